Background: an optimization exercise with open tools, aiming at a short achievable clock period and few clock cycles. Do not read the settings as production practice.
The RTL was checked by simulation tests, not by an equivalence proof against the original design.
Runs are listed by start time; runs that overlapped did not see each other's results, and the first one shown may already differ from the original design.
Some runs may be left out. An edit can pass the tests and still lose a function that they never use.

[design.v]
module rpn_ram #(
	parameter int WIDTH = 32,
	parameter int DEPTH = 16,
	localparam int AW = (DEPTH > 1) ? $clog2(DEPTH) : 1
) (
	input  logic             clk,
	input  logic             we,
	input  logic [AW-1:0]    waddr,
	input  logic [WIDTH-1:0] wdata,
	input  logic [AW-1:0]    raddr,
	output logic [WIDTH-1:0] rdata
);
	logic [WIDTH-1:0] mem_q [DEPTH];
	always_ff @(posedge clk) begin
		if (we) begin
			mem_q[waddr] <= wdata;
		end
		rdata <= mem_q[raddr];
	end
endmodule
module rpn_front (
	input  logic        clk,
	input  logic        arst_n,
	input  logic        in_valid,
	output logic        in_ready,
	input  logic [2:0]  kind,
	input  logic [1:0]  op_code,
	input  logic [4:0]  var_index,
	input  logic [31:0] literal,
	output logic        q_valid,
	output logic [36:0] q_tok,
	input  logic        q_pop
);
	logic [36:0] fifo_q [2];
	logic        wr_ptr_q;
	logic        rd_ptr_q;
	logic [1:0]  fill_q;
	logic [2:0]  new_cls;
	logic [31:0] new_data;
	logic        push;
	logic        pop;
	always_comb begin
		new_data = literal;
		case (kind)
			3'd0: new_cls = 3'd1;
			3'd1: new_cls = 3'd2;
			3'd2: begin
				new_cls  = 3'd3;
				new_data = {27'd0, var_index};
			end
			3'd3: new_cls = 3'd4;
			3'd4: new_cls = 3'd5;
			default: new_cls = 3'd0;
		endcase
	end
	assign in_ready = (fill_q != 2'd2);
	assign push     = in_valid && in_ready;
	assign pop      = q_pop && (fill_q != 2'd0);
	assign q_valid = (fill_q != 2'd0);
	assign q_tok   = fifo_q[rd_ptr_q];
	always_ff @(posedge clk or negedge arst_n) begin
		if (!arst_n) begin
			wr_ptr_q <= 1'b0;
			rd_ptr_q <= 1'b0;
			fill_q   <= 2'd0;
		end else begin
			if (push) begin
				wr_ptr_q <= !wr_ptr_q;
			end
			if (pop) begin
				rd_ptr_q <= !rd_ptr_q;
			end
			if (push && !pop) begin
				fill_q <= fill_q + 2'd1;
			end else if (pop && !push) begin
				fill_q <= fill_q - 2'd1;
			end
		end
	end
	always_ff @(posedge clk) begin
		if (push) begin
			fifo_q[wr_ptr_q] <= {new_cls, op_code, new_data};
		end
	end
endmodule
module rpn_div (
	input  logic        clk,
	input  logic        arst_n,
	input  logic        start,
	input  logic [31:0] dividend,
	input  logic [31:0] divisor,
	output logic        done,
	output logic [31:0] quotient
);
	logic [31:0] rem_q;
	logic [31:0] quo_q;
	logic [31:0] dsr_q;
	logic [5:0]  step_q;
	logic        neg_q;
	logic        done_q;
	logic [32:0] rem_sh;
	logic        ge;
	logic [31:0] mag_a;
	logic [31:0] mag_b;
	assign mag_a = dividend[31] ? (32'd0 - dividend) : dividend;
	assign mag_b = divisor[31]  ? (32'd0 - divisor)  : divisor;
	assign rem_sh = {rem_q, quo_q[31]};
	assign ge     = (rem_sh >= {1'b0, dsr_q});
	always_ff @(posedge clk or negedge arst_n) begin
		if (!arst_n) begin
			step_q <= 6'd0;
			done_q <= 1'b0;
		end else begin
			done_q <= 1'b0;
			if (start) begin
				step_q <= 6'd32;
			end else if (step_q != 6'd0) begin
				step_q <= step_q - 6'd1;
				done_q <= (step_q == 6'd1);
			end
		end
	end
	always_ff @(posedge clk) begin
		if (start) begin
			rem_q <= 32'd0;
			quo_q <= mag_a;
			dsr_q <= mag_b;
			neg_q <= dividend[31] ^ divisor[31];
		end else if (step_q != 6'd0) begin
			rem_q <= ge ? 32'(rem_sh - {1'b0, dsr_q}) : rem_sh[31:0];
			quo_q <= {quo_q[30:0], ge};
		end
	end
	assign done     = done_q;
	assign quotient = neg_q ? (32'd0 - quo_q) : quo_q;
endmodule
module rpn_exec #(
	parameter int STACK_DEPTH = 16,
	parameter int NUM_VARS = 32
) (
	input  logic               clk,
	input  logic               arst_n,
	input  logic               q_valid,
	input  logic [36:0]        q_tok,
	output logic               q_pop,
	output logic               out_valid,
	input  logic               out_ready,
	output logic               print_valid,
	output logic signed [31:0] print_value,
	output logic [2:0]         status
);
	localparam int AW = $clog2(STACK_DEPTH);
	localparam int CW = $clog2(STACK_DEPTH + 1);
	localparam int VW = (NUM_VARS > 1) ? $clog2(NUM_VARS) : 1;
	localparam int VCMP_W = 9;
	localparam logic [2:0] CLS_ASSIGN   = 3'd1;
	localparam logic [2:0] CLS_OPER     = 3'd2;
	localparam logic [2:0] CLS_PUSH_REF = 3'd3;
	localparam logic [2:0] CLS_PUSH_VAL = 3'd4;
	localparam logic [2:0] CLS_PRINT    = 3'd5;
	localparam logic [1:0] OP_ADD = 2'd0;
	localparam logic [1:0] OP_SUB = 2'd1;
	localparam logic [1:0] OP_MUL = 2'd2;
	localparam logic [1:0] OP_DIV = 2'd3;
	localparam logic [2:0] ST_OK     = 3'd0;
	localparam logic [2:0] ST_UNDER  = 3'd1;
	localparam logic [2:0] ST_OVER   = 3'd2;
	localparam logic [2:0] ST_DIV0   = 3'd3;
	localparam logic [2:0] ST_NOTVAR = 3'd4;
	localparam logic [2:0] S_IDLE    = 3'd0;
	localparam logic [2:0] S_RD_TOP  = 3'd1;
	localparam logic [2:0] S_RES_TOP = 3'd2;
	localparam logic [2:0] S_RES_SEC = 3'd3;
	localparam logic [2:0] S_DIV     = 3'd4;
	localparam logic [2:0] S_WB      = 3'd5;
	logic [2:0]    state_q, state_d;
	logic [CW-1:0] cnt_q, cnt_d;
	logic [36:0]   tok_q, tok_d;
	logic [32:0]   top_q, top_d;
	logic [31:0]   b_q, b_d;
	logic [31:0]   r_q, r_d;
	logic          res_valid_q, res_valid_d;
	logic          res_pvalid_q, res_pvalid_d;
	logic [31:0]   res_pval_q, res_pval_d;
	logic [2:0]    res_status_q, res_status_d;
	logic [NUM_VARS-1:0] vvalid_q;
	logic          vok_q;
	logic [CW-1:0]     cm1, cm2;
	logic              s_we;
	logic [AW-1:0]     s_waddr, s_raddr;
	logic [32:0]       s_wdata, s_rdata;
	logic [2:0]        q_cls, t_cls;
	logic [1:0]        t_op;
	logic              v_we;
	logic [VW-1:0]     v_waddr, v_raddr;
	logic [31:0]       v_wdata, v_rdata;
	logic [4:0]        ridx;
	logic [VCMP_W-1:0] ridx_ext, widx_ext;
	logic              r_in_range, w_in_range;
	logic [31:0]       rv;
	logic              div_start, div_done;
	logic [31:0]       div_q;
	assign cm1   = cnt_q - CW'(1);
	assign cm2   = cnt_q - CW'(2);
	assign q_cls = q_tok[36:34];
	assign t_cls = tok_q[36:34];
	assign t_op  = tok_q[33:32];
	assign ridx_ext   = {{(VCMP_W-5){1'b0}}, ridx};
	assign r_in_range = (ridx_ext < VCMP_W'(NUM_VARS));
	assign v_raddr    = ridx_ext[VW-1:0];
	assign widx_ext   = {{(VCMP_W-5){1'b0}}, s_rdata[4:0]};
	assign w_in_range = (widx_ext < VCMP_W'(NUM_VARS));
	assign v_waddr    = widx_ext[VW-1:0];
	assign rv = top_q[32] ? (vok_q ? v_rdata : 32'd0) : top_q[31:0];
	rpn_ram #(.WIDTH(33), .DEPTH(STACK_DEPTH)) u_stack (
		.clk   (clk),
		.we    (s_we),
		.waddr (s_waddr),
		.wdata (s_wdata),
		.raddr (s_raddr),
		.rdata (s_rdata)
	);
	rpn_ram #(.WIDTH(32), .DEPTH(NUM_VARS)) u_vars (
		.clk   (clk),
		.we    (v_we),
		.waddr (v_waddr),
		.wdata (v_wdata),
		.raddr (v_raddr),
		.rdata (v_rdata)
	);
	rpn_div u_div (
		.clk      (clk),
		.arst_n   (arst_n),
		.start    (div_start),
		.dividend (rv),
		.divisor  (b_q),
		.done     (div_done),
		.quotient (div_q)
	);
	always_comb begin
		state_d      = state_q;
		cnt_d        = cnt_q;
		tok_d        = tok_q;
		top_d        = top_q;
		b_d          = b_q;
		r_d          = r_q;
		res_valid_d  = res_valid_q && !out_ready;
		res_pvalid_d = res_pvalid_q;
		res_pval_d   = res_pval_q;
		res_status_d = res_status_q;
		q_pop        = 1'b0;
		s_we         = 1'b0;
		s_waddr      = cm2[AW-1:0];
		s_wdata      = 33'd0;
		s_raddr      = cm1[AW-1:0];
		v_we         = 1'b0;
		v_wdata      = rv;
		ridx         = 5'd0;
		div_start    = 1'b0;
		case (state_q)
			S_IDLE: begin
				if (q_valid && !res_valid_q) begin
					q_pop        = 1'b1;
					tok_d        = q_tok;
					res_pvalid_d = 1'b0;
					res_pval_d   = 32'd0;
					res_status_d = ST_OK;
					case (q_cls)
						CLS_PUSH_REF, CLS_PUSH_VAL: begin
							res_valid_d = 1'b1;
							if (cnt_q == CW'(STACK_DEPTH)) begin
								res_status_d = ST_OVER;
							end else begin
								s_we    = 1'b1;
								s_waddr = cnt_q[AW-1:0];
								s_wdata = {q_cls == CLS_PUSH_REF, q_tok[31:0]};
								cnt_d   = cnt_q + CW'(1);
							end
						end
						CLS_PRINT: begin
							if (cnt_q == '0) begin
								res_valid_d  = 1'b1;
								res_status_d = ST_UNDER;
							end else begin
								state_d = S_RD_TOP;
							end
						end
						CLS_OPER, CLS_ASSIGN: begin
							if (cnt_q < CW'(2)) begin
								res_valid_d  = 1'b1;
								res_status_d = ST_UNDER;
							end else begin
								state_d = S_RD_TOP;
							end
						end
						default: res_valid_d = 1'b1;
					endcase
				end
			end
			S_RD_TOP: begin
				top_d   = s_rdata;
				ridx    = s_rdata[4:0];
				s_raddr = cm2[AW-1:0];
				state_d = S_RES_TOP;
			end
			S_RES_TOP: begin
				b_d = rv;
				if (t_cls == CLS_PRINT) begin
					res_valid_d  = 1'b1;
					res_pvalid_d = 1'b1;
					res_pval_d   = rv;
					cnt_d        = cm1;
					state_d      = S_IDLE;
				end else if (t_cls == CLS_ASSIGN) begin
					res_valid_d = 1'b1;
					state_d     = S_IDLE;
					if (!s_rdata[32]) begin
						res_status_d = ST_NOTVAR;
					end else begin
						v_we  = w_in_range;
						cnt_d = cm2;
					end
				end else begin
					top_d   = s_rdata;
					ridx    = s_rdata[4:0];
					state_d = S_RES_SEC;
				end
			end
			S_RES_SEC: begin
				case (t_op)
					OP_ADD: begin
						r_d     = rv + b_q;
						state_d = S_WB;
					end
					OP_SUB: begin
						r_d     = rv - b_q;
						state_d = S_WB;
					end
					OP_MUL: begin
						r_d     = rv * b_q;
						state_d = S_WB;
					end
					default: begin
						if (b_q == 32'd0) begin
							res_valid_d  = 1'b1;
							res_status_d = ST_DIV0;
							state_d      = S_IDLE;
						end else begin
							div_start = 1'b1;
							state_d   = S_DIV;
						end
					end
				endcase
			end
			S_DIV: begin
				if (div_done) begin
					r_d     = div_q;
					state_d = S_WB;
				end
			end
			S_WB: begin
				s_we        = 1'b1;
				s_wdata     = {1'b0, r_q};
				cnt_d       = cm1;
				res_valid_d = 1'b1;
				state_d     = S_IDLE;
			end
			default: state_d = S_IDLE;
		endcase
	end
	always_ff @(posedge clk or negedge arst_n) begin
		if (!arst_n) begin
			state_q <= S_IDLE;
		end else begin
			state_q <= state_d;
		end
	end
	always_ff @(posedge clk or negedge arst_n) begin
		if (!arst_n) begin
			cnt_q       <= '0;
			res_valid_q <= 1'b0;
			vvalid_q    <= '0;
		end else begin
			cnt_q       <= cnt_d;
			res_valid_q <= res_valid_d;
			if (v_we) begin
				vvalid_q[v_waddr] <= 1'b1;
			end
		end
	end
	always_ff @(posedge clk) begin
		tok_q        <= tok_d;
		top_q        <= top_d;
		b_q          <= b_d;
		r_q          <= r_d;
		res_pvalid_q <= res_pvalid_d;
		res_pval_q   <= res_pval_d;
		res_status_q <= res_status_d;
		vok_q        <= r_in_range && vvalid_q[v_raddr];
	end
	assign out_valid   = res_valid_q;
	assign print_valid = res_pvalid_q;
	assign print_value = res_pval_q;
	assign status      = res_status_q;
endmodule
module rpn_stack_evaluator #(
	parameter int STACK_DEPTH = 16,
	parameter int NUM_VARS = 32
) (
	input  logic               clk,
	input  logic               arst_n,
	input  logic               in_valid,
	output logic               in_ready,
	input  logic [2:0]         kind,
	input  logic [1:0]         op_code,
	input  logic [4:0]         var_index,
	input  logic signed [31:0] literal,
	output logic               out_valid,
	input  logic               out_ready,
	output logic               print_valid,
	output logic signed [31:0] print_value,
	output logic [2:0]         status
);
	logic        tq_valid;
	logic [36:0] tq_tok;
	logic        t_pop;
	rpn_front u_front (
		.clk       (clk),
		.arst_n    (arst_n),
		.in_valid  (in_valid),
		.in_ready  (in_ready),
		.kind      (kind),
		.op_code   (op_code),
		.var_index (var_index),
		.literal   (literal),
		.q_valid   (tq_valid),
		.q_tok     (tq_tok),
		.q_pop     (t_pop)
	);
	rpn_exec #(.STACK_DEPTH(STACK_DEPTH), .NUM_VARS(NUM_VARS)) u_exec (
		.clk         (clk),
		.arst_n      (arst_n),
		.q_valid     (tq_valid),
		.q_tok       (tq_tok),
		.q_pop       (t_pop),
		.out_valid   (out_valid),
		.out_ready   (out_ready),
		.print_valid (print_valid),
		.print_value (print_value),
		.status      (status)
	);
endmodule
[run.sh]
#!/bin/bash
# synth_recipe.tcl (not shown) runs the flow's synth.tcl, then flattens the netlist and writes it again
# the make line also repeats each setting of config.mk as NAME=value (left out here)
make -C /OpenROAD-flow-scripts/flow DESIGN_CONFIG=/design/flow/config.mk WORK_HOME=/design/flow/orfs CLKGATE_MAP_FILE= SYNTH_SCRIPT=/design/flow/synth_recipe.tcl finish
[config.mk]
export PLATFORM = sky130hd
export DESIGN_NAME = rpn_stack_evaluator
export DESIGN_NICKNAME = rpn_stack_evaluator
export VERILOG_FILES = /design/flow/design.v
export SDC_FILE = /design/flow/constraint.sdc
export NUM_CORES = 4
export LEC_CHECK = 0
export ABC_AREA = 0
export CAP_MARGIN = 20
export CORE_MARGIN = 2
export CORE_UTILIZATION = 40
export PLACE_DENSITY = 0.6
export SLEW_MARGIN = 20
[constraint.sdc]
create_clock -name core_clock -period 13.0 [get_ports {clk}]
set_input_delay 2.6000 -clock core_clock [delete_from_list [all_inputs] [get_ports {clk}]]
set_output_delay 2.6000 -clock core_clock [all_outputs]
set_load 0.01 [all_outputs]
==> flow_summary.toml, run 1 <==
[synthesis]
ys_seq_elements = 1979
post_synth_and_or_nand_nor_area_fraction = 0.0763
post_synth_edffs = 1829
synth_area_leaders = "edfxtp_1, fa_1, mux4_2"
netlist_area_sq_um = 98400
fraction_of_synthesized_area_in_multiplexers = 0.0984
yosysWarningCount = 5
yosysMostFrequentCell = "edfxtp_1"
synth_compound_area_frac = 0.0657
combinational_family_with_the_most_area_after_synthesis = "adder cells"
postSynthAreaPerCell_sq_um = 14.2
synth_area_leader_cell = "edfxtp_1"
asyncSetResetFlopFracSynth = 0.0263
ys_seq_area_frac = 0.592
postSynthNetCount = 7600
number_of_standard_cells_after_synthesis = 6937
postSynth.topFlopCell = "edfxtp_1"
ys_top_cells_by_count = "edfxtp_1, nand2_1, inv_1, fa_1, nor2_1"
yosys.area_share.adder = 0.110
post_synth_xor_area_fraction = 0.0239
netlist-cell-type-count = 89
yosys.area.top_type_share = 0.558

[timing]
timing_worst_slew_pin_value_ns = 1.13
relSlewSlack = 0.249
maxSlewViolCount = 0
grt_setup_unrepaired = "no"
timing.clock.skew_ns = 0.0592
fin_setup_tns_ns = 0
fmaxAchievable_mhz = 106
finalSetupViolCount = 0
post-route-min-period_ns = 9.42
min_period_over_period = 0.725
final_hold_viol_count = 0

[placement]
globalplace.congestion = 0.935
place.port_buffers = 83
hpwl_after_detailed_placement_um = 170000

[detailed_routing]
detail_route.drc_violations = 0
post_route_antenna_net_violation_count = 0
post_drt_wl_per_cell_um = 27.2
vias_per_cell = 5.64
drtIter0Drc = 5788
firstDrtPassIters = 6
routed_via_count = 58700
drt_wl_total_um = 282000

[clock_tree]
post_cts_buffers = 0
clkSinkCount = 1979
clk_latency_ns = 0.89
cts_tree = "built"
cts-root-buf = "clkbuf_16"
htree_num_levels = 4
ctsLongestPathBuffers = 3
cts.hold.buffers_added = 0
numCtsBuffers = 201
clkTransAtPathRegs_ns = 0.07
cts_resized = 0

[final_layout]
drive_above_1_share = 0.141
final_core_util = 0.450
layout.nets = 7666
syn2layout_area_growth_pct = 12.2
fill_cells = 21500

[run]
timing.max_cap.violations = 0

[floorplan]
design.portCount = 84
floorplan.initialDensity = 0.401
floorplan.die.height_um = 500
std_cell_rows = 182
core_box_area_sq_um = 245000
die-width_um = 500
design.die.area_sq_um = 250000

[worst_setup_path]
r2r-end = "u_exec.r_q[21]$_DFFE_PP_"
beginning_of_the_critical_path = "u_exec.top_q[32]$_DFFE_PP_"
timing.critical_path.to = "u_exec.r_q[21]$_DFFE_PP_"
endpoint_kind = "flop"
worst_r2r_startpoint = "u_exec.top_q[32]$_DFFE_PP_"
timing.critical_path.slowest_stage_cell = "and2_4"
worst_path_largest_cell_delay_ns = 0.59
critPathLaunchType = "flop"
cp_data_arrival_time_ns = 9.99
reg2reg_depth = 29
timing.critical_path.required_ns = 13.57
cp.depth = 29
critical_path_buf_inv_count = 7
critical-path-top-cell-by-count = "fa_1"
crit_type = "reg2reg"
critPathMaxFanout = 46
reg2reg_setup_slack_ns = 3.58
critical-path-top-delay-family = "adder cells"

[grt]
grt_pass1_wl_um = 412000
antenna_found_initial = 13
grt_use_total = 0.225
via_count_of_the_first_global_routing_pass = 59700
grt-ovfl-total = 0
grt_max_degree = 177

[status]
run_status = "finished clean"

[worst_hold_path]
worstHoldPathType = "reg2reg"
-- cells by family after synthesis --
logic type	after synthesis
compound gates	1014
xor+xnor	259
fa+ha+maj	617
buf+inv	876
flops	1979
mux	619
simple gates	1573
-- registers in the layout (all words and copies together) (netlist names), 2 cells and up --
name and flops:
u_exec.u_stack.mem_q 528, u_exec.u_div.step_q 6, u_exec.res_pval_q 32, u_front.fill_q 2, u_exec.res_status_q 3, u_exec.u_vars.rdata 32
u_exec.state_q 3, u_exec.tok_q 5, u_exec.vvalid_q 32, u_exec.u_stack.rdata 33, u_exec.b_q 32, u_exec.r_q 32
u_exec.top_q 33, u_exec.cnt_q 5, u_exec.u_div.quo_q 32, u_front.fifo_q 74, u_exec.u_div.rem_q 32, u_exec.u_vars.mem_q 1024
u_exec.u_div.dsr_q 32
-- per-layer routing --
metal | vias to the layer above | global-route usage | wire (um) | share of wire
li1 | 25300 | - | - | -
met1 | 30600 | 0.310 | 118000 | 0.42
met2 | 2241 | 0.365 | 134000 | 0.48
met3 | 438 | 0.0367 | 20400 | 0.072
met4 | 0 | 0.0723 | 9140 | 0.032
met5 | - | 0 | 0 | 0
-- layout make-up --
type | count | area [sq um] | area share
Antenna cell | 2 | 5.00 | 0.0000453
Clock buffer | 277 | 5500 | 0.0498
Clock inverter | 101 | 1300 | 0.0118
Inverter | 475 | 1780 | 0.0162
Multi-Input combinational cell | 4082 | 37300 | 0.338
Sequential cell | 1979 | 58200 | 0.527
Tap cell | 3220 | 4030 | 0.0365
Timing Repair Buffer | 264 | 2260 | 0.0205
-- placed cells by master, fill, tap and decap left out, drive strengths merged, types with 170 or more instances in the layout --
cell and instances:
a21oi 170, inv 485, mux4 264, mux2i 213, clkbuf 277, edfxtp 1829
nor2 381, ha 207, xnor2 195, nand2 550, fa 410, o21ai 294
and2 321, buf 182
-- through the flow --
stage	instance area (sq um)	std cells	hold WS [ns]	setup WS [ns]
after global routing	110000	10400	0.397	3.23
after floorplan	98400	6937	0.386	4.61
after CTS	110000	10400	0.400	3.63
after detailed placement	104000	10000	0.393	3.70
final	110000	10400	0.399	3.58
after global placement	104000	10000	0.387	3.73
-- how the worst min path moves through the flow --
stage,end,startpoint,cells past startpoint
after floorplan,u_exec.top_q[10]$_DFFE_PP_,u_exec.u_stack.rdata[10]$_DFF_P_,0
after global placement,u_exec.top_q[27]$_DFFE_PP_,u_exec.u_stack.rdata[27]$_DFF_P_,0
after detailed placement,u_exec.top_q[25]$_DFFE_PP_,u_exec.u_stack.rdata[25]$_DFF_P_,0
after CTS,u_exec.top_q[19]$_DFFE_PP_,u_exec.u_stack.rdata[19]$_DFF_P_,0
after global routing,u_exec.top_q[19]$_DFFE_PP_,u_exec.u_stack.rdata[19]$_DFF_P_,0
final,u_exec.top_q[19]$_DFFE_PP_,u_exec.u_stack.rdata[19]$_DFF_P_,0
Testbench counts, summed over its fixed seeds: cycles 208,700.
Power of run 1 is left out: the tool's default activity adds up to more than one toggle a clock period on the data nets, which glitch-free logic cannot reach.
==> inputs of run 2 (changes only) <==
==> design.v (replaced) <==
module rpn_ram #(
	parameter int WIDTH = 32,
	parameter int DEPTH = 32,
	localparam int AW = (DEPTH > 1) ? $clog2(DEPTH) : 1
) (
	input  logic             clk,
	input  logic             arst_n,
	input  logic             we,
	input  logic [AW-1:0]    waddr,
	input  logic [WIDTH-1:0] wdata,
	input  logic [AW-1:0]    raddr,
	output logic [WIDTH-1:0] rdata
);
	logic [WIDTH-1:0] mem_q [DEPTH];
	always_ff @(posedge clk or negedge arst_n) begin
		if (!arst_n) begin
			for (int i = 0; i < DEPTH; i++) mem_q[i] <= '0;
		end else if (we) begin
			mem_q[waddr] <= wdata;
		end
	end
	assign rdata = mem_q[raddr];
endmodule
module rpn_front #(
	parameter int DEPTH = 4
) (
	input  logic        clk,
	input  logic        arst_n,
	input  logic        in_valid,
	output logic        in_ready,
	input  logic [2:0]  kind,
	input  logic [1:0]  op_code,
	input  logic [4:0]  var_index,
	input  logic [31:0] literal,
	output logic        q_valid,
	output logic [41:0] q_item,    
	input  logic        q_pop
);
	localparam int PW = $clog2(DEPTH);
	logic        acc_q;
	logic [41:0] in_q;
	logic [41:0] fifo_q [DEPTH];
	logic [PW-1:0] wr_q, rd_q;
	logic [PW:0]   fill_q, fill_d;
	logic          ready_q;
	logic          pop;
	assign in_ready = ready_q;
	assign pop      = q_pop && (fill_q != '0);
	assign q_valid  = (fill_q != '0);
	assign q_item   = fifo_q[rd_q];
	always_comb begin
		fill_d = fill_q;
		if (acc_q && !pop) fill_d = fill_q + 1'b1;
		else if (pop && !acc_q) fill_d = fill_q - 1'b1;
	end
	always_ff @(posedge clk or negedge arst_n) begin
		if (!arst_n) begin
			acc_q   <= 1'b0;
			ready_q <= 1'b0;
			wr_q    <= '0;
			rd_q    <= '0;
			fill_q  <= '0;
		end else begin
			acc_q   <= in_valid && ready_q;
			ready_q <= (fill_d <= (PW+1)'(DEPTH - 2));
			fill_q  <= fill_d;
			if (acc_q) wr_q <= wr_q + 1'b1;
			if (pop)   rd_q <= rd_q + 1'b1;
		end
	end
	always_ff @(posedge clk) begin
		in_q <= {kind, op_code, var_index, literal};
		if (acc_q) fifo_q[wr_q] <= in_q;
	end
endmodule
module rpn_div (
	input  logic        clk,
	input  logic        arst_n,
	input  logic        start,       
	input  logic [31:0] dividend,
	input  logic [31:0] divisor,
	input  logic        take,        
	output logic        busy,        
	output logic        fin,
	output logic [31:0] result
);
	localparam logic [1:0] D_IDLE = 2'd0, D_SETUP = 2'd1, D_DIG = 2'd2;
	logic [1:0]  st_q;
	logic [31:0] ma_q, mb_q;
	logic        neg_q;
	logic [31:0] r_q;         
	logic [31:0] rest_q;      
	logic [3:0]  nd_q;        
	logic [31:0] q_q;         
	logic [31:0] nq_q;        
	logic [35:0] mult_q [16];
	logic [5:0] la, lb;
	logic [5:0] n;
	logic [3:0] nd;
	logic [5:0] sh;
	logic       qzero;
	function automatic logic [5:0] blen(input logic [31:0] x);
		blen = 6'd0;
		for (int i = 0; i < 32; i++)
			if (x[i]) blen = 6'(i + 1);
	endfunction
	assign la    = blen(ma_q);
	assign lb    = blen(mb_q);
	assign qzero = (la < lb);
	assign n     = la - lb + 6'd1;            
	assign nd    = 4'((n + 6'd3) >> 2);       
	assign sh    = {nd, 2'b00};               
	logic [35:0] x;
	logic [15:1] ge;
	logic [3:0]  d;
	logic [31:0] r_new;
	logic [31:0] q_new, nq_new;
	assign x = {r_q, rest_q[31:28]};
	always_comb begin
		for (int j = 1; j < 16; j++)
			ge[j] = (x >= mult_q[j]);
		d = 4'd0;
		for (int j = 1; j < 16; j++)
			if (ge[j]) d = 4'(j);
	end
	assign r_new  = 32'(x - mult_q[d]);
	assign q_new  = {q_q[27:0], d};
	assign nq_new = (d == 4'd0) ? {nq_q[27:0], 4'd0} : {~q_q[27:0], 4'(5'd16 - {1'b0, d})};
	assign busy   = (st_q != D_IDLE);
	assign fin    = ((st_q == D_SETUP) && qzero) || ((st_q == D_DIG) && (nd_q == 4'd1));
	assign result = (st_q == D_SETUP) ? 32'd0 : (neg_q ? nq_new : q_new);
	always_ff @(posedge clk or negedge arst_n) begin
		if (!arst_n) begin
			st_q <= D_IDLE;
		end else begin
			case (st_q)
				D_IDLE:  if (start) st_q <= D_SETUP;
				D_SETUP: if (qzero) begin
					if (take) st_q <= D_IDLE;
				end else begin
					st_q <= D_DIG;
				end
				default: if (nd_q == 4'd1 && take) st_q <= D_IDLE;
			endcase
		end
	end
	always_ff @(posedge clk) begin
		case (st_q)
			D_IDLE: begin
				ma_q  <= dividend[31] ? (32'd0 - dividend) : dividend;
				mb_q  <= divisor[31]  ? (32'd0 - divisor)  : divisor;
				neg_q <= dividend[31] ^ divisor[31];
			end
			D_SETUP: begin
				r_q    <= (sh == 6'd32) ? 32'd0 : (ma_q >> sh);
				rest_q <= (sh == 6'd32) ? ma_q : (ma_q << (6'd32 - sh));
				nd_q   <= nd;
				q_q    <= 32'd0;
				nq_q   <= 32'd0;
				for (int j = 0; j < 16; j++)
					mult_q[j] <= 36'(mb_q) * 36'(j);
			end
			default: begin
				if (nd_q != 4'd1) begin
					r_q    <= r_new;
					rest_q <= {rest_q[27:0], 4'd0};
					nd_q   <= nd_q - 4'd1;
					q_q    <= q_new;
					nq_q   <= nq_new;
				end
			end
		endcase
	end
endmodule
module rpn_exec (
	input  logic               clk,
	input  logic               arst_n,
	input  logic               q_valid,
	input  logic [41:0]        q_item,
	output logic               q_pop,
	output logic               out_valid,
	input  logic               out_ready,
	output logic               print_valid,
	output logic signed [31:0] print_value,
	output logic [2:0]         status
);
	localparam int SD = 16;
	localparam logic [2:0] ST_OK     = 3'd0;
	localparam logic [2:0] ST_UNDER  = 3'd1;
	localparam logic [2:0] ST_OVER   = 3'd2;
	localparam logic [2:0] ST_DIV0   = 3'd3;
	localparam logic [2:0] ST_NOTVAR = 3'd4;
	logic        c_v;
	logic        c_pval, c_pvar, c_add, c_sub, c_mul, c_div, c_asg, c_prt;
	logic [4:0]  c_vi;
	logic [31:0] c_lit;
	logic        fire;
	logic        load;
	assign load  = q_valid && (!c_v || fire);
	assign q_pop = load;
	always_ff @(posedge clk or negedge arst_n) begin
		if (!arst_n) begin
			c_v <= 1'b0;
		end else if (load || fire) begin
			c_v <= load;
		end
	end
	always_ff @(posedge clk) begin
		if (load) begin
			c_pval <= (q_item[41:39] == 3'd3);
			c_pvar <= (q_item[41:39] == 3'd2);
			c_add  <= (q_item[41:39] == 3'd1) && (q_item[38:37] == 2'd0);
			c_sub  <= (q_item[41:39] == 3'd1) && (q_item[38:37] == 2'd1);
			c_mul  <= (q_item[41:39] == 3'd1) && (q_item[38:37] == 2'd2);
			c_div  <= (q_item[41:39] == 3'd1) && (q_item[38:37] == 2'd3);
			c_asg  <= (q_item[41:39] == 3'd0);
			c_prt  <= (q_item[41:39] == 3'd4);
			c_vi   <= q_item[36:32];
			c_lit  <= q_item[31:0];
		end
	end
	logic [31:0] sv_q [SD];      
	logic        sr_q [SD];      
	logic [4:0]  si_q [SD];      
	logic [4:0]  cnt_q;
	logic        e0, lt2, full;
	assign e0   = (cnt_q == 5'd0);
	assign lt2  = (cnt_q < 5'd2);
	assign full = (cnt_q == 5'd16);
	logic [31:0] var_rd;
	logic        var_we;
	rpn_ram #(.WIDTH(32), .DEPTH(32)) u_vars (
		.clk   (clk),
		.arst_n(arst_n),
		.we    (var_we),
		.waddr (si_q[1]),
		.wdata (sv_q[0]),
		.raddr (c_vi),
		.rdata (var_rd)
	);
	logic        mph_q;
	logic [31:0] pp_q [4];
	logic [31:0] mul_r;
	logic [31:0] ma, mb;
	assign ma = sv_q[1];
	assign mb = sv_q[0];
	always_ff @(posedge clk) begin
		pp_q[0] <= ma * {24'd0, mb[7:0]};
		pp_q[1] <= {24'(ma[23:0] * {16'd0, mb[15:8]}), 8'd0};
		pp_q[2] <= {16'(ma[15:0] * {8'd0, mb[23:16]}), 16'd0};
		pp_q[3] <= {8'(ma[7:0] * mb[31:24]), 24'd0};
	end
	assign mul_r = pp_q[0] + pp_q[1] + pp_q[2] + pp_q[3];
	logic        dv_start, dv_busy, dv_fin;
	logic [31:0] dv_res;
	rpn_div u_div (
		.clk      (clk),
		.arst_n   (arst_n),
		.start    (dv_start),
		.dividend (sv_q[1]),
		.divisor  (sv_q[0]),
		.take     (fire),
		.busy     (dv_busy),
		.fin      (dv_fin),
		.result   (dv_res)
	);
	logic        o_v_q, o_pv_q;
	logic [31:0] o_val_q;
	logic [2:0]  o_st_q;
	logic        k_v_q, k_pv_q;      
	logic [31:0] k_val_q;
	logic [2:0]  k_st_q;
	logic b0;
	logic op_ok, mul_go, div_go;
	logic push_ok, pop1, pop2;
	logic r_pv;
	logic [2:0] r_st;
	assign b0     = (sv_q[0] == 32'd0);
	assign op_ok  = !lt2;
	assign mul_go = c_mul && op_ok;
	assign div_go = c_div && op_ok;
	assign dv_start = c_v && div_go && !dv_busy && !b0;
	always_comb begin
		fire = 1'b0;
		if (c_v && !k_v_q) begin
			if (mul_go)      fire = mph_q;
			else if (div_go) fire = dv_busy ? dv_fin : b0;
			else             fire = 1'b1;
		end
	end
	assign push_ok = (c_pval || c_pvar) && !full;
	assign pop1    = ((c_add || c_sub || c_mul) && op_ok) || (div_go && dv_busy) || (c_prt && !e0);
	assign pop2    = c_asg && op_ok && sr_q[1];
	assign var_we  = fire && pop2;
	always_comb begin
		r_pv = 1'b0;
		r_st = ST_OK;
		if (c_pval || c_pvar) begin
			if (full) r_st = ST_OVER;
		end else if (c_prt) begin
			if (e0) r_st = ST_UNDER;
			else    r_pv = 1'b1;
		end else if (c_add || c_sub || c_mul || c_div) begin
			if (lt2) r_st = ST_UNDER;
			else if (c_div && !dv_busy) r_st = ST_DIV0;
		end else if (c_asg) begin
			if (lt2) r_st = ST_UNDER;
			else if (!sr_q[1]) r_st = ST_NOTVAR;
		end
	end
	always_ff @(posedge clk or negedge arst_n) begin
		if (!arst_n) begin
			mph_q <= 1'b0;
			cnt_q <= 5'd0;
			o_v_q <= 1'b0;
			k_v_q <= 1'b0;
		end else begin
			if (fire) mph_q <= 1'b0;
			else if (c_v && mul_go) mph_q <= 1'b1;
			if (fire) begin
				if (push_ok)   cnt_q <= cnt_q + 5'd1;
				else if (pop1) cnt_q <= cnt_q - 5'd1;
				else if (pop2) cnt_q <= cnt_q - 5'd2;
			end
			if (!o_v_q || out_ready) begin
				o_v_q <= k_v_q || fire;
				if (!k_v_q) k_v_q <= 1'b0;
				else k_v_q <= 1'b0;
			end else if (fire) begin
				k_v_q <= 1'b1;
			end
		end
	end
	always_ff @(posedge clk) begin
		if (!o_v_q || out_ready) begin
			if (k_v_q) begin
				o_pv_q  <= k_pv_q;
				o_val_q <= k_val_q;
				o_st_q  <= k_st_q;
			end else begin
				o_pv_q  <= r_pv;
				o_val_q <= r_pv ? sv_q[0] : 32'd0;
				o_st_q  <= r_st;
			end
		end else if (fire) begin
			k_pv_q  <= r_pv;
			k_val_q <= r_pv ? sv_q[0] : 32'd0;
			k_st_q  <= r_st;
		end
	end
	assign out_valid   = o_v_q;
	assign print_valid = o_pv_q;
	assign print_value = o_val_q;
	assign status      = o_st_q;
	logic [31:0] top_val;
	logic        top_ref;
	logic [4:0]  top_idx;
	always_comb begin
		top_ref = 1'b0;
		top_idx = c_vi;
		if (c_pval) begin
			top_val = c_lit;
		end else if (c_pvar) begin
			top_val = var_rd;
			top_ref = 1'b1;
		end else if (c_add) begin
			top_val = sv_q[1] + sv_q[0];
		end else if (c_sub) begin
			top_val = sv_q[1] - sv_q[0];
		end else if (c_mul) begin
			top_val = mul_r;
		end else begin
			top_val = dv_res;
		end
	end
	always_ff @(posedge clk) begin
		if (fire) begin
			if (push_ok) begin
				sv_q[0] <= top_val;
				sr_q[0] <= top_ref;
				si_q[0] <= top_idx;
				for (int i = 1; i < SD; i++) begin
					sv_q[i] <= sv_q[i-1];
					sr_q[i] <= sr_q[i-1];
					si_q[i] <= si_q[i-1];
				end
			end else if (pop1) begin
				if (c_prt) begin
					sv_q[0] <= sv_q[1];
					sr_q[0] <= sr_q[1];
					si_q[0] <= si_q[1];
				end else begin
					sv_q[0] <= top_val;
					sr_q[0] <= 1'b0;
					si_q[0] <= top_idx;
				end
				for (int i = 1; i < SD - 1; i++) begin
					sv_q[i] <= sv_q[i+1];
					sr_q[i] <= sr_q[i+1];
					si_q[i] <= si_q[i+1];
				end
			end else if (pop2) begin
				for (int i = 0; i < SD - 2; i++) begin
					sv_q[i] <= (sr_q[i+2] && si_q[i+2] == si_q[1]) ? sv_q[0] : sv_q[i+2];
					sr_q[i] <= sr_q[i+2];
					si_q[i] <= si_q[i+2];
				end
			end
		end
	end
endmodule
module rpn_stack_evaluator (
	input  logic               clk,
	input  logic               arst_n,
	input  logic               in_valid,
	output logic               in_ready,
	input  logic [2:0]         kind,
	input  logic [1:0]         op_code,
	input  logic [4:0]         var_index,
	input  logic signed [31:0] literal,
	output logic               out_valid,
	input  logic               out_ready,
	output logic               print_valid,
	output logic signed [31:0] print_value,
	output logic [2:0]         status
);
	logic        q_valid;
	logic [41:0] q_item;
	logic        q_pop;
	rpn_front #(.DEPTH(4)) u_front (
		.clk       (clk),
		.arst_n    (arst_n),
		.in_valid  (in_valid),
		.in_ready  (in_ready),
		.kind      (kind),
		.op_code   (op_code),
		.var_index (var_index),
		.literal   (literal),
		.q_valid   (q_valid),
		.q_item    (q_item),
		.q_pop     (q_pop)
	);
	rpn_exec u_exec (
		.clk         (clk),
		.arst_n      (arst_n),
		.q_valid     (q_valid),
		.q_item      (q_item),
		.q_pop       (q_pop),
		.out_valid   (out_valid),
		.out_ready   (out_ready),
		.print_valid (print_valid),
		.print_value (print_value),
		.status      (status)
	);
endmodule
--- a/config.mk
+++ b/config.mk
@@ -6,6 +6,7 @@
 export NUM_CORES = 4
 export LEC_CHECK = 0
 export ABC_AREA = 0
+export ABC_CLOCK_PERIOD_IN_PS = 3500
 export CAP_MARGIN = 20
 export CORE_MARGIN = 2
 export CORE_UTILIZATION = 40
==> flow_summary.toml, run 2 <==
[detailed_routing]
post_route_antenna_net_violation_count = 0
drt_wl_total_um = 583000
drtIter0Drc = 14500
firstDrtPassIters = 8
detail_route.drc_violations = 0
post_drt_wl_per_cell_um = 28.0
vias_per_cell = 5.99
routed_via_count = 125000

[clock_tree]
post_cts_buffers = 0
clkSinkCount = 2511
cts.hold.buffers_added = 0
htree_num_levels = 5
cts-root-buf = "clkbuf_16"
ctsLongestPathBuffers = 4
clk_latency_ns = 0.96
cts_tree = "built"
numCtsBuffers = 296
clkTransAtPathRegs_ns = 0.06
cts_resized = 0

[timing]
fmaxAchievable_mhz = 99.2
min_period_over_period = 0.776
post-route-min-period_ns = 10.08
finalSetupViolCount = 0
relSlewSlack = 0.129
final_hold_viol_count = 0
grt_setup_unrepaired = "no"
timing_worst_slew_pin_value_ns = 1.31
timing.clock.skew_ns = 0.0736
maxSlewViolCount = 0
fin_setup_tns_ns = 0

[final_layout]
seqCellArea_sq_um = 69000
fill_cells = 37600
commonest_non_fill_non_tap_cells_in_the_layout = "nand2_1, edfxtp_1, ha_1"
drive_above_1_share = 0.121
layout.nets = 16900
top_register = "u_exec.u_vars.mem_q"
mostFrequentLayoutCell = "nand2_1"
max_reg_flops = 1024
multi_input_comb_area_sq_um = 85100
syn2layout_area_growth_pct = 10.5

[synthesis]
number_of_standard_cells_after_synthesis = 15600
postSynthAreaPerCell_sq_um = 10.4
postSynth.topFlopCell = "edfxtp_1"
netlist_area_sq_um = 161000
netlist-cell-type-count = 102
yosysWarningCount = 14
ys_seq_elements = 2511
synth_area_leader_cell = "edfxtp_1"
synth_area_leaders = "edfxtp_1, dfrtp_1, ha_1"
yosys.area.top_type_share = 0.251
ys_seq_area_frac = 0.428
post_synth_edffs = 1345
asyncSetResetFlopFracSynth = 0.416
ys_top_cells_by_count = "nand2_1, edfxtp_1, ha_1, dfrtp_1, nor2_1"
postSynthNetCount = 17200
yosysMostFrequentCell = "nand2_1"

[floorplan]
floorplan.initialDensity = 0.401
std_cell_rows = 233
core_box_area_sq_um = 402000
design.die.area_sq_um = 408000
design.portCount = 84
die-width_um = 639
floorplan.die.height_um = 639

[worst_setup_path]
cp_data_arrival_time_ns = 10.75
timing.critical_path.slowest_stage_cell = "edfxtp_1"
critical_path_buf_inv_count = 0
endpoint_kind = "flop"
critical-path-top-delay-family = "compound AO/OA/AOI/OAI gates"
critPathMaxFanout = 17
worst_r2r_startpoint = "u_exec.u_div.r_q[10]$_DFFE_PP_"
timing.critical_path.to = "u_exec.u_div.r_q[31]$_DFFE_PP_"
reg2reg_setup_slack_ns = 2.92
beginning_of_the_critical_path = "u_exec.u_div.r_q[10]$_DFFE_PP_"
critPathLaunchType = "flop"
worst_path_largest_cell_delay_ns = 0.94
cp.depth = 27
crit_type = "reg2reg"
reg2reg_depth = 27
timing.critical_path.required_ns = 13.67
r2r-end = "u_exec.u_div.r_q[31]$_DFFE_PP_"

[status]
run_status = "finished clean"

[grt]
grt-ovfl-total = 0
grt_pass1_wl_um = 846000
grt_max_degree = 256
via_count_of_the_first_global_routing_pass = 120000
antenna_found_initial = 31
grt_use_total = 0.280

[run]
timing.max_cap.violations = 0

[placement]
globalplace.congestion = 0.993
place.port_buffers = 83
hpwl_after_detailed_placement_um = 393000

[worst_hold_path]
worstHoldPathType = "reg2reg"
## run 2: cells by family after synthesis
family	count (synthesis)	synth area share
AO/OA/AOI/OAI	3695	0.147
XOR/XNOR	514	0.0281
adder cells (fa/ha/maj)	1576	0.146
buffers and inverters	2048	0.0486
flip-flops	2511	0.428
multiplexers	1331	0.0935
AND/OR/NAND/NOR	3892	0.109
## run 2: layout make-up
class                      instances  area share
multi-input combinational      11000       0.478
sequential                      2511       0.387
clock buffer                     379      0.0453
tap                             5287      0.0372
inverter                        1027      0.0217
timing repair buffer             429      0.0200
clock inverter                   153      0.0101
antenna                           36    0.000506
## run 2: through the flow
| step | instances | worst slack, ns | cell area (sq um) | hold slack, ns | util |
|---|---|---|---|---|---|
| final | 20800 | 2.92 | 178000 | 0.466 | 0.443 |
| after global routing | 20800 | 2.29 | 178000 | 0.465 | 0.443 |
| after CTS | 20800 | 3.06 | 178000 | 0.456 | 0.442 |
| after detailed placement | 20300 | 3.12 | 168000 | 0.465 | 0.418 |
| after global placement | 20300 | 3.22 | 168000 | 0.456 | 0.418 |
| after floorplan | 15600 | 0.0327 | 161000 | 0.438 | - |
## run 2: worst min path at each step
stage / endpoint / startpoint / cells after the start
global route: u_exec.sv_q[15][24]$_DFFE_PP_ / u_exec.sv_q[14][24]$_DFFE_PP_ / 0
global placement: u_exec.u_vars.mem_q[0][10]$_DFFE_PN0P_ / u_exec.u_vars.mem_q[0][10]$_DFFE_PN0P_ / 2
detailed placement: u_exec.sv_q[15][5]$_DFFE_PP_ / u_exec.sv_q[14][5]$_DFFE_PP_ / 0
floorplan: u_front.fifo_q[0][0]$_DFFE_PP_ / u_front.in_q[0]$_DFF_P_ / 0
CTS: u_front.fifo_q[2][0]$_DFFE_PP_ / u_front.in_q[0]$_DFF_P_ / 0
finish: u_exec.sv_q[15][24]$_DFFE_PP_ / u_exec.sv_q[14][24]$_DFFE_PP_ / 0
## run 2: worst register-to-register path: cells and delay by family (launching register included)
kind | cells | cell delay [ns]
AO/OA/AOI/OAI | 18 | 5.58
AND/OR/NAND/NOR | 5 | 1.69
flip-flops | 1 | 0.94
XOR/XNOR | 1 | 0.40
adder cells (fa/ha/maj) | 3 | 1.21
## run 2: layer usage
| layer | share of wire | GRT usage | up-vias |
|---|---|---|---|
| met5 | 0.00010 | 0 | - |
| met3 | 0.089 | 0.0542 | 1316 |
| met4 | 0.069 | 0.159 | 8 |
| met2 | 0.44 | 0.426 | 5754 |
| met1 | 0.41 | 0.373 | 62400 |
| li1 | - | - | 55200 |
Testbench counts for the RTL of run 2, summed over its fixed seeds: cycles 48,890.
Power of run 2 is left out for the same reason.
==> inputs of run 3 (changes only) <==
==> design.v (replaced) <==
module rpn_ram #(
	parameter int WIDTH = 32,
	parameter int DEPTH = 32,
	localparam int AW = (DEPTH > 1) ? $clog2(DEPTH) : 1
) (
	input  logic             clk,
	input  logic             arst_n,
	input  logic             we,
	input  logic [AW-1:0]    waddr,
	input  logic [WIDTH-1:0] wdata,
	input  logic [AW-1:0]    raddr0,
	output logic [WIDTH-1:0] rdata0,
	input  logic [AW-1:0]    raddr1,
	output logic [WIDTH-1:0] rdata1
);
	logic [WIDTH-1:0] mem_q [DEPTH];
	always_ff @(posedge clk or negedge arst_n) begin
		if (!arst_n) begin
			for (int i = 0; i < DEPTH; i++) mem_q[i] <= '0;
		end else if (we) begin
			mem_q[waddr] <= wdata;
		end
	end
	assign rdata0 = mem_q[raddr0];
	assign rdata1 = mem_q[raddr1];
endmodule
module rpn_front #(
	parameter int DEPTH = 16
) (
	input  logic        clk,
	input  logic        arst_n,
	input  logic        in_valid,
	output logic        in_ready,
	input  logic [2:0]  kind,
	input  logic [1:0]  op_code,
	input  logic [4:0]  var_index,
	input  logic [31:0] literal,
	output logic [1:0]  q_avail,   
	output logic [41:0] q_item0,   
	output logic [41:0] q_item1,
	input  logic [1:0]  q_pop      
);
	localparam int PW = $clog2(DEPTH);
	logic          acc_q;
	logic [41:0]   in_q;
	logic [41:0]   fifo_q [DEPTH];
	logic [PW:0]   wr_q, rd_q;
	logic [PW-1:0] rd1;
	logic [PW:0]   fill_q, fill_w;
	logic          ready_q;
	assign in_ready = ready_q;
	assign rd1      = rd_q[PW-1:0] + 1'b1;
	assign q_item0  = fifo_q[rd_q[PW-1:0]];
	assign q_item1  = fifo_q[rd1];
	assign q_avail  = (fill_q >= (PW+1)'(2)) ? 2'd2 : 2'(fill_q);
	assign fill_q = wr_q - rd_q;
	assign fill_w = fill_q + (PW+1)'(acc_q);
	always_ff @(posedge clk or negedge arst_n) begin
		if (!arst_n) begin
			acc_q   <= 1'b0;
			ready_q <= 1'b0;
			wr_q    <= '0;
			rd_q    <= '0;
		end else begin
			acc_q   <= in_valid && ready_q;
			ready_q <= (fill_w <= (PW+1)'(DEPTH - 2));
			if (acc_q) wr_q <= wr_q + 1'b1;
			rd_q <= rd_q + (PW+1)'(q_pop);
		end
	end
	always_ff @(posedge clk) begin
		in_q <= {kind, op_code, var_index, literal};
		if (acc_q) fifo_q[wr_q[PW-1:0]] <= in_q;
	end
endmodule
module rpn_div (
	input  logic        clk,
	input  logic        arst_n,
	input  logic [31:0] dividend0,   
	input  logic [31:0] divisor0,
	input  logic [31:0] dividend1,
	input  logic [31:0] divisor1,
	input  logic [31:0] dividend2,
	input  logic [31:0] divisor2,
	input  logic [1:0]  sel,         
	input  logic        start,       
	input  logic        take,        
	output logic        busy,        
	output logic        fin,
	output logic        dz,          
	output logic [31:0] result
);
	logic        busy_q;
	logic [31:0] ma_q [3], mb_q [3];
	logic [5:0]  la_q [3], lb_q [3];
	logic        ng_q [3], z_q [3];
	logic        neg_q;
	logic        dz_q;
	logic [31:0] r_q;         
	logic [32:0] rest_q;      
	logic [3:0]  nd_q;        
	logic [31:0] q_q;         
	logic [31:0] nq_q;        
	logic [34:0] mult_q [8];
	function automatic logic [5:0] blen(input logic [31:0] x);
		blen = 6'd0;
		for (int i = 0; i < 32; i++)
			if (x[i]) blen = 6'(i + 1);
	endfunction
	function automatic logic [31:0] mag(input logic [31:0] x);
		mag = x[31] ? (32'd0 - x) : x;
	endfunction
	logic [31:0] cand_a [3], cand_b [3];
	assign cand_a[0] = dividend0;
	assign cand_b[0] = divisor0;
	assign cand_a[1] = dividend1;
	assign cand_b[1] = divisor1;
	assign cand_a[2] = dividend2;
	assign cand_b[2] = divisor2;
	always_ff @(posedge clk) begin
		if (!busy_q) begin
			for (int c = 0; c < 3; c++) begin
				ma_q[c] <= mag(cand_a[c]);
				mb_q[c] <= mag(cand_b[c]);
				la_q[c] <= blen(mag(cand_a[c]));
				lb_q[c] <= blen(mag(cand_b[c]));
				ng_q[c] <= cand_a[c][31] ^ cand_b[c][31];
				z_q[c]  <= (cand_b[c] == 32'd0);
			end
		end
	end
	logic [31:0] ma, mb;
	logic [5:0]  la, lb;
	logic        sng, sz;
	logic [5:0]  n;
	logic [3:0]  nd;          
	logic [5:0]  sh;          
	logic        qzero;
	logic [34:0] b1;
	always_comb begin
		case (sel)
			2'd1:    begin ma = ma_q[1]; mb = mb_q[1]; la = la_q[1]; lb = lb_q[1]; sng = ng_q[1]; sz = z_q[1]; end
			2'd2:    begin ma = ma_q[2]; mb = mb_q[2]; la = la_q[2]; lb = lb_q[2]; sng = ng_q[2]; sz = z_q[2]; end
			default: begin ma = ma_q[0]; mb = mb_q[0]; la = la_q[0]; lb = lb_q[0]; sng = ng_q[0]; sz = z_q[0]; end
		endcase
	end
	assign b1    = {3'd0, mb};
	assign qzero = (la < lb);
	assign n     = la - lb + 6'd1;            
	logic [5:0] lsh;
	always_comb begin
		nd  = 4'd11;
		sh  = 6'd33;
		lsh = 6'd0;
		for (int i = 1; i <= 11; i++) begin
			if (n <= 6'(3 * i) && nd == 4'd11 && i < 11) begin
				nd  = 4'(i);
				sh  = 6'(3 * i);
				lsh = 6'(33 - 3 * i);
			end
		end
	end
	logic [34:0] x;
	logic [35:0] df [8];
	logic [7:1]  ge;
	logic [7:0]  oh;
	logic [2:0]  d;
	logic [31:0] r_new;
	logic [31:0] q_new, nq_new;
	assign x = {r_q, rest_q[32:30]};
	always_comb begin
		for (int j = 0; j < 8; j++)
			df[j] = {1'b0, x} - {1'b0, mult_q[j]};
		for (int j = 1; j < 8; j++)
			ge[j] = !df[j][35];
		oh[0] = !ge[1];
		for (int j = 1; j < 7; j++)
			oh[j] = ge[j] && !ge[j+1];
		oh[7] = ge[7];
		d = 3'd0;
		r_new = 32'd0;
		for (int j = 0; j < 8; j++) begin
			d     = d | (oh[j] ? 3'(j) : 3'd0);
			r_new = r_new | (oh[j] ? df[j][31:0] : 32'd0);
		end
	end
	assign q_new  = {q_q[28:0], d};
	assign nq_new = (d == 3'd0) ? {nq_q[28:0], 3'd0} : {~q_q[28:0], 3'(4'd8 - {1'b0, d})};
	assign busy   = busy_q;
	assign fin    = busy_q && (nd_q == 4'd0);
	assign dz     = dz_q;
	assign result = neg_q ? nq_q : q_q;
	always_ff @(posedge clk or negedge arst_n) begin
		if (!arst_n) begin
			busy_q <= 1'b0;
		end else if (!busy_q) begin
			busy_q <= start;
		end else if (fin && take) begin
			busy_q <= 1'b0;
		end
	end
	always_ff @(posedge clk) begin
		if (!busy_q) begin
			neg_q  <= sng;
			dz_q   <= sz;
			r_q    <= 32'({1'b0, ma} >> sh);
			rest_q <= {1'b0, ma} << lsh;
			nd_q   <= (qzero || sz) ? 4'd0 : nd;
			q_q    <= 32'd0;
			nq_q   <= 32'd0;
			mult_q[0] <= 35'd0;
			mult_q[1] <= b1;
			mult_q[2] <= b1 << 1;
			mult_q[3] <= b1 + (b1 << 1);
			mult_q[4] <= b1 << 2;
			mult_q[5] <= b1 + (b1 << 2);
			mult_q[6] <= (b1 << 1) + (b1 << 2);
			mult_q[7] <= (b1 << 3) - b1;
		end else if (nd_q != 4'd0) begin
			r_q    <= r_new;
			rest_q <= {rest_q[29:0], 3'd0};
			nd_q   <= nd_q - 4'd1;
			q_q    <= q_new;
			nq_q   <= nq_new;
		end
	end
endmodule
module rpn_mul_cs (
	input  logic [31:0] a,
	input  logic [31:0] b,
	output logic [31:0] ms_d,
	output logic [31:0] mc_d
);
	logic [31:0] mrow [17];
	always_comb begin
		logic [2:0]  bd;
		logic [31:0] y;
		logic        ng;
		logic [31:0] cor;
		cor = 32'd0;
		for (int i = 0; i < 16; i++) begin
			bd = {b[2*i+1], b[2*i], (i == 0) ? 1'b0 : b[2*i-1]};
			case (bd)
				3'b001, 3'b010: begin y = a;      ng = 1'b0; end
				3'b011:         begin y = a << 1; ng = 1'b0; end
				3'b100:         begin y = a << 1; ng = 1'b1; end
				3'b101, 3'b110: begin y = a;      ng = 1'b1; end
				default:        begin y = 32'd0;   ng = 1'b0; end
			endcase
			mrow[i] = (ng ? ~y : y) << (2 * i);
			cor[2*i] = ng;
		end
		mrow[16] = cor;
	end
	logic [31:0] cs_s [15];
	logic [31:0] cs_c [15];
	assign cs_s[0] = mrow[0] ^ mrow[1] ^ mrow[2];
	assign cs_c[0] = ((mrow[0] & mrow[1]) | (mrow[0] & mrow[2]) | (mrow[1] & mrow[2])) << 1;
	assign cs_s[1] = mrow[3] ^ mrow[4] ^ mrow[5];
	assign cs_c[1] = ((mrow[3] & mrow[4]) | (mrow[3] & mrow[5]) | (mrow[4] & mrow[5])) << 1;
	assign cs_s[2] = mrow[6] ^ mrow[7] ^ mrow[8];
	assign cs_c[2] = ((mrow[6] & mrow[7]) | (mrow[6] & mrow[8]) | (mrow[7] & mrow[8])) << 1;
	assign cs_s[3] = mrow[9] ^ mrow[10] ^ mrow[11];
	assign cs_c[3] = ((mrow[9] & mrow[10]) | (mrow[9] & mrow[11]) | (mrow[10] & mrow[11])) << 1;
	assign cs_s[4] = mrow[12] ^ mrow[13] ^ mrow[14];
	assign cs_c[4] = ((mrow[12] & mrow[13]) | (mrow[12] & mrow[14]) | (mrow[13] & mrow[14])) << 1;
	assign cs_s[5] = cs_s[0] ^ cs_c[0] ^ cs_s[1];
	assign cs_c[5] = ((cs_s[0] & cs_c[0]) | (cs_s[0] & cs_s[1]) | (cs_c[0] & cs_s[1])) << 1;
	assign cs_s[6] = cs_c[1] ^ cs_s[2] ^ cs_c[2];
	assign cs_c[6] = ((cs_c[1] & cs_s[2]) | (cs_c[1] & cs_c[2]) | (cs_s[2] & cs_c[2])) << 1;
	assign cs_s[7] = cs_s[3] ^ cs_c[3] ^ cs_s[4];
	assign cs_c[7] = ((cs_s[3] & cs_c[3]) | (cs_s[3] & cs_s[4]) | (cs_c[3] & cs_s[4])) << 1;
	assign cs_s[8] = cs_c[4] ^ mrow[15] ^ mrow[16];
	assign cs_c[8] = ((cs_c[4] & mrow[15]) | (cs_c[4] & mrow[16]) | (mrow[15] & mrow[16])) << 1;
	assign cs_s[9] = cs_s[5] ^ cs_c[5] ^ cs_s[6];
	assign cs_c[9] = ((cs_s[5] & cs_c[5]) | (cs_s[5] & cs_s[6]) | (cs_c[5] & cs_s[6])) << 1;
	assign cs_s[10] = cs_c[6] ^ cs_s[7] ^ cs_c[7];
	assign cs_c[10] = ((cs_c[6] & cs_s[7]) | (cs_c[6] & cs_c[7]) | (cs_s[7] & cs_c[7])) << 1;
	assign cs_s[11] = cs_s[9] ^ cs_c[9] ^ cs_s[10];
	assign cs_c[11] = ((cs_s[9] & cs_c[9]) | (cs_s[9] & cs_s[10]) | (cs_c[9] & cs_s[10])) << 1;
	assign cs_s[12] = cs_c[10] ^ cs_s[8] ^ cs_c[8];
	assign cs_c[12] = ((cs_c[10] & cs_s[8]) | (cs_c[10] & cs_c[8]) | (cs_s[8] & cs_c[8])) << 1;
	assign cs_s[13] = cs_s[11] ^ cs_c[11] ^ cs_s[12];
	assign cs_c[13] = ((cs_s[11] & cs_c[11]) | (cs_s[11] & cs_s[12]) | (cs_c[11] & cs_s[12])) << 1;
	assign cs_s[14] = cs_s[13] ^ cs_c[13] ^ cs_c[12];
	assign cs_c[14] = ((cs_s[13] & cs_c[13]) | (cs_s[13] & cs_c[12]) | (cs_c[13] & cs_c[12])) << 1;
	assign ms_d = cs_s[14];
	assign mc_d = cs_c[14];
endmodule
module rpn_exec (
	input  logic               clk,
	input  logic               arst_n,
	input  logic [1:0]         q_avail,
	input  logic [41:0]        q_item0,
	input  logic [41:0]        q_item1,
	output logic [1:0]         q_pop,
	output logic               out_valid,
	input  logic               out_ready,
	output logic               print_valid,
	output logic signed [31:0] print_value,
	output logic [2:0]         status
);
	localparam int SD = 16;
	localparam int OD = 16;
	localparam logic [2:0] ST_OK     = 3'd0;
	localparam logic [2:0] ST_UNDER  = 3'd1;
	localparam logic [2:0] ST_OVER   = 3'd2;
	localparam logic [2:0] ST_DIV0   = 3'd3;
	localparam logic [2:0] ST_NOTVAR = 3'd4;
	localparam int F_PUSH = 7, F_REF = 6, F_ADD = 5, F_SUB = 4, F_MUL = 3, F_DIV = 2, F_ASG = 1, F_PRT = 0;
	logic [31:0] sv_q [SD];      
	logic        sr_q [SD];      
	logic [4:0]  si_q [SD];      
	logic [4:0]  cnt_q;
	logic        e0, lt2, full, le14;
	assign e0   = (cnt_q == 5'd0);
	assign lt2  = (cnt_q < 5'd2);
	assign full = (cnt_q == 5'd16);
	assign le14 = (cnt_q <= 5'd14);
	logic        v0_q, v1_q;
	logic [7:0]  f0_q, f1_q;
	logic [4:0]  i0_q, i1_q;
	logic [31:0] x0_q, x1_q;     
	logic [31:0] x0v, x1v;       
	logic [31:0] var_rd0, var_rd1;
	logic        var_we;
	rpn_ram #(.WIDTH(32), .DEPTH(32)) u_vars (
		.clk    (clk),
		.arst_n (arst_n),
		.we     (var_we),
		.waddr  (si_q[1]),
		.wdata  (sv_q[0]),
		.raddr0 (i0_q),
		.rdata0 (var_rd0),
		.raddr1 (i1_q),
		.rdata1 (var_rd1)
	);
	assign x0v = w0_ref ? var_rd0 : x0_q;
	assign x1v = f1_q[F_REF] ? var_rd1 : x1_q;
	logic [1:0]  la_q, la_d;
	logic [31:0] ms_d [3], mc_d [3];
	logic [31:0] ms_q [3], mc_q [3];
	logic [31:0] mul_r;
	rpn_mul_cs u_mul0 (.a(sv_q[1]), .b(sv_q[0]), .ms_d(ms_d[0]), .mc_d(mc_d[0]));
	rpn_mul_cs u_mul1 (.a(sv_q[0]), .b(x0_q),    .ms_d(ms_d[1]), .mc_d(mc_d[1]));
	rpn_mul_cs u_mul2 (.a(x0_q),    .b(x1_q),    .ms_d(ms_d[2]), .mc_d(mc_d[2]));
	always_ff @(posedge clk) begin
		for (int i = 0; i < 3; i++) begin
			ms_q[i] <= ms_d[i];
			mc_q[i] <= mc_d[i];
		end
	end
	assign mul_r = (la_q == 2'd1) ? (ms_q[1] + mc_q[1]) :
	               (la_q == 2'd2) ? (ms_q[2] + mc_q[2]) : (ms_q[0] + mc_q[0]);
	logic        dv_start, dv_busy, dv_fin, dv_dz;
	logic [31:0] dv_res;
	logic        fire;
	rpn_div u_div (
		.clk      (clk),
		.arst_n   (arst_n),
		.dividend0 (sv_q[1]),
		.divisor0  (sv_q[0]),
		.dividend1 (sv_q[0]),
		.divisor1  (x0_q),
		.dividend2 (x0_q),
		.divisor2  (x1_q),
		.sel       (la_q),
		.start     (dv_start),
		.take     (fire),
		.busy     (dv_busy),
		.fin      (dv_fin),
		.dz       (dv_dz),
		.result   (dv_res)
	);
	logic        o_v_q, o_pv_q;
	logic [31:0] o_val_q;
	logic [2:0]  o_st_q;
	logic [35:0] oq_q [OD];
	logic [3:0]  owp_q, orp_q;
	logic [4:0]  ocnt_q, ocnt_d;
	logic        room_q;
	logic        hl;
	logic w0_push, w0_ref, w0_add, w0_sub, w0_mul, w0_div, w0_asg, w0_prt;
	logic w1_push, w1_add, w1_sub, w1_prt;
	logic op_ok, mul_go, div_go;
	logic fuse, fu_pp, fu_pa, fu_pr, fu_op;
	logic push_ok, pop1, pop2;
	logic r0_pv, r1_pv;
	logic [2:0] r0_st;
	logic [31:0] r0_val, r1_val;
	logic [1:0] k;
	assign {w0_push, w0_ref, w0_add, w0_sub, w0_mul, w0_div, w0_asg, w0_prt} = f0_q;
	assign w1_push = f1_q[F_PUSH];
	assign w1_add  = f1_q[F_ADD];
	assign w1_sub  = f1_q[F_SUB];
	assign w1_prt  = f1_q[F_PRT];
	assign op_ok    = !lt2;
	assign mul_go   = w0_mul && op_ok;
	assign div_go   = w0_div && op_ok;
	assign dv_start = v0_q && div_go && !dv_busy && (la_q != 2'd3);
	always_comb begin
		fire = 1'b0;
		if (v0_q && room_q) begin
			if (mul_go)      fire = (la_q != 2'd3);
			else if (div_go) fire = dv_fin;
			else             fire = 1'b1;
		end
	end
	assign fu_pp = w0_push && w1_push && le14;
	assign fu_pa = w0_push && !w0_ref && (w1_add || w1_sub) && !e0 && !full;
	assign fu_pr = w0_push && w1_prt && !full;
	assign fu_op = (((w0_add || w0_sub || w0_mul) && op_ok) || (div_go && !dv_dz)) && w1_push;
	assign fuse  = fire && v1_q && (fu_pp || fu_pa || fu_pr || fu_op);
	assign k     = fire ? (fuse ? 2'd2 : 2'd1) : 2'd0;
	always_comb begin
		if (!fire)                                          la_d = 2'd0;
		else if (!fuse && push_ok && !w0_ref)               la_d = 2'd1;
		else if (fuse && fu_pp && !w0_ref && !f1_q[F_REF])  la_d = 2'd2;
		else                                                la_d = 2'd3;
	end
	assign push_ok = w0_push && !full;
	assign pop1    = ((w0_add || w0_sub || w0_mul) && op_ok) || (div_go && !dv_dz) || (w0_prt && !e0);
	assign pop2    = w0_asg && op_ok && sr_q[1];
	assign var_we  = fire && pop2;
	always_comb begin
		r0_pv = 1'b0;
		r0_st = ST_OK;
		if (w0_push) begin
			if (full) r0_st = ST_OVER;
		end else if (w0_prt) begin
			if (e0) r0_st = ST_UNDER;
			else    r0_pv = 1'b1;
		end else if (w0_add || w0_sub || w0_mul || w0_div) begin
			if (lt2) r0_st = ST_UNDER;
			else if (w0_div && dv_dz) r0_st = ST_DIV0;
		end else if (w0_asg) begin
			if (lt2) r0_st = ST_UNDER;
			else if (!sr_q[1]) r0_st = ST_NOTVAR;
		end
		r0_val = r0_pv ? sv_q[0] : 32'd0;
		r1_pv  = w1_prt;
		r1_val = w1_prt ? x0v : 32'd0;
	end
	logic [1:0]  left;          
	logic [1:0]  take_n;
	logic [7:0]  qf0, qf1;
	function automatic logic [7:0] dec(input logic [41:0] it);
		logic [2:0] kd;
		logic [1:0] op;
		kd = it[41:39];
		op = it[38:37];
		dec = 8'd0;
		dec[F_PUSH] = (kd == 3'd2) || (kd == 3'd3);
		dec[F_REF]  = (kd == 3'd2);
		dec[F_ADD]  = (kd == 3'd1) && (op == 2'd0);
		dec[F_SUB]  = (kd == 3'd1) && (op == 2'd1);
		dec[F_MUL]  = (kd == 3'd1) && (op == 2'd2);
		dec[F_DIV]  = (kd == 3'd1) && (op == 2'd3);
		dec[F_ASG]  = (kd == 3'd0);
		dec[F_PRT]  = (kd == 3'd4);
	endfunction
	assign qf0 = dec(q_item0);
	assign qf1 = dec(q_item1);
	always_comb begin
		left = 2'(v0_q) + 2'(v1_q) - k;
		if (left == 2'd2) take_n = 2'd0;
		else if (left == 2'd1) take_n = (q_avail != 2'd0) ? 2'd1 : 2'd0;
		else take_n = q_avail;
	end
	assign q_pop = take_n;
	always_ff @(posedge clk or negedge arst_n) begin
		if (!arst_n) begin
			v0_q <= 1'b0;
			v1_q <= 1'b0;
		end else begin
			v0_q <= (left != 2'd0) || (take_n != 2'd0);
			v1_q <= (left == 2'd2) || (2'(left) + take_n >= 2'd2);
		end
	end
	always_ff @(posedge clk) begin
		if (left == 2'd2) begin
		end else if (left == 2'd1) begin
			if (k == 2'd1) begin
				f0_q <= f1_q;
				i0_q <= i1_q;
				x0_q <= x1_q;
			end
			f1_q <= qf0;
			i1_q <= q_item0[36:32];
			x1_q <= q_item0[31:0];
		end else begin
			f0_q <= qf0;
			i0_q <= q_item0[36:32];
			x0_q <= q_item0[31:0];
			f1_q <= qf1;
			i1_q <= q_item1[36:32];
			x1_q <= q_item1[31:0];
		end
	end
	always_ff @(posedge clk or negedge arst_n) begin
		if (!arst_n) begin
			la_q   <= 2'd3;
			cnt_q  <= 5'd0;
		end else begin
			la_q <= la_d;
			if (fire) begin
				if (fuse) begin
					if (fu_pp) cnt_q <= cnt_q + 5'd2;
				end else if (push_ok) cnt_q <= cnt_q + 5'd1;
				else if (pop1) cnt_q <= cnt_q - 5'd1;
				else if (pop2) cnt_q <= cnt_q - 5'd2;
			end
		end
	end
	assign hl     = (!o_v_q || out_ready) && (ocnt_q != 5'd0);
	assign ocnt_d = ocnt_q + 5'(k) - 5'(hl);
	always_ff @(posedge clk or negedge arst_n) begin
		if (!arst_n) begin
			o_v_q  <= 1'b0;
			owp_q  <= 4'd0;
			orp_q  <= 4'd0;
			ocnt_q <= 5'd0;
			room_q <= 1'b0;
		end else begin
			if (!o_v_q || out_ready) o_v_q <= (ocnt_q != 5'd0);
			if (hl) orp_q <= orp_q + 4'd1;
			owp_q  <= owp_q + 4'(k);
			ocnt_q <= ocnt_d;
			room_q <= (ocnt_d <= 5'(OD - 2));
		end
	end
	always_ff @(posedge clk) begin
		if (hl) {o_pv_q, o_val_q, o_st_q} <= oq_q[orp_q];
		if (k != 2'd0) oq_q[owp_q] <= {r0_pv, r0_val, r0_st};
		if (k == 2'd2) oq_q[owp_q + 4'd1] <= {r1_pv, r1_val, ST_OK};
	end
	assign out_valid   = o_v_q;
	assign print_valid = o_pv_q;
	assign print_value = o_val_q;
	assign status      = o_st_q;
	logic [31:0] top_val;
	logic [31:0] s0_pa;
	assign s0_pa = w1_add ? (sv_q[0] + x0_q) : (sv_q[0] - x0_q);
	always_comb begin
		if (w0_add)      top_val = sv_q[1] + sv_q[0];
		else if (w0_sub) top_val = sv_q[1] - sv_q[0];
		else if (w0_mul) top_val = mul_r;
		else             top_val = dv_res;
	end
	always_ff @(posedge clk) begin
		if (fire) begin
			if (fuse) begin
				if (fu_pp) begin
					sv_q[0] <= x1v;
					sr_q[0] <= f1_q[F_REF];
					si_q[0] <= i1_q;
					sv_q[1] <= x0v;
					sr_q[1] <= w0_ref;
					si_q[1] <= i0_q;
					for (int i = 2; i < SD; i++) begin
						sv_q[i] <= sv_q[i-2];
						sr_q[i] <= sr_q[i-2];
						si_q[i] <= si_q[i-2];
					end
				end else if (fu_pa) begin
					sv_q[0] <= s0_pa;
					sr_q[0] <= 1'b0;
				end else if (fu_op) begin
					sv_q[0] <= x1v;
					sr_q[0] <= f1_q[F_REF];
					si_q[0] <= i1_q;
					sv_q[1] <= top_val;
					sr_q[1] <= 1'b0;
				end
			end else if (push_ok) begin
				sv_q[0] <= x0v;
				sr_q[0] <= w0_ref;
				si_q[0] <= i0_q;
				for (int i = 1; i < SD; i++) begin
					sv_q[i] <= sv_q[i-1];
					sr_q[i] <= sr_q[i-1];
					si_q[i] <= si_q[i-1];
				end
			end else if (pop1) begin
				if (w0_prt) begin
					sv_q[0] <= sv_q[1];
					sr_q[0] <= sr_q[1];
					si_q[0] <= si_q[1];
				end else begin
					sv_q[0] <= top_val;
					sr_q[0] <= 1'b0;
				end
				for (int i = 1; i < SD - 1; i++) begin
					sv_q[i] <= sv_q[i+1];
					sr_q[i] <= sr_q[i+1];
					si_q[i] <= si_q[i+1];
				end
			end else if (pop2) begin
				for (int i = 0; i < SD - 2; i++) begin
					sv_q[i] <= (sr_q[i+2] && si_q[i+2] == si_q[1]) ? sv_q[0] : sv_q[i+2];
					sr_q[i] <= sr_q[i+2];
					si_q[i] <= si_q[i+2];
				end
			end
		end
	end
endmodule
module rpn_stack_evaluator (
	input  logic               clk,
	input  logic               arst_n,
	input  logic               in_valid,
	output logic               in_ready,
	input  logic [2:0]         kind,
	input  logic [1:0]         op_code,
	input  logic [4:0]         var_index,
	input  logic signed [31:0] literal,
	output logic               out_valid,
	input  logic               out_ready,
	output logic               print_valid,
	output logic signed [31:0] print_value,
	output logic [2:0]         status
);
	logic [1:0]  q_avail;
	logic [41:0] q_item0, q_item1;
	logic [1:0]  q_pop;
	rpn_front #(.DEPTH(16)) u_front (
		.clk       (clk),
		.arst_n    (arst_n),
		.in_valid  (in_valid),
		.in_ready  (in_ready),
		.kind      (kind),
		.op_code   (op_code),
		.var_index (var_index),
		.literal   (literal),
		.q_avail   (q_avail),
		.q_item0   (q_item0),
		.q_item1   (q_item1),
		.q_pop     (q_pop)
	);
	rpn_exec u_exec (
		.clk         (clk),
		.arst_n      (arst_n),
		.q_avail     (q_avail),
		.q_item0     (q_item0),
		.q_item1     (q_item1),
		.q_pop       (q_pop),
		.out_valid   (out_valid),
		.out_ready   (out_ready),
		.print_valid (print_valid),
		.print_value (print_value),
		.status      (status)
	);
endmodule
==> flow/run.sh (new file) <==
#!/bin/bash
set -euo pipefail
export SETUP_SLACK_MARGIN=8.5
bash standard.sh > standard.log 2>&1
==> standard.sh (new file) <==
#!/bin/bash
# synth_recipe.tcl (not shown) runs the flow's synth.tcl, then flattens the netlist and writes it again
# the make line also repeats each setting of config.mk as NAME=value (left out here)
make -C /OpenROAD-flow-scripts/flow DESIGN_CONFIG=/design/flow/config.mk WORK_HOME=/design/flow/orfs CLKGATE_MAP_FILE= SYNTH_SCRIPT=/design/flow/synth_recipe.tcl "${@:-finish}"
--- a/config.mk
+++ b/config.mk
@@ -8,7 +8,9 @@
 export ABC_AREA = 0
 export ABC_CLOCK_PERIOD_IN_PS = 3500
 export CAP_MARGIN = 20
+export CELL_PAD_IN_SITES_DETAIL_PLACEMENT = 1
+export CELL_PAD_IN_SITES_GLOBAL_PLACEMENT = 1
 export CORE_MARGIN = 2
-export CORE_UTILIZATION = 40
-export PLACE_DENSITY = 0.6
+export CORE_UTILIZATION = 35
+export PLACE_DENSITY = 0.55
 export SLEW_MARGIN = 20
removed: run.sh
==> flow_summary.toml, run 3 <==
[status]
run_status = "finished clean"

[timing]
final_hold_viol_count = 0
fin_setup_tns_ns = 0
timing.clock.skew_ns = 0.141
finalSetupViolCount = 0
post-route-min-period_ns = 5.51
min_period_over_period = 0.424
fmaxAchievable_mhz = 182
worst_slack_ns = 7.49
grt_setup_unrepaired = "yes"
timing_worst_slew_pin_value_ns = 1.38
relSlewSlack = 0.0673
maxSlewViolCount = 0

[final_layout]
commonest_non_fill_non_tap_cells_in_the_layout = "nand2_1, o21ai_0, edfxtp_1"
finish.instance_area_sq_um = 298000
final_core_util = 0.425
mostFrequentLayoutCell = "nand2_1"
syn2layout_area_growth_pct = 21.2
drive_above_1_share = 0.201
top_register = "u_exec.u_vars.mem_q"
max_reg_flops = 1024
layout.nets = 27100
fill_cells = 76500

[floorplan]
std_cell_rows = 308
floorplan.die.height_um = 843
floorplan.initialDensity = 0.351
design.die.area_sq_um = 710000
design.portCount = 84
core_box_area_sq_um = 702000
die-width_um = 843

[clock_tree]
numCtsBuffers = 445
clkSinkCount = 3686
ctsLongestPathBuffers = 4
cts_tree = "built"
htree_num_levels = 5
cts-root-buf = "clkbuf_16"
clkTransAtPathRegs_ns = 0.06
clk_latency_ns = 1.14

[synthesis]
ys_top_cells_by_count = "nand2_1, o21ai_0, edfxtp_1, clkbuf_1, nor2_1"
netlist-cell-type-count = 98
yosys.area.top_type_share = 0.280
postSynthAreaPerCell_sq_um = 9.74
yosysWarningCount = 31
ys_seq_elements = 3686
yosysMostFrequentCell = "nand2_1"
netlist_area_sq_um = 246000
postSynth.topFlopCell = "edfxtp_1"
asyncSetResetFlopFracSynth = 0.288
postSynthNetCount = 26800
ys_seq_area_frac = 0.414
synth_area_leaders = "edfxtp_1, dfrtp_1, mux4_2"
synth_area_leader_cell = "edfxtp_1"
number_of_standard_cells_after_synthesis = 25300
post_synth_edffs = 2294

[placement]
globalplace.congestion = 0.964
dpl-instance-area_sq_um = 259000
place.port_buffers = 83
preCtsSetupSlack_ns = 5.46
hpwl_after_detailed_placement_um = 816000

[grt]
antenna_found_initial = 111
grt_pass1_wl_um = 1790000
grt-ovfl-total = 0
grt_max_degree = 242
via_count_of_the_first_global_routing_pass = 219000
grt_use_total = 0.351

[worst_hold_path]
worstHoldPathType = "reg2reg"

[detailed_routing]
detail_route.drc_violations = 0
vias_per_cell = 6.37
post_drt_wl_per_cell_um = 37.4
firstDrtPassIters = 7
post_route_antenna_net_violation_count = 0
drtIter0Drc = 28900
routed_via_count = 225000
drt_wl_total_um = 1320000

[run]
timing.max_cap.violations = 0

[worst_setup_path]
crit_type = "reg2reg"
critPathMaxFanout = 4
timing.critical_path.required_ns = 13.96
cp_data_arrival_time_ns = 6.47
timing.critical_path.slowest_stage_cell = "fa_1"
worst_path_cell_trace = "buf_6 -> buf_16 -> buf_16 -> buf_12 -> buf_4 -> a22oi_1 -> xnor2_2 -> fa_2 -> fa_2 -> fa_1 -> fa_1 -> inv_1 -> fa_2 -> xnor2_2 -> xnor2_1 -> xnor2_1 -> xnor2_1 -> xnor2_1 -> xnor2_1 -> xnor2_1 -> xnor2_1"
critical-path-top-cell-by-count = "xnor2_1"
critPathLaunchType = "flop"
worst_path_largest_cell_delay_ns = 0.56
endpoint_kind = "flop"
-- run 3: changes by cell type after synthesis, moves of 211 or more --
cell | previous run | this run
o21ai_0 | 981 | 2546
mux2_2 | 787 | 214
nand2_1 | 1614 | 3520
xnor2_1 | 365 | 878
a22oi_1 | 263 | 1185
clkbuf_1 | 834 | 1873
mux4_2 | 58 | 601
a211oi_1 | 83 | 692
edfxtp_1 | 1345 | 2294
xor2_1 | 147 | 581
nor2_1 | 1027 | 1764
and2_1 | 252 | 41
a21oi_1 | 988 | 1460
ha_1 | 1058 | 841
-- run 3: cells by family after synthesis --
family          after synthesis  share of synthesized area
compound gates             7641                      0.197
simple gates               6457                      0.109
flops                      3686                      0.414
buf+inv                    3259                     0.0498
xor+xnor                   1459                     0.0519
fa+ha+maj                  1456                     0.0927
mux                        1324                     0.0854
-- run 3: what timing repair did --
item                        CTS  global route
setup endpoints to repair  2862          1620
gates resized for setup    1999           999
pin swaps                   466           527
gates cloned                116            34
hold buffers                  0             0
setup buffers               645           340
-- run 3: worst paths after layout --
kind	slack [ns]	cells after the start	start	to
worst max-delay path	7.49	21	u_exec.sv_q[0][8]$_DFFE_PP_	u_exec.ms_q[1][31]$_DFF_P_
worst min-delay path	0.46	2	u_exec.oq_q[12][2]$_SDFFE_PP0P_	u_exec.oq_q[12][2]$_SDFFE_PP0P_
worst max register to register	7.49	21	u_exec.sv_q[0][8]$_DFFE_PP_	u_exec.ms_q[1][31]$_DFF_P_
worst min register to register	0.46	2	u_exec.oq_q[12][2]$_SDFFE_PP0P_	u_exec.oq_q[12][2]$_SDFFE_PP0P_
max in group asynchronous	9.25	3	arst_n	u_exec.orp_q[1]$_DFFE_PN0P_
min in group asynchronous	1.37	1	arst_n	u_front.ready_q$_DFF_PN0_
-- run 3: metal layers --
| metal | part of all wire | vias up | global-route usage |
|---|---|---|---|
| met5 | 0.00041 | - | 0.000467 |
| met4 | 0.073 | 62 | 0.203 |
| met3 | 0.10 | 3505 | 0.0961 |
| met2 | 0.43 | 12600 | 0.521 |
| met1 | 0.40 | 116000 | 0.461 |
| li1 | - | 92600 | - |
-- run 3: final cells by class --
| class | count | area [sq um] | share of cell area |
|---|---|---|---|
| Clock buffer | 612 | 12400 | 0.0417 |
| Inverter | 1106 | 4410 | 0.0148 |
| Antenna cell | 58 | 145 | 0.000486 |
| Sequential cell | 3686 | 102000 | 0.342 |
| Clock inverter | 212 | 2320 | 0.00779 |
| Timing Repair inverter | 3 | 26.3 | 0.0000880 |
| Timing Repair Buffer | 1964 | 22300 | 0.0748 |
| Multi-Input combinational cell | 18400 | 143000 | 0.479 |
| Tap cell | 9300 | 11600 | 0.0390 |
-- run 3: critical path, delay by kind of cell, from the launching register on --
kind / cells / cell delay, ns
DFF: 1 / 0.45
buffers and inverters: 6 / 0.84
AOI/OAI and AO/OA: 1 / 0.26
xor gates and xnor gates: 9 / 1.46
adders and majority gates: 5 / 2.36
-- run 3: metrics by stage --
stage | std cells | hold WS (ns)
after floorplan | 25300 | 0.420
after CTS | 34900 | 0.457
after detailed placement | 33300 | 0.446
after global placement | 33300 | 0.429
final | 35300 | 0.456
after global routing | 35300 | 0.479
Testbench counts for the RTL of run 3, summed over its fixed seeds: cycles 41,463.
Power of run 3 is left out for the same reason.

[port drivers added, routing unchanged]
In the flow no input, the clock included, has a driving cell. The finished layouts below were timed again as built, in two steps.
Step 1: set_driving_cell puts a clkbuf_16 on clk and a buf_2 on each other input, an assumption about the parent block.
Step 2 moves the port delays by t, midway between the first and last clock arrival at a register: inputs arrive t later, outputs are due t later. That takes back most of the time a late clock gives input paths.
a / b / c = no drivers / after step 1 / after step 2; a / b = the first two.
| run | shift t [ns] | setup WS [ns] | worst setup path after step 2 | cell pins on the clock port's net |
|---|---|---|---|---|
| run 1 | 0.950 | 3.580 / 3.580 / 3.580 | register to register | 1 |
| run 2 | 1.030 | 2.918 / 2.918 / 2.918 | register to register | 1 |
| run 3 | 1.202 | 7.491 / 7.491 / 7.491 | register to register | 1 |
After both steps every run listed still meets setup and hold.
